Background: an optimization exercise with open tools, aiming at a short achievable clock period and few clock cycles per item. Do not read the settings as production practice.
Runs are listed by start time; runs that overlapped did not see each other's results, and the first one shown may already differ from the original design.
The series may have gaps, and a smaller design here may also do less where the tests do not look.
Function was not checked in any run shown here: the RTL went through the layout flow alone.
Power and IR drop assume default switching activity.

==> config.mk <==
export PLATFORM = sky130hd
export DESIGN_NAME = rip_relative_displacement_relocator_unit
export DESIGN_NICKNAME = rip_relative_displacement_relocator_unit
export VERILOG_FILES = /design/flow/design.v
export SDC_FILE = /design/flow/constraint.sdc
export NUM_CORES = 4
export LEC_CHECK = 0
export ABC_CLOCK_PERIOD_IN_PS = 2000
export CAP_MARGIN = 20
export CORE_MARGIN = 2
export CORE_UTILIZATION = 60
export SETUP_SLACK_MARGIN = 4.2
export SLEW_MARGIN = 20
==> constraint.sdc <==
create_clock -name core_clock -period 6.3 [get_ports {i_clk}]
set_input_delay 1.2600 -clock core_clock [delete_from_list [all_inputs] [get_ports {i_clk}]]
set_output_delay 1.2600 -clock core_clock [all_outputs]
set_load 0.01 [all_outputs]
==> design.v <==
package rrdr_pkg;
    localparam int LINE_DEPTH = 6;
    localparam int OUT_DEPTH = 8;
    localparam logic [7:0] REG_OPCODE_FIRST  = 8'd0;
    localparam logic [7:0] REG_OPCODE_SECOND = 8'd1;
    localparam logic [7:0] REG_OPCODE_THIRD  = 8'd2;
    localparam logic [7:0] REG_TWO_BYTE_MODE = 8'd3;
    localparam logic [7:0] REG_LOAD_BASE     = 8'd4;
    localparam logic [7:0] REG_WINDOW_START  = 8'd5;
    localparam logic [7:0] REG_WINDOW_LENGTH = 8'd6;
    localparam logic [7:0] REG_DEST_START    = 8'd7;
    localparam logic [7:0]  RST_OPCODE_FIRST  = 8'h48;
    localparam logic [7:0]  RST_OPCODE_SECOND = 8'h8D;
    localparam logic [7:0]  RST_OPCODE_THIRD  = 8'h05;
    localparam logic        RST_TWO_BYTE_MODE = 1'b0;
    localparam logic [31:0] RST_LOAD_BASE     = 32'h0060_0000;
    localparam logic [31:0] RST_WINDOW_START  = 32'h0000_0000;
    localparam logic [26:0] RST_WINDOW_LENGTH = 27'd0;
    localparam logic [31:0] RST_DEST_START    = 32'h00E0_0000;
    localparam logic [2:0] NEED_TWO   = 3'd6;
    localparam logic [2:0] NEED_THREE = 3'd7;
endpackage
module rrdr_scan (
    input  logic       i_two_byte_mode,
    input  logic       i_full,           
    input  logic [2:0] i_h0_eq,          
    input  logic [1:0] i_h1_eq,          
    input  logic       i_h2_eq,          
    input  logic [2:0] i_skip,           
    input  logic [2:0] i_hist,           
    output logic       o_match,          
    output logic [3:0] o_tag,            
    output logic [2:0] o_skip,           
    output logic [2:0] o_hist            
);
    logic cand;
    always_comb begin
        if (i_two_byte_mode) begin
            cand = i_h1_eq[0] & i_h0_eq[1];
        end else begin
            cand = i_h2_eq & i_h1_eq[1] & i_h0_eq[2];
        end
        o_match = cand & i_full & (i_skip == 3'd0);
        if (i_skip != 3'd0) begin
            o_skip = i_skip - 3'd1;
        end else if (o_match) begin
            o_skip = i_two_byte_mode ? 3'd5 : 3'd6;
        end else begin
            o_skip = 3'd0;
        end
        o_tag  = {i_hist, o_match};
        o_hist = {i_hist[1:0], o_match};
    end
endmodule
module rrdr_sum2 (
    input  logic        i_clk,
    input  logic [31:0] i_a,
    input  logic [31:0] i_b,
    input  logic        i_cin,
    output logic [31:0] o_sum
);
    logic [7:0] r_s [4];
    logic [3:0] r_g;
    logic [3:0] p;
    logic [3:0] cin;
    always_ff @(posedge i_clk) begin
        for (int j = 0; j < 4; j++) begin
            {r_g[j], r_s[j]} <= {1'b0, i_a[8*j +: 8]} + {1'b0, i_b[8*j +: 8]} +
                                {8'd0, (j == 0) ? i_cin : 1'b0};
        end
    end
    always_comb begin
        for (int j = 0; j < 4; j++) begin
            p[j] = &r_s[j];
        end
        cin[0] = 1'b0;
        cin[1] = r_g[0];
        cin[2] = r_g[1] | (p[1] & r_g[0]);
        cin[3] = r_g[2] | (p[2] & r_g[1]) | (p[2] & p[1] & r_g[0]);
    end
    always_ff @(posedge i_clk) begin
        for (int j = 0; j < 4; j++) begin
            o_sum[8*j +: 8] <= r_s[j] + {7'd0, cin[j]};
        end
    end
endmodule
module rip_relative_displacement_relocator_unit #(
    parameter int POSITION_BITS = 26
) (
    input  logic               i_clk,
    input  logic               i_rst_n,
    input  logic               i_in_valid,
    output logic               i_in_ready,
    input  logic [7:0]         i_in_byte,
    input  logic               i_in_last,
    output logic               o_out_valid,
    input  logic               o_out_ready,
    output logic [7:0]         o_out_byte,
    output logic               o_out_last,
    input  logic               i_cfg_valid,
    output logic               i_cfg_ready,
    input  logic [7:0]         i_cfg_index,
    input  logic [31:0]        i_cfg_value
);
    localparam int LD = rrdr_pkg::LINE_DEPTH;
    localparam int OD = rrdr_pkg::OUT_DEPTH;
    logic r_run;           
    always_ff @(posedge i_clk) begin
        r_run <= i_rst_n;
    end
    logic [7:0]  r_opc_first;
    logic [7:0]  r_opc_second;
    logic [7:0]  r_opc_third;
    logic        r_two_byte;
    logic [31:0] r_win_start;
    logic [26:0] r_win_len;
    logic [31:0] r_off_base;
    logic [31:0] r_disp_base;
    logic [31:0] disp_base;
    logic        r_cfg_busy;
    logic [1:0]  r_cfg_step;
    logic        r_cfg_ready;
    logic [7:0]  r_cfg_index;
    logic [7:0]  r_cfg_byte;        
    logic        r_cfg_oy, r_cfg_oc;    
    logic        r_cfg_dy, r_cfg_dc;    
    logic        w_load, w_start, w_dest;
    logic [7:0]  off_a, off_b, off_c, disp_a, disp_b, disp_c;
    logic [7:0]  off_m, disp_m;
    logic [8:0]  off_sum, disp_sum;
    assign i_cfg_ready = r_cfg_ready;
    assign disp_base   = r_disp_base;
    assign w_load  = (r_cfg_index == rrdr_pkg::REG_LOAD_BASE);
    assign w_start = (r_cfg_index == rrdr_pkg::REG_WINDOW_START);
    assign w_dest  = (r_cfg_index == rrdr_pkg::REG_DEST_START);
    always_comb begin
        off_a  = w_start ? r_off_base[7:0]  : r_cfg_byte;
        off_b  = w_start ? r_win_start[7:0] : ~r_win_start[7:0];
        off_c  = w_start ? ~r_cfg_byte      : ((r_cfg_step == 2'd0) ? 8'd4 : 8'd0);
        disp_a = w_start ? r_disp_base[7:0] : r_cfg_byte;
        disp_b = w_start ? r_win_start[7:0] : ~r_win_start[7:0];
        disp_c = w_start ? ~r_cfg_byte      : 8'd0;
        off_m    = (off_a & off_b) | (off_a & off_c) | (off_b & off_c);
        disp_m   = (disp_a & disp_b) | (disp_a & disp_c) | (disp_b & disp_c);
        off_sum  = {1'b0, off_a ^ off_b ^ off_c} + {1'b0, off_m[6:0], r_cfg_oy} + {8'd0, r_cfg_oc};
        disp_sum = {1'b0, disp_a ^ disp_b ^ disp_c} + {1'b0, disp_m[6:0], r_cfg_dy} + {8'd0, r_cfg_dc};
    end
    always_ff @(posedge i_clk) begin
        if (!i_rst_n) begin
            r_cfg_busy  <= 1'b0;
            r_cfg_step  <= 2'd0;
            r_cfg_ready <= 1'b0;
        end else if (!r_cfg_busy) begin
            r_cfg_busy  <= i_cfg_valid;
            r_cfg_step  <= 2'd0;
            r_cfg_ready <= 1'b0;
        end else begin
            r_cfg_busy  <= (r_cfg_step != 2'd3);
            r_cfg_step  <= r_cfg_step + 2'd1;
            r_cfg_ready <= (r_cfg_step == 2'd2);
        end
    end
    always_ff @(posedge i_clk) begin
        if (!r_cfg_busy) begin
            r_cfg_index <= i_cfg_index;
            r_cfg_byte  <= i_cfg_value[7:0];
            r_cfg_oy    <= 1'b1;
            r_cfg_oc    <= 1'b0;
            r_cfg_dy    <= 1'b1;
            r_cfg_dc    <= 1'b0;
        end else begin
            case (r_cfg_step)
                2'd0:    r_cfg_byte <= i_cfg_value[15:8];
                2'd1:    r_cfg_byte <= i_cfg_value[23:16];
                default: r_cfg_byte <= i_cfg_value[31:24];
            endcase
            r_cfg_oy <= off_m[7];
            r_cfg_oc <= off_sum[8];
            r_cfg_dy <= disp_m[7];
            r_cfg_dc <= disp_sum[8];
        end
    end
    always_ff @(posedge i_clk) begin
        if (!i_rst_n) begin
            r_opc_first  <= rrdr_pkg::RST_OPCODE_FIRST;
            r_opc_second <= rrdr_pkg::RST_OPCODE_SECOND;
            r_opc_third  <= rrdr_pkg::RST_OPCODE_THIRD;
            r_two_byte   <= rrdr_pkg::RST_TWO_BYTE_MODE;
            r_win_start  <= rrdr_pkg::RST_WINDOW_START;
            r_win_len    <= rrdr_pkg::RST_WINDOW_LENGTH;
            r_off_base   <= rrdr_pkg::RST_LOAD_BASE - rrdr_pkg::RST_WINDOW_START + 32'd4;
            r_disp_base  <= rrdr_pkg::RST_DEST_START - rrdr_pkg::RST_WINDOW_START;
        end else if (r_cfg_busy) begin
            if (r_cfg_step == 2'd0) begin
                case (r_cfg_index)
                    rrdr_pkg::REG_OPCODE_FIRST:  r_opc_first  <= i_cfg_value[7:0];
                    rrdr_pkg::REG_OPCODE_SECOND: r_opc_second <= i_cfg_value[7:0];
                    rrdr_pkg::REG_OPCODE_THIRD:  r_opc_third  <= i_cfg_value[7:0];
                    rrdr_pkg::REG_TWO_BYTE_MODE: r_two_byte   <= i_cfg_value[0];
                    rrdr_pkg::REG_WINDOW_LENGTH: r_win_len    <= i_cfg_value[26:0];
                    default: ;
                endcase
            end
            r_win_start <= {w_start ? r_cfg_byte : r_win_start[7:0], r_win_start[31:8]};
            r_off_base  <= {(w_load || w_start) ? off_sum[7:0] : r_off_base[7:0], r_off_base[31:8]};
            r_disp_base <= {(w_dest || w_start) ? disp_sum[7:0] : r_disp_base[7:0], r_disp_base[31:8]};
        end
    end
    logic       r_in_ready;
    logic       r_iv;
    logic [7:0] r_ib;
    logic       r_il;
    logic       in_go;
    logic [2:0] in_eq;
    assign i_in_ready = r_in_ready;
    assign in_go      = i_in_valid & r_in_ready;
    always_ff @(posedge i_clk) begin
        r_iv <= in_go;
        r_ib <= i_in_byte;
        r_il <= i_in_last;
    end
    assign in_eq = {r_ib == r_opc_third, r_ib == r_opc_second, r_ib == r_opc_first};
    logic [LD-1:0] r_lv;             
    logic [7:0]    r_lb  [LD];
    logic [LD-1:0] r_ll;             
    logic [2:0]    r_le  [LD];       
    logic [LD-1:0] n_lv;
    logic [7:0]    n_lb  [LD];
    logic [LD-1:0] n_ll;
    logic [2:0]    n_le  [LD];
    logic [2:0]               r_h0;
    logic [1:0]               r_h1;
    logic                     r_h2;
    logic [2:0]               r_skip;
    logic [2:0]               r_hist;
    logic [3:0] r_credit;
    logic       r_pop;
    logic       r_rel;           
    logic       rel;
    logic       full4;
    logic       match;
    logic [3:0] tag;
    logic [2:0] scan_skip;
    logic [2:0] scan_hist;
    assign rel   = r_rel;
    assign full4 = r_lv[3] & ~r_ll[0] & ~r_ll[1] & ~r_ll[2];
    rrdr_scan u_scan (
        .i_two_byte_mode (r_two_byte),
        .i_full          (full4),
        .i_h0_eq         (r_h0),
        .i_h1_eq         (r_h1),
        .i_h2_eq         (r_h2),
        .i_skip          (r_skip),
        .i_hist          (r_hist),
        .o_match         (match),
        .o_tag           (tag),
        .o_skip          (scan_skip),
        .o_hist          (scan_hist)
    );
    logic [LD-1:0] s_lv, h_lv;
    logic [7:0]    s_lb  [LD];
    logic [LD-1:0] s_ll, h_ll;
    logic [2:0]    s_le  [LD];
    logic [7:0]    h_lb  [LD];
    logic [2:0]    h_le  [LD];
    always_comb begin
        for (int i = 0; i < LD; i++) begin
            if (i + 1 < LD && r_lv[(i + 1) % LD]) begin
                s_lv[i] = 1'b1;
                s_lb[i] = r_lb[(i + 1) % LD];
                s_ll[i] = r_ll[(i + 1) % LD];
                s_le[i] = r_le[(i + 1) % LD];
            end else begin
                s_lv[i] = r_iv & r_lv[i];
                s_lb[i] = r_ib;
                s_ll[i] = r_il;
                s_le[i] = in_eq;
            end
            if (r_lv[i]) begin
                h_lv[i] = 1'b1;
                h_lb[i] = r_lb[i];
                h_ll[i] = r_ll[i];
                h_le[i] = r_le[i];
            end else begin
                h_lv[i] = r_iv & (i == 0 || r_lv[(i + LD - 1) % LD]);
                h_lb[i] = r_ib;
                h_ll[i] = r_il;
                h_le[i] = in_eq;
            end
        end
        for (int i = 0; i < LD; i++) begin
            n_lv[i] = rel ? s_lv[i] : h_lv[i];
            n_lb[i] = rel ? s_lb[i] : h_lb[i];
            n_ll[i] = rel ? s_ll[i] : h_ll[i];
            n_le[i] = rel ? s_le[i] : h_le[i];
        end
    end
    logic s_ready, h_ready;
    logic s_credit_ok, h_credit_ok;
    assign s_ready = s_lv[3] | (s_lv[0] & s_ll[0]) | (s_lv[1] & s_ll[1]) | (s_lv[2] & s_ll[2]);
    assign h_ready = h_lv[3] | (h_lv[0] & h_ll[0]) | (h_lv[1] & h_ll[1]) | (h_lv[2] & h_ll[2]);
    assign s_credit_ok = (r_credit + {3'd0, r_pop}) != 4'd1;
    assign h_credit_ok = (r_credit + {3'd0, r_pop}) != 4'd0;
    always_ff @(posedge i_clk) begin
        for (int i = 0; i < LD; i++) begin
            r_lb[i] <= n_lb[i];
            r_le[i] <= n_le[i];
        end
        r_ll <= n_ll;
        if (!r_run) begin
            r_lv  <= '0;
            r_rel <= 1'b0;
        end else begin
            r_lv  <= n_lv;
            r_rel <= rel ? (s_ready & s_credit_ok) : (h_ready & h_credit_ok);
        end
    end
    always_ff @(posedge i_clk) begin
        if (!r_run) begin
            r_in_ready <= 1'b0;
        end else if (in_go) begin
            r_in_ready <= ~n_lv[LD-2];
        end else begin
            r_in_ready <= ~n_lv[LD-1];
        end
    end
    logic        r_first;
    logic [31:0] r_run_base;
    always_ff @(posedge i_clk) begin
        if (!r_run) begin
            r_h0    <= '0;
            r_h1    <= '0;
            r_h2    <= 1'b0;
            r_skip  <= '0;
            r_hist  <= '0;
            r_first <= 1'b1;
        end else if (rel) begin
            r_first <= r_ll[0];
            if (r_ll[0]) begin
                r_h0   <= '0;
                r_h1   <= '0;
                r_h2   <= 1'b0;
                r_skip <= '0;
                r_hist <= '0;
            end else begin
                r_h0   <= r_le[0];
                r_h1   <= r_h0[1:0];
                r_h2   <= r_h1[0];
                r_skip <= scan_skip;
                r_hist <= scan_hist;
            end
        end
    end
    always_ff @(posedge i_clk) begin
        if (rel) begin
            r_run_base <= r_ll[0] ? r_off_base : (r_run_base + 32'd1);
        end else if (r_first) begin
            r_run_base <= r_off_base;
        end
    end
    logic        r_k_v;
    logic [3:0]  r_kc_g, r_kc_p;
    logic [7:0]  r_kt_g, r_kt_p;
    logic        r_k_y32;
    logic        r_hit;
    logic [31:0] disp_now;
    logic [31:0] len_inv;
    logic [31:0] cs_x;
    logic [32:0] cs_y;
    logic [31:0] tg, tp, cg, cp;
    logic [3:0]  kc_g, kc_p;
    logic [7:0]  kt_g, kt_p;
    function automatic [1:0] group8(input logic [7:0] g, input logic [7:0] p);
        logic [3:0] g2, p2;
        logic [1:0] g4, p4;
        for (int i = 0; i < 4; i++) begin
            g2[i] = g[2*i+1] | (p[2*i+1] & g[2*i]);
            p2[i] = p[2*i+1] & p[2*i];
        end
        for (int i = 0; i < 2; i++) begin
            g4[i] = g2[2*i+1] | (p2[2*i+1] & g2[2*i]);
            p4[i] = p2[2*i+1] & p2[2*i];
        end
        group8 = {g4[1] | (p4[1] & g4[0]), p4[1] & p4[0]};
    endfunction
    function automatic [1:0] group4(input logic [3:0] g, input logic [3:0] p);
        logic [1:0] g2, p2;
        for (int i = 0; i < 2; i++) begin
            g2[i] = g[2*i+1] | (p[2*i+1] & g[2*i]);
            p2[i] = p[2*i+1] & p[2*i];
        end
        group4 = {g2[1] | (p2[1] & g2[0]), p2[1] & p2[0]};
    endfunction
    assign disp_now = {r_lb[3], r_lb[2], r_lb[1], r_lb[0]};
    assign len_inv  = {5'h1F, ~r_win_len};
    always_comb begin
        cs_x = r_run_base ^ disp_now ^ len_inv;
        cs_y = {(r_run_base & disp_now) | (r_run_base & len_inv) | (disp_now & len_inv), 1'b1};
        tg   = cs_x & cs_y[31:0];
        tp   = cs_x | cs_y[31:0];
        cg   = r_run_base & disp_now;
        cp   = r_run_base | disp_now;
        for (int j = 0; j < 8; j++) begin
            {kt_g[j], kt_p[j]} = group4(tg[4*j +: 4], tp[4*j +: 4]);
        end
        for (int j = 0; j < 4; j++) begin
            {kc_g[j], kc_p[j]} = group8(cg[8*j +: 8], cp[8*j +: 8]);
        end
    end
    always_ff @(posedge i_clk) begin
        r_kc_g  <= kc_g;
        r_kc_p  <= kc_p;
        r_kt_g  <= kt_g;
        r_kt_p  <= kt_p;
        r_k_y32 <= cs_y[32];
        if (!r_run) begin
            r_k_v <= 1'b0;
        end else begin
            r_k_v <= rel & match;
        end
    end
    logic       c32, ct32;
    logic [1:0] kt_all;
    always_comb begin
        c32  = r_kc_g[3] | (r_kc_p[3] & (r_kc_g[2] | (r_kc_p[2] & (r_kc_g[1] | (r_kc_p[1] & r_kc_g[0])))));
        kt_all = group8(r_kt_g, r_kt_p);
        ct32   = kt_all[1];
    end
    always_ff @(posedge i_clk) begin
        if (r_k_v) begin
            r_hit <= c32 ? ~(r_k_y32 & ct32) : ~(r_k_y32 | ct32);
        end
    end
    logic       r_pc;
    logic [8:0] sum_first, sum_next;
    logic [7:0] base_next;
    logic [7:0] patch_byte;
    logic       patch_carry;
    always_comb begin
        case (1'b1)
            r_hist[0]: base_next = disp_base[15:8];
            r_hist[1]: base_next = disp_base[23:16];
            default:   base_next = disp_base[31:24];
        endcase
        sum_first   = {1'b0, r_lb[0]} + {1'b0, disp_base[7:0]};
        sum_next    = {1'b0, r_lb[0]} + {1'b0, base_next} + {8'd0, r_pc};
        patch_byte  = match ? sum_first[7:0] : sum_next[7:0];
        patch_carry = match ? sum_first[8]   : sum_next[8];
    end
    always_ff @(posedge i_clk) begin
        if (rel) begin
            r_pc <= patch_carry;
        end
    end
    logic [1:0] r_dv;
    logic [7:0] r_db [2];            
    logic [7:0] r_dp [2];            
    logic [1:0] r_dl;
    logic [1:0] r_dx;                
    always_ff @(posedge i_clk) begin
        r_db[0] <= r_lb[0];
        r_dp[0] <= patch_byte;
        r_dl[0] <= r_ll[0];
        r_dx[0] <= |tag;
        r_db[1] <= r_db[0];
        r_dp[1] <= r_dp[0];
        r_dl[1] <= r_dl[0];
        r_dx[1] <= r_dx[0];
        if (!r_run) begin
            r_dv <= '0;
        end else begin
            r_dv <= {r_dv[0], rel};
        end
    end
    logic [7:0] fix_byte;
    assign fix_byte = (r_dx[1] && r_hit) ? r_dp[1] : r_db[1];
    logic [8:0] r_fe [OD];           
    logic [3:0] r_wp, r_rp;
    logic       wen;
    logic [8:0] wdata;
    logic       pop;
    logic [3:0] wp_next, rp_inc;
    logic [8:0] head_keep, head_take;
    logic       ne_keep, ne_take;
    logic       r_out_valid;
    logic [8:0] r_out;
    assign wen       = r_dv[1];
    assign wdata     = {r_dl[1], fix_byte};
    assign pop       = r_out_valid & o_out_ready;
    assign wp_next   = r_wp + {3'd0, wen};
    assign rp_inc    = r_rp + 4'd1;
    assign head_keep = (wen && r_wp[2:0] == r_rp[2:0])  ? wdata : r_fe[r_rp[2:0]];
    assign head_take = !r_out_valid ? head_keep :
                       (wen && r_wp[2:0] == rp_inc[2:0]) ? wdata : r_fe[rp_inc[2:0]];
    assign ne_keep   = (wp_next != r_rp);
    assign ne_take   = r_out_valid ? (wp_next != rp_inc) : ne_keep;
    always_ff @(posedge i_clk) begin
        if (wen) begin
            r_fe[r_wp[2:0]] <= wdata;
        end
        if (!r_run) begin
            r_wp  <= '0;
            r_rp  <= '0;
            r_pop <= 1'b0;
        end else begin
            r_wp  <= wp_next;
            r_rp  <= (o_out_ready && r_out_valid) ? rp_inc : r_rp;
            r_pop <= pop;
        end
    end
    always_ff @(posedge i_clk) begin
        if (!r_run) begin
            r_credit <= 4'(OD);
        end else begin
            r_credit <= r_credit - {3'd0, rel} + {3'd0, r_pop};
        end
    end
    always_ff @(posedge i_clk) begin
        if (!i_rst_n || !r_run) begin
            r_out_valid <= 1'b0;
        end else begin
            r_out_valid <= o_out_ready ? ne_take : ne_keep;
        end
        r_out <= o_out_ready ? head_take : head_keep;
    end
    assign o_out_valid = r_out_valid;
    assign o_out_byte  = r_out[7:0];
    assign o_out_last  = r_out[8];
endmodule
==> run.sh <==
#!/bin/bash
# synth_recipe.tcl (not shown) runs the flow's synth.tcl, then flattens the netlist and writes it again
# the make line also repeats each setting of config.mk as NAME=value (left out here)
make -C /OpenROAD-flow-scripts/flow DESIGN_CONFIG=/design/flow/config.mk WORK_HOME=/design/flow/orfs CLKGATE_MAP_FILE= SYNTH_SCRIPT=/design/flow/synth_recipe.tcl finish
==> results of run 1 <==
[state kept, by name, indices dropped and copies added, names as in the netlist, 18 cells and up, named ones only]
register	cells
r_disp_base	32
r_fe	72
r_win_len	27
r_le	18
r_off_base	32
r_win_start	32
r_run_base	32
r_lb	48
[path summary, 6_finish.rpt]
check / start / end / slack [ps] / cells after the start
hold / removal: r_dl[0]$_DFF_P_ / r_dl[1]$_DFF_P_ / 320 / 0
hold reg to reg: r_dl[0]$_DFF_P_ / r_dl[1]$_DFF_P_ / 320 / 0
setup / recovery: r_cfg_index[7]$_DFFE_PN_ / r_off_base[31]$_SDFFE_PN0P_ / 2630 / 16
setup reg to reg: r_cfg_index[7]$_DFFE_PN_ / r_off_base[31]$_SDFFE_PN0P_ / 2630 / 16
[placed cells by master, fill, tap and decap left out, types with 12 or more instances in the layout]
cell type,instances
buf_6,15
a21boi_0,36
xor2_1,47
nand2b_1,19
nor2_1,83
o21ai_0,142
ha_1,109
clkbuf_1,12
dfxtp_1,323
and2_1,22
inv_1,134
xnor2_1,50
a31oi_1,19
mux2_2,42
clkbuf_16,55
nor3_1,13
clkdlybuf4s50_1,52
mux4_2,36
nor2b_1,109
dfxtp_2,16
edfxtp_1,125
mux2i_1,173
nand3_1,26
o21ai_1,14
a21oi_1,76
a22oi_1,19
buf_4,69
fa_1,34
nand2_1,262
[layer usage]
| layer | part of all wire, % | wire, µm | up-vias | GRT usage, % |
|---|---|---|---|---|
| met3 | 5.3 | 3000 | 87 | 5.04 |
| met4 | 2.3 | 1310 | 0 | 6.70 |
| met1 | 44 | 24700 | 8207 | 35.9 |
| met5 | 0 | 0 | - | 0 |
| met2 | 49 | 27500 | 379 | 47.3 |
| li1 | - | - | 8125 | - |
[critical path, cell delays in order, from the launching register on]
cell and delay [ps]:
edfxtp_1 410, nor4_4 380, nand3b_4 130, or3_4 380, buf_12 160, buf_4 130, nand2_1 80, nand2_1 60
ha_1 280, xor2_1 180, ha_1 360, a2111oi_2 370, a21oi_1 100, o21ai_2 80, xor2_1 190, a21oi_1 80
o21a_1 200
[metrics by stage]
step | setup WS (ps) | hold slack, ps | power [mW]
after floorplan | 2720 | 310 | 5.40
after global placement | 2500 | 310 | 5.92
after detailed placement | 2400 | 312 | 6.01
after CTS | 2660 | 326 | 9.13
after global routing | 2430 | 329 | 9.67
final | 2630 | 325 | 9.18
[power by group through the flow]
| stage | clock (mW) | combinational [mW] | sequential [mW] |
|---|---|---|---|
| finish | 3.00 | 2.18 | 3.99 |
| CTS | 3.06 | 2.08 | 3.99 |
| global route | 3.17 | 2.45 | 4.04 |
| floorplan | 0 | 1.54 | 3.87 |
| global placement | 0 | 1.86 | 4.06 |
| detailed placement | 0 | 1.93 | 4.08 |
[cells by family after synthesis]
logic type	share of synthesized area, %
xor gates and xnor gates	4.14
AOI/OAI and AO/OA	10.7
adders and majority gates	9.88
muxes	13.0
and+or+nand+nor	12.9
buffers and inverters	4.48
DFF	45.0
[final cells by class]
type / instances / area, µm²
Inverter: 142 / 537
Clock inverter: 19 / 224
Clock buffer: 73 / 1480
Fill cell: 2932 / 11000
Timing Repair Buffer: 160 / 1610
Sequential cell: 470 / 10700
Multi-Input combinational cell: 1566 / 12600
Tap cell: 518 / 648
Antenna cell: 1 / 2.50
[repair_timing]
action                                  CTS  global route
gates resized for setup                 142            62
pin swaps                                52            35
setup buffers                            46            30
endpoints found under the setup margin  157           142
cloned                                    4             2
==> results.txt, run 1 <==
- After floorplanning, the core was divided into 72 placement rows.
- The power share of the combinational group is 23.8%.
- The final critical-path required period is 3670 ps.
- The fraction of final layout cells with drive strength greater than 1 is 16.8%.
- The number of hold violations in the final report is 0.
- Once layout is done, the placed cells without fillers occupy 27,800 µm².
- The synthesis-stage register bit count is 470.
- After synthesis, the share of flip-flops with an asynchronous set or reset is 0%.
- The wire length of the first global-routing pass is 88,900 µm.
- The core region is 38,800 µm².
- By startpoint and endpoint, the worst setup path is classified as flop to flop.
- VDD sags by at most 0.241 mV.
- At the pin with the least slew margin, the transition time is around 1100 ps.
- The net count of the finished layout is 2,604.
- At the end of routability-driven placement, the weighted congestion stood at around 0.87.
- The detailed router finished its first iteration with 940 violations.
- The share of power burned in registers is a little over two fifths.
- The worst hold path class is flop to flop.
- After synthesis, the cell types taking the most area are dfxtp_1 (29%), edfxtp_1 (16%), mux2i_1 (7.5%), ha_1 (6.3%), nand2_1 (4.3%).
- The number of distinct standard cells referenced by the synthesized netlist is 78.
- Setup violations remaining at the end of the flow were counted as 0.
- The post-synthesis cell type with the largest combined area is dfxtp_1.
- The I/O pin count is 66.
- The area growth from synthesis to layout is 17.2%.
- The final number of max-transition violations is 0.
- The number of antenna violations at the first check in global routing came to 0.
- The total net switching power is around 2.8 mW.
- The sort of element at the start of the critical path is a flop.
- Derived from the worst setup path, the maximum achievable clock frequency is 0.273 GHz.
- The number of enable flip-flop cells after synthesis is 125.
- For this design, the sink count on the clock tree is 470.
- Setup repair after global routing could not meet its margin everywhere.
- The top cell type by area accounts for 29.1% of the synthesized area.
- The die outline height is about 200 µm.
- The tool flagged a number of max-cap violations equal to 0.
- The via total after detailed routing is 16,800.
- The worst setup path is captured at a flop.
- Once layout is complete, the utilization of the core stands at a little under three quarters.
- The number of CTS-inserted buffers is between 40 and 50.
- After detailed placement, the total cell area comes to around 25,000 µm².
- The starting utilization of the core area is 61.1%.
- In this run the static leakage power is 10.7 nW.
- Dividing total power by cell area gives a power density of about 330 nW/µm².
- Ranked by instance count, the synthesized netlist is headed by dfxtp_1 (345), nand2_1 (273), mux2i_1 (177).
- The overall track demand over capacity in global routing is 27.5%.
- The wire length per cell is 19.2 µm.
- TritonCTS built the clock tree.
- The post-synthesis area per instance is between 10 and 15 µm².
- The placed wire-length estimate is 39,100 µm.
- The internal power contribution is 6.40 mW.
- The arrival time at the worst endpoint is 4160 ps.
- The post-detailed-route count of antenna-violating nets is 0.
- The worst pin sits at a relative slew slack of between 20% and 30%.
- The maximum clock skew at final layout is a little under 20 ps.
- The number of hold buffers added after CTS was 0.
- The clock input transition at the sequential cells of the worst setup and hold paths is 60 ps.
- The most numerous cell in the Yosys netlist is dfxtp_1.
- Entering global routing, the biggest net connects 100 pins.
- Counting every net in the synthesized netlist gives 2,512.
- For the worst-skew pair, the clock arrives at the later sink with an insertion delay of 600 ps.
- In this run the cell area of the synthesized design comes to between 20,000 and 25,000 µm².
- The portion of the post-synthesis area used by sequential elements is 45.0%.
- Input and output buffers added on the ports amount to 65.
- For the final routed database, the setup TNS stands at 0 ps.
- For this run, design rule violations remaining after detail routing come to 0.
- Net switching is 30.3% of the power.
- The run finished with no timing, DRC or antenna violations.
- The final period utilization is 58.2%.
- In this run the clock root is driven by a clkbuf_16.
- The most instantiated flip-flop cell in the synthesis netlist is dfxtp_1.
- The die boundary width is 203 µm.
- The area enclosed by the die boundary is 41,100 µm².
- Including well taps, the total number of placed cells is 2,774.
- The clock group share of total power is between 30 and 40%.
- Along the worst path, the maximum fanout reaches 6.
- The number of cells produced by synthesis is 2,297.
- The number of vias per cell after detailed routing is 5.70.
- The total overflow left after global routing is 0.
- The number of optimization iterations in the first detailed-route pass is 5.
- The total wirelength of the detailed-routed design is 56,500 µm.
- The final standard cell count with taps included and fillers excluded is ~2,900.
- The number of global-route vias before repair was 16,500.
- The H-tree was split into 2 levels.
- The number of buffers on the longest clock path is 3.
- During synthesis, Yosys emitted a total of 12 warnings.
- For the worst setup path, the data required time is around 6800 ps.
==> run 2, diff against run 1 <==
--- a/config.mk
+++ b/config.mk
@@ -9,5 +9,7 @@
 export CAP_MARGIN = 20
 export CORE_MARGIN = 2
 export CORE_UTILIZATION = 60
+export CTS_CLUSTER_DIAMETER = 500
+export CTS_CLUSTER_SIZE = 20
 export SETUP_SLACK_MARGIN = 4.2
 export SLEW_MARGIN = 20
==> run 2 against run 1 <==
- worst setup slack worse by 27 ps
- final cell count down 1.2%
- area after synthesis unchanged
- still clean
- largest cell class unchanged
- routed wire length down 1.6%
- non-clock buffer count up 11
==> results.txt, run 2 <==
- The finished cells cover 26,900 µm².
- The slew at the pin closest to its max-slew limit is approximately 1100 ps.
- The portion of synthesized cell area occupied by the leading cell type is 29.1%.
- The synthesis-stage register bit count is 470.
- The maximum number of pins on one net before global-route repair is 100.
- The clock root buffer master is clkbuf_16.
- The endpoint type of the worst setup path is a flop.
- The clock reaches the later pin of the worst-skew pair after ~570 ps.
- In the routed design, unresolved DRC markers number 0.
- In the post-synthesis netlist, the cell with the most instances is dfxtp_1.
- The worst setup path is of the flop to flop kind.
- The area growth from synthesis to layout is 13.4%.
- The arrival time at the worst endpoint is 4120 ps.
- At the end of the flow, the number of nets in the layout was 2,593.
- The most instantiated flip-flop cell in the synthesis netlist is dfxtp_1.
- The overall track demand over capacity in global routing is between 20% and 30%.
- The detail route stage leaves a number of antenna-violating nets equal to 0.
- In this design, the stage delay of the slowest critical-path cell is 420 ps.
- The final-report setup violation count is 0.
- The number of warnings reported in the yosys synthesis log is 12.
- Between clock sinks in the finished design, the worst skew comes to 14.7 ps.
- Counting instances in the post-synthesis netlist gives the leading cell types as dfxtp_1 (345), nand2_1 (273), mux2i_1 (177).
- The netlist uses 78 different library cells.
- The worst IR drop on VDD is roughly 0.26 mV.
- The share of the Yosys chip area taken by registers is about 45%.
- Yosys mapped a number of flops with a built-in enable equal to 125.
- The hold path depth is 0.
- The number of CTS-inserted buffers is 27.
- Buffers inserted to repair hold after CTS numbered 0.
- After layout, the minimum clock period comes to roughly 3700 ps.
- In the layout the commonest cells are dfxtp_1 (323), nand2_1 (263), mux2i_1 (172), o21ai_0 (142), inv_1 (132).
- The average instance in the mapped netlist occupies 10.3 µm².
- Setup repair after global routing could not meet its margin everywhere.
- The initial detailed-routing violation count is 1,058.
- TritonCTS built the clock tree.
- The worst pin sits at a relative slew slack of 28.2%.
- Wires add up to ~56,000 µm.
- The footprint of the flip-flops and latches is 10,700 µm².
- The worst endpoint required time is 6730 ps.
- The maximum frequency from static timing analysis is 0.271 GHz.
- The tightest min-delay check is of the flop to flop type.
- The most common cell after layout, fill and taps aside is dfxtp_1.
- The run finished with no timing, DRC or antenna violations.
- The worst path uses about three fifths of the clock period.
- The number of global-route vias before repair came to 16,300.
- The sum of negative setup slack is 0 ps.
- The number of antenna violations at the first check in global routing is 0.
- The floorplan step defined a core boundary enclosing 38,800 µm².
- The count of buffering cells on the critical path with inverters included is 4.
- The final number of max-transition violations came to 0.
- The leakage dissipation is 10.2 nW.
- The final standard cell count with taps included and fillers excluded is between 2,000 and 3,000.
- The number of optimization iterations in the first detailed-route pass is 5.
- The die outline height is 203 µm.
- After clock tree synthesis, the clock-pin slew on the worst setup and hold paths is 80 ps.
- The clock net sink count is 470.
- The layout has 3,052 filler cells.
- In the final layout, the share of cells above drive strength 1 is 15.4%.
- The multi-input combinational cells in the finished layout cover a total of between 10,000 and 15,000 µm².
- The number of vias per cell after detailed routing is approximately 5.7.
- The die covers between 40,000 and 50,000 µm².
- The total stage count of the critical path is 18.
- The number of standard-cell rows in the floorplan is 72.
- The sort of element at the start of the critical path is a flop.
- The longest clock path from root to sink contains 3 buffers.
- Counting every instance in the synthesized netlist gives ~2,300.
- The weighted congestion at the end of routability-driven global placement is 0.873.
- The number of hold violations in the final report is 0.
- Dividing total power by cell area gives a power density of between 200 and 300 nW/µm².
- The total instance count after detailed placement is around 2,800.
- From left edge to right edge, the die measures 203 µm.
- The cell family with the largest share of critical-path delay is simple AND/OR/NAND/NOR gates.
- dfxtp_1 takes more of the synthesized area than any other cell.
- The number of input and output port buffers inserted is 65.
- The flip-flop count of the largest register, all copies and words added is 72.
- The overall power after layout is ~8 mW.
- The number of H-tree levels is 1.
- The total overflow left after global routing is 0.
- Summing every instance area after synthesis gives between 20,000 and 25,000 µm².
- The number of nets in the synthesized netlist is between 2,000 and 3,000.
- The count of maximum capacitance violations is 0.
- The standard cell area after detailed placement is 24,800 µm².
- The critical path goes through nor4_4 > nand3b_4 > or3_4 > buf_12 > nand2_4 > nand2_4 > ha_4 > xnor2_4 > fa_2 > inv_2 > fa_2 > buf_4 > buf_6 > a21o_1 > a211oi_2 > nor2_1 > mux2i_1 > a21oi_1.
- The wire length of the first global-routing pass is about 87,000 µm.
- After synthesis, the share of flip-flops with an asynchronous set or reset is 0%.
- The slowest cell on the critical path is edfxtp_1.
- By area the synthesized netlist is led by dfxtp_1 (29%), edfxtp_1 (16%), mux2i_1 (7.5%), ha_1 (6.3%), nand2_1 (4.3%).
- The maximum fanout count along the critical path is 6.
- Counting cells, the worst reg-to-reg path comes to 18.
- During I/O placement, the number of pins put on the boundary was between 60 and 70.
- Dividing the detail-routed wire length by the instance count gives about 19 µm.
- The placed wire-length estimate is 39,100 µm.
- Once the floorplan was initialized, standard cells occupied 61.1% of the core.
- The routed layout has 16,600 vias.
[run 2: final cells by class]
| cell class | instances | area share (%) |
|---|---|---|
| antenna | 1 | 0.00931 |
| clock buffer | 45 | 2.77 |
| clock inverter | 1 | 0.0419 |
| inverter | 142 | 2.00 |
| multi-input combinational | 1566 | 46.7 |
| sequential | 470 | 39.8 |
| tap | 518 | 2.41 |
| timing repair buffer | 171 | 6.23 |
[run 2: logic make-up (layout without fill, tap and decap cells)]
logic type,count (synthesis),after routing,synth area share (%)
compound gates,416,416,10.7
xor+xnor,110,110,4.14
fa+ha+maj,163,163,9.88
buf+inv,262,359,4.48
flops,470,470,45.0
mux,257,257,13.0
other cells,0,1,0
simple gates,619,620,12.9
[run 2: path summary, 6_finish.rpt]
check | startpoint | slack, ps | endpoint
worst max-delay path | r_cfg_index[4]$_DFFE_PN_ | 2600 | r_disp_base[28]$_SDFFE_PN0P_
worst min-delay path | r_db[0][0]$_DFF_P_ | 330 | r_db[1][0]$_DFF_P_
worst max register to register | r_cfg_index[4]$_DFFE_PN_ | 2600 | r_disp_base[28]$_SDFFE_PN0P_
worst min register to register | r_db[0][0]$_DFF_P_ | 330 | r_db[1][0]$_DFF_P_
[run 2: stage by stage]
step	hold WS (ps)	utilization, %	setup slack, ps
floorplan	310	-	2720
global placement	310	63.8	2500
detailed placement	312	63.8	2400
CTS	331	67.8	2640
global route	339	69.2	2440
finish	331	69.2	2600
[run 2: timing repair]
action | in CTS | in global routing
pin swaps | 60 | 41
endpoints found under the setup margin | 152 | 137
setup buffers | 48 | 39
resized for setup | 148 | 54
gates cloned | 4 | 2
[run 2: per-layer routing]
metal	vias up	global-route usage (%)	part of all wire [%]
met4	0	7.17	2.7
met2	336	45.7	48
met1	8154	35.9	44
met5	-	0	0
li1	8072	-	-
met3	77	3.40	4.9
[run 2: power breakdown]
group	internal, mW	switching [mW]	total, mW
Combinational	1.02	1.17	2.19
Sequential	3.58	0.394	3.98
Clock	0.808	0.974	1.78
Total	5.41	2.54	7.95
==> run 3, diff against run 2 <==
--- a/design.v
+++ b/design.v
@@ -118,66 +118,66 @@
     logic [31:0] r_disp_base;
     logic [31:0] disp_base;
     logic        r_cfg_busy;
-    logic [1:0]  r_cfg_step;
+    logic [2:0]  r_cfg_step;
     logic        r_cfg_ready;
-    logic [7:0]  r_cfg_index;
-    logic [7:0]  r_cfg_byte;        
+    logic [7:0]  r_cfg_sel;         
+    logic [3:0]  r_cfg_nib;         
     logic        r_cfg_oy, r_cfg_oc;    
     logic        r_cfg_dy, r_cfg_dc;    
     logic        w_load, w_start, w_dest;
-    logic [7:0]  off_a, off_b, off_c, disp_a, disp_b, disp_c;
-    logic [7:0]  off_m, disp_m;
-    logic [8:0]  off_sum, disp_sum;
+    logic [3:0]  off_a, off_b, off_c, disp_a, disp_b, disp_c;
+    logic [3:0]  off_m, disp_m;
+    logic [4:0]  off_sum, disp_sum;
+    logic [7:0]  cfg_sel;
     assign i_cfg_ready = r_cfg_ready;
     assign disp_base   = r_disp_base;
-    assign w_load  = (r_cfg_index == rrdr_pkg::REG_LOAD_BASE);
-    assign w_start = (r_cfg_index == rrdr_pkg::REG_WINDOW_START);
-    assign w_dest  = (r_cfg_index == rrdr_pkg::REG_DEST_START);
+    assign w_load  = r_cfg_sel[rrdr_pkg::REG_LOAD_BASE];
+    assign w_start = r_cfg_sel[rrdr_pkg::REG_WINDOW_START];
+    assign w_dest  = r_cfg_sel[rrdr_pkg::REG_DEST_START];
     always_comb begin
-        off_a  = w_start ? r_off_base[7:0]  : r_cfg_byte;
-        off_b  = w_start ? r_win_start[7:0] : ~r_win_start[7:0];
-        off_c  = w_start ? ~r_cfg_byte      : ((r_cfg_step == 2'd0) ? 8'd4 : 8'd0);
-        disp_a = w_start ? r_disp_base[7:0] : r_cfg_byte;
-        disp_b = w_start ? r_win_start[7:0] : ~r_win_start[7:0];
-        disp_c = w_start ? ~r_cfg_byte      : 8'd0;
+        for (int i = 0; i < 8; i++) begin
+            cfg_sel[i] = (i_cfg_index == 8'(i));
+        end
+        off_a  = w_start ? r_off_base[3:0]  : r_cfg_nib;
+        off_b  = w_start ? r_win_start[3:0] : ~r_win_start[3:0];
+        off_c  = w_start ? ~r_cfg_nib       : ((r_cfg_step == 3'd0) ? 4'd4 : 4'd0);
+        disp_a = w_start ? r_disp_base[3:0] : r_cfg_nib;
+        disp_b = w_start ? r_win_start[3:0] : ~r_win_start[3:0];
+        disp_c = w_start ? ~r_cfg_nib       : 4'd0;
         off_m    = (off_a & off_b) | (off_a & off_c) | (off_b & off_c);
         disp_m   = (disp_a & disp_b) | (disp_a & disp_c) | (disp_b & disp_c);
-        off_sum  = {1'b0, off_a ^ off_b ^ off_c} + {1'b0, off_m[6:0], r_cfg_oy} + {8'd0, r_cfg_oc};
-        disp_sum = {1'b0, disp_a ^ disp_b ^ disp_c} + {1'b0, disp_m[6:0], r_cfg_dy} + {8'd0, r_cfg_dc};
+        off_sum  = {1'b0, off_a ^ off_b ^ off_c} + {1'b0, off_m[2:0], r_cfg_oy} + {4'd0, r_cfg_oc};
+        disp_sum = {1'b0, disp_a ^ disp_b ^ disp_c} + {1'b0, disp_m[2:0], r_cfg_dy} + {4'd0, r_cfg_dc};
     end
     always_ff @(posedge i_clk) begin
         if (!i_rst_n) begin
             r_cfg_busy  <= 1'b0;
-            r_cfg_step  <= 2'd0;
+            r_cfg_step  <= 3'd0;
             r_cfg_ready <= 1'b0;
         end else if (!r_cfg_busy) begin
             r_cfg_busy  <= i_cfg_valid;
-            r_cfg_step  <= 2'd0;
+            r_cfg_step  <= 3'd0;
             r_cfg_ready <= 1'b0;
         end else begin
-            r_cfg_busy  <= (r_cfg_step != 2'd3);
-            r_cfg_step  <= r_cfg_step + 2'd1;
-            r_cfg_ready <= (r_cfg_step == 2'd2);
+            r_cfg_busy  <= (r_cfg_step != 3'd7);
+            r_cfg_step  <= r_cfg_step + 3'd1;
+            r_cfg_ready <= (r_cfg_step == 3'd6);
         end
     end
     always_ff @(posedge i_clk) begin
         if (!r_cfg_busy) begin
-            r_cfg_index <= i_cfg_index;
-            r_cfg_byte  <= i_cfg_value[7:0];
-            r_cfg_oy    <= 1'b1;
-            r_cfg_oc    <= 1'b0;
-            r_cfg_dy    <= 1'b1;
-            r_cfg_dc    <= 1'b0;
+            r_cfg_sel <= cfg_sel;
+            r_cfg_nib <= i_cfg_value[3:0];
+            r_cfg_oy  <= 1'b1;
+            r_cfg_oc  <= 1'b0;
+            r_cfg_dy  <= 1'b1;
+            r_cfg_dc  <= 1'b0;
         end else begin
-            case (r_cfg_step)
-                2'd0:    r_cfg_byte <= i_cfg_value[15:8];
-                2'd1:    r_cfg_byte <= i_cfg_value[23:16];
-                default: r_cfg_byte <= i_cfg_value[31:24];
-            endcase
-            r_cfg_oy <= off_m[7];
-            r_cfg_oc <= off_sum[8];
-            r_cfg_dy <= disp_m[7];
-            r_cfg_dc <= disp_sum[8];
+            r_cfg_nib <= i_cfg_value[4*(r_cfg_step + 3'd1) +: 4];
+            r_cfg_oy  <= off_m[3];
+            r_cfg_oc  <= off_sum[4];
+            r_cfg_dy  <= disp_m[3];
+            r_cfg_dc  <= disp_sum[4];
         end
     end
     always_ff @(posedge i_clk) begin
@@ -191,19 +191,16 @@
             r_off_base   <= rrdr_pkg::RST_LOAD_BASE - rrdr_pkg::RST_WINDOW_START + 32'd4;
             r_disp_base  <= rrdr_pkg::RST_DEST_START - rrdr_pkg::RST_WINDOW_START;
         end else if (r_cfg_busy) begin
-            if (r_cfg_step == 2'd0) begin
-                case (r_cfg_index)
-                    rrdr_pkg::REG_OPCODE_FIRST:  r_opc_first  <= i_cfg_value[7:0];
-                    rrdr_pkg::REG_OPCODE_SECOND: r_opc_second <= i_cfg_value[7:0];
-                    rrdr_pkg::REG_OPCODE_THIRD:  r_opc_third  <= i_cfg_value[7:0];
-                    rrdr_pkg::REG_TWO_BYTE_MODE: r_two_byte   <= i_cfg_value[0];
-                    rrdr_pkg::REG_WINDOW_LENGTH: r_win_len    <= i_cfg_value[26:0];
-                    default: ;
-                endcase
+            if (r_cfg_step == 3'd0) begin
+                if (r_cfg_sel[rrdr_pkg::REG_OPCODE_FIRST])  r_opc_first  <= i_cfg_value[7:0];
+                if (r_cfg_sel[rrdr_pkg::REG_OPCODE_SECOND]) r_opc_second <= i_cfg_value[7:0];
+                if (r_cfg_sel[rrdr_pkg::REG_OPCODE_THIRD])  r_opc_third  <= i_cfg_value[7:0];
+                if (r_cfg_sel[rrdr_pkg::REG_TWO_BYTE_MODE]) r_two_byte   <= i_cfg_value[0];
+                if (r_cfg_sel[rrdr_pkg::REG_WINDOW_LENGTH]) r_win_len    <= i_cfg_value[26:0];
             end
-            r_win_start <= {w_start ? r_cfg_byte : r_win_start[7:0], r_win_start[31:8]};
-            r_off_base  <= {(w_load || w_start) ? off_sum[7:0] : r_off_base[7:0], r_off_base[31:8]};
-            r_disp_base <= {(w_dest || w_start) ? disp_sum[7:0] : r_disp_base[7:0], r_disp_base[31:8]};
+            r_win_start <= {w_start ? r_cfg_nib : r_win_start[3:0], r_win_start[31:4]};
+            r_off_base  <= {(w_load || w_start) ? off_sum[3:0] : r_off_base[3:0], r_off_base[31:4]};
+            r_disp_base <= {(w_dest || w_start) ? disp_sum[3:0] : r_disp_base[3:0], r_disp_base[31:4]};
         end
     end
     logic       r_in_ready;
@@ -431,25 +428,27 @@
             r_hit <= c32 ? ~(r_k_y32 & ct32) : ~(r_k_y32 | ct32);
         end
     end
-    logic       r_pc;
+    logic       r_pc_first, r_pc_next, r_pc_sel;
+    logic       carry_in;
     logic [8:0] sum_first, sum_next;
     logic [7:0] base_next;
     logic [7:0] patch_byte;
-    logic       patch_carry;
     always_comb begin
         case (1'b1)
             r_hist[0]: base_next = disp_base[15:8];
             r_hist[1]: base_next = disp_base[23:16];
             default:   base_next = disp_base[31:24];
         endcase
+        carry_in    = r_pc_sel ? r_pc_first : r_pc_next;
         sum_first   = {1'b0, r_lb[0]} + {1'b0, disp_base[7:0]};
-        sum_next    = {1'b0, r_lb[0]} + {1'b0, base_next} + {8'd0, r_pc};
+        sum_next    = {1'b0, r_lb[0]} + {1'b0, base_next} + {8'd0, carry_in};
         patch_byte  = match ? sum_first[7:0] : sum_next[7:0];
-        patch_carry = match ? sum_first[8]   : sum_next[8];
     end
     always_ff @(posedge i_clk) begin
         if (rel) begin
-            r_pc <= patch_carry;
+            r_pc_first <= sum_first[8];
+            r_pc_next  <= sum_next[8];
+            r_pc_sel   <= match;
         end
     end
     logic [1:0] r_dv;
--- a/config.mk
+++ b/config.mk
@@ -9,7 +9,5 @@
 export CAP_MARGIN = 20
 export CORE_MARGIN = 2
 export CORE_UTILIZATION = 60
-export CTS_CLUSTER_DIAMETER = 500
-export CTS_CLUSTER_SIZE = 20
 export SETUP_SLACK_MARGIN = 4.2
 export SLEW_MARGIN = 20
==> run 3 against run 2 <==
- via count fell by 5.3%
- sequential power about the same
- critical path depth down 7
- highest routed layer unchanged
==> results.txt, run 3 <==
- The flow ran to the end and the layout has no timing, DRC or antenna violations.
- The final period utilization is 40.3%.
- The maximum number of pins on one net before global-route repair is roughly 110.
- When the netlist entered floorplanning its net count stood at 2,389.
- TritonCTS built the clock tree.
- Static timing analysis puts the maximum clock frequency at 0.394 GHz.
- The slowest cell on the critical path is edfxtp_1.
- Data on the critical path arrives at its endpoint at 3020 ps.
- At the end of the flow, the number of nets in the layout was between 2,000 and 2,500.
- Counting flops and latches in the post-synthesis netlist gives 469.
- Cells with a size suffix above 1 make up 17.7% of the layout.
- TritonCTS created 49 clock buffers.
- For the worst-skew pair, the clock arrives at the later sink with an insertion delay of 590 ps.
- The number of optimization iterations in the first detailed-route pass is 5.
- The tool flagged a number of max-cap violations equal to 0.
- The synthesized netlist devotes 3.82% of its cell area to XOR and XNOR gates.
- The standard cell core area is 37,600 µm².
- The type of the worst setup path is flop to flop.
- The number of input and output port buffers inserted is 65.
- The sort of element at the start of the critical path is a flop.
- The number of cells produced by synthesis is 2,192.
- For this run, the number of Yosys warnings is 12.
- The stage delay of the slowest cell on the critical path is about 410 ps.
- Per report_power, the sequential group accounts for 43.8% of the total.
- Setup total negative slack on the finished layout was measured at 0 ps.
- The relative slew slack is a little under a third.
- The top cell types in the final layout, fill and taps aside, are dfxtp_1 (319), nand2_1 (252), mux2i_1 (177), inv_1 (136), edfxtp_1 (127).
- The adder and majority cell fraction of the synthesized area is 9.28%.
- The most numerous cell in the Yosys netlist is dfxtp_1.
- The power share of the combinational group is 23.5%.
- The overflow left after global routing is 0.
- The cell area that synthesis handed to floorplanning was 22,900 µm².
- The number of standard-cell rows in the floorplan is 71.
- The total wirelength of the detailed-routed design is 52,500 µm.
- The initial utilization of the core area, before any placement, comes to 60.9%.
- The worst-case IR drop observed on VDD is 0.236 mV.
- The worst setup slack before clock tree synthesis is 3030 ps.
- Setup repair after global routing could not meet its margin everywhere.
- In this run, placement finished with an instance count of 2,666.
- A synthesized cell averages between 10 and 15 µm².
- In this run, the number of DRC markers left after iteration 0 of detailed routing was 984.
- Counting flops with a built-in enable in the synthesized netlist gives 127.
- The wire length of the first global-routing pass is 82,600 µm.
- The wire length per cell is 18.5 µm.
- Clock tree synthesis found a total of roughly 470 sinks.
- On the final layout, the worst clock skew is 12.3 ps.
- Overall power consumption after layout is estimated at 9.10 mW.
- The synthesized netlist devotes a little under a tenth of its cell area to compound gates.
- The maximum fanout count along the critical path is 6.
- In the routed layout, each cell is associated on average with a via count of roughly 5.5.
- The flip-flop count of the largest register, all copies and words added is just over 70.
- The beginning of the worst register-to-register path is r_cfg_sel[5]$_DFFE_PN_.
- Global routing consumed, over all layers together, between 20% and 30% of the routing resources.
- The total net switching power is 2.77 mW.
- By count the netlist is led by dfxtp_1 (342), nand2_1 (261), mux2i_1 (179).
- After Yosys synthesis, and, or, nand and nor cells account for 13.1% of the synthesized area.
- Synthesis instantiated 69 different standard cells from the library.
- The worst hold path belongs to the class flop to flop.
- The number of buffers on the longest clock path is 3.
- Summing the sequential cell areas from Yosys gives 46.6% of the chip area.
- The area enclosed by the die boundary is 39,700 µm².
- In this run the most critical hold path is launched from r_dx[0]$_DFF_P_.
- After routing the design area is ~27,000 µm².
- The die outline height is ~200 µm.
- The setup slack of the most critical reg-to-reg path is 3760 ps.
- The clock network is responsible for 32.7% of the overall power.
- The slew at the pin closest to its max-slew limit is 1040 ps.
- After synthesis, the share of cell area in mux cells is 13.7%.
- Setup slack closes at approximately 3800 ps.
- Relative to the synthesized area, the layout overhead comes to 17.7%.
- The via total after detailed routing is about 16,000.
- The I/O pin count is 66.
- After synthesis, the share of flip-flops with an asynchronous set or reset is 0%.
- For the worst setup path, the data required time is 6780 ps.
- The library cell used most frequently in the layout, excluding fill and tap cells, is dfxtp_1.
- After synthesis, the largest family of logic cells by area is multiplexers.
- Net switching is 30.4% of the power.
- The final standard cell count with taps included and fillers excluded is between 2,000 and 3,000.
- The clock root buffer master is clkbuf_16.
- Setup violations remaining at the end of the flow were counted as 0.
- The cell family with the largest share of critical-path delay is adder cells.
- The weighted congestion at the end of routability-driven global placement is 0.870.
- The endpoint type of the worst setup path is a flop.
- The post-synthesis cell type with the largest combined area is dfxtp_1.
- The worst hold path terminates at r_dx[1]$_DFF_P_.
- The number of antenna violations at the first check in global routing is 0.
- The number of hold violations in the final report is 0.
- The portion of synthesized cell area occupied by the leading cell type is 29.9%.
- The internal power contribution is about 6.3 mW.
- The die boundary width is 199 µm.
- In the post-synthesis netlist, the biggest area contributors are dfxtp_1 (30%), edfxtp_1 (17%), mux2i_1 (7.8%), ha_1 (5.7%), nand2_1 (4.3%).
- The post-detailed-route count of antenna-violating nets is 0.
- The final number of max-transition violations came to 0.
- The placed wire-length estimate is 35,300 µm.
- The analysis attributes to cell leakage a power of 10.3 nW.
- In this run the critical register-to-register path is captured at r_off_base[30]$_SDFFE_PN0P_.
- The remaining routing DRC violations is 0.
- The final critical-path required period is 2540 ps.
- The signal on the critical path passes through buf_6 > nand2b_4 > nand2_4 > ha_4 > xor2_2 > fa_2 > fa_2 > buf_6 > nor2b_4 > o311ai_4 > o211a_1.
- The logic depth of the worst register-to-register path is 11.
- The most instantiated flip-flop cell in the synthesis netlist is dfxtp_1.
- The number of global-route vias before repair is 15,500.
- Along the worst hold path, the cell count comes to 0.
- The standard cell area after detailed placement is 23,900 µm².
- The number of H-tree levels is 2.
- The number of fill cells in the layout is 2,768.
- After clock tree synthesis, the clock-pin slew on the worst setup and hold paths is 60 ps.
- The areal power density over the cells is 338 nW/µm².
- Together, buffers and inverters on the worst path number 2.
==> run 3: worst max-delay path by stage <==
stage | startpoint | endpoint | slack, ps | cells past startpoint
final | r_cfg_sel[5]$_DFFE_PN_ | r_off_base[30]$_SDFFE_PN0P_ | 3760 | 11
after global routing | r_cfg_sel[5]$_DFFE_PN_ | r_off_base[30]$_SDFFE_PN0P_ | 3690 | 11
after CTS | r_cfg_sel[5]$_DFFE_PN_ | r_off_base[30]$_SDFFE_PN0P_ | 3840 | 9
after detailed placement | r_rp[0]$_SDFFE_PN0P_ | r_out[7]$_DFF_P_ | 3030 | 8
after global placement | r_rp[0]$_SDFFE_PN0P_ | r_out[7]$_DFF_P_ | 3120 | 8
after floorplan | r_cfg_sel[5]$_DFFE_PN_ | r_off_base[30]$_SDFFE_PN0P_ | 3790 | 10
==> run 3: worst register-to-register path, delay by kind of cell, from the launching register on <==
family / cells / cell delay, ps
buf+inv: 2 / 300
simple gates: 3 / 350
flops: 1 / 410
fa+ha+maj: 3 / 950
xor+xnor: 1 / 150
compound gates: 2 / 270
==> run 3: final cells by class <==
class,count,area [µm²],share of cell area [%]
repair buffers,164,1520,5.66
multi-input cells,1464,11800,43.8
clock inverters,23,204,0.758
diodes,1,2.50,0.00930
clock buffers,67,1490,5.54
flip-flops and latches,469,10700,39.8
inverters,145,556,2.06
repair inverters,1,7.51,0.0279
well taps,511,639,2.38
==> run 3: logic make-up after synthesis <==
kind of cell	Yosys count
and+or+nand+nor	611
DFF	469
AOI/OAI and AO/OA	348
buffers and inverters	259
muxes	259
adders and majority gates	147
xor gates and xnor gates	99
==> run 3: routing by layer <==
metal,GRT usage (%),part of all wire (%),up-vias,wire length [µm]
li1,-,-,7712,-
met5,0,0,-,0
met2,43.7,47,345,24700
met4,11.0,3.6,0,1870
met1,36.0,45,7597,23700
met3,3.34,4.3,101,2270
==> run 3: power groups by stage <==
stage / clock network, mW / logic, mW / registers [mW]
after global routing: 3.15 / 2.40 / 4.02
after global placement: 0 / 1.70 / 4.09
final: 2.98 / 2.14 / 3.98
after floorplan: 0 / 1.41 / 3.87
after detailed placement: 0 / 1.75 / 4.10
after CTS: 3.04 / 2.00 / 3.98
==> run 3: timing repair <==
item                                    4_1_cts  5_1_grt
gates resized for setup                     167       64
setup buffers                                55       31
endpoints found under the setup margin      228      157
hold buffers                                  0        0
gates cloned                                  2        0
pin swaps                                    37       43
==> run 3: stage by stage <==
stage,hold WS (ps),utilization [%]
floorplan,310,-
global placement,310,63.6
detailed placement,312,63.6
CTS,321,70.3
global route,325,71.6
finish,319,71.6
==> run 4, diff against run 3 <==
--- a/config.mk
+++ b/config.mk
@@ -9,5 +9,7 @@
 export CAP_MARGIN = 20
 export CORE_MARGIN = 2
 export CORE_UTILIZATION = 60
+export CTS_CLUSTER_DIAMETER = 500
+export CTS_CLUSTER_SIZE = 20
 export SETUP_SLACK_MARGIN = 4.2
 export SLEW_MARGIN = 20
==> run 4 against run 3 <==
- synthesized cell count stayed put
- total power is 14% lower
- still clean on timing, DRC and antenna
- area after synthesis stayed put
- sequential share of layout area is 1.7 points higher
- non-clock buffer count is 8 lower
- clock skew is 14 ps higher
- die area stayed put
- critical path type unchanged
==> results.txt, run 4 <==
- The run finished with no timing, DRC or antenna violations.
- Across all hold checks on the routed design, the worst slack comes to 329 ps.
- The overall track demand over capacity in global routing is about 25%.
- During placement, the flow inserted port buffers numbering 65.
- The maximum number of pins on one net before global-route repair is 108.
- The final number of max-transition violations was 0.
- The global routing stage identified its most utilized layer as met2.
- The number of enable flip-flop cells after synthesis is 127.
- The total net switching power is 2.46 mW.
- The first global-routing pass estimated 79,600 µm of wire.
- IR analysis of the VDD net gives a maximum drop of roughly 0.26 mV.
- In this run the vertical extent of the chip is 199 µm.
- The utilization after layout is 68.6%.
- After technology mapping, the gate count stands at 2,192.
- The growth of design area from synthesis to finish is 12.7%.
- The number of standard-cell rows in the floorplan is 71.
- The relative slew slack is 33.8%.
- The share of cell area taken by muxes after synthesis is 13.7%.
- Setup total negative slack on the finished layout was measured at 0 ps.
- The number of inserted diodes is 0.
- In this run, the number of DRC markers left after iteration 0 of detailed routing was between 800 and 900.
- The adder and majority cell fraction of the synthesized area is 9.28%.
- The worst register-to-register path has a setup slack of 3780 ps.
- The via total after detailed routing is 15,400.
- The wire length per cell is 18.0 µm.
- The worst hold path class is flop to flop.
- The maximum fanout count along the critical path is 12.
- The synthesized netlist devotes 3.82% of its cell area to XOR and XNOR gates.
- After detailed placement, the design holds a cell count of 2,666.
- The clock tree from TritonCTS is done.
- The total wirelength of the detailed-routed design is ~50,000 µm.
- In the layout the commonest cells are dfxtp_1 (320), nand2_1 (256), mux2i_1 (177), inv_1 (138), edfxtp_1 (127).
- Setup violations remaining at the end of the flow were counted as 0.
- The count of nets left with antenna violations once routing finished came out at 0.
- The post-synthesis cell type with the largest combined area is dfxtp_1.
- In the post-synthesis netlist, the cell with the most instances is dfxtp_1.
- The number of global-route vias before repair was 15,000.
- The synthesized cell area is 22,900 µm².
- CTS built an H-tree with a depth of 1.
- The area enclosed by the die boundary is 39,700 µm².
- Clock tree synthesis inserted a total of 27 buffers.
- The share of the Yosys chip area taken by registers is about 47%.
- Of the available clock period, the critical path in the final layout requires about two fifths.
- STA puts the critical path data arrival time at 3030 ps.
- Setup repair after global routing could not meet its margin everywhere.
- The slew at the pin closest to its max-slew limit is 989 ps.
- The number of hold violations in the final report is 0.
- The die is between 150 and 200 µm wide.
- The number of optimization iterations in the first detailed-route pass is 5.
- In the global route stage, met3 resource usage came out at 2.67%.
- The final critical-path required period is 2520 ps.
- The worst setup path is of the flop to flop kind.
- The post-synthesis area per instance is 10.4 µm².
- Counting every net in the synthesized netlist gives 2,389.
- The number of buffers on the longest clock path is 3.
- The power share of the combinational group is 26.6%.
- The clock net sink count is about 470.
- The leakage dissipation is 9.80 nW.
- The register with the most flip-flops in the layout has 72 of them.
- Timing would allow up to 0.397 GHz.
- The remaining routing DRC violations is 0.
- Of the total synthesized cell area, the portion taken by AND, OR, NAND and NOR gates is 13.1%.
- The clock root buffer master is clkbuf_16.
- The worst setup path is launched from a flop.
- Global routing used 35.0% of the available met1 tracks.
- For this run, asynchronously set or reset flops after synthesis account for 0%.
- Clock-pin slew was measured on the worst setup and hold paths at ~80 ps.
- The clock network burns 22.7% of the power.
- The synthesis-stage register bit count is 469.
- The number of vias per cell after detailed routing is 5.51.
- The share of power burned in registers is 50.7%.
- The post-route netlist has 14.6% of its cells at a drive strength greater than 1.
- The most common cell after layout, fill and taps aside is dfxtp_1.
- Of the total power, the share spent switching nets is 31.5%.
- The weighted congestion at the end of routability-driven global placement is 0.870.
- The synthesized netlist contains 69 unique library cells.
- Buffers inserted to repair hold after CTS numbered 0.
- The internal portion of the total power is between 5 and 6 mW.
- The synthesized design devotes to its leading area cell type 29.9% of total area.
- The compound-cell area share of the yosys netlist is roughly 9.1%.
- For met2 alone, demand over resource in global routing was 42.3%.
- For this run the aggregate overflow at the end of global routing stands at 0.
- The placed wire-length estimate is 35,300 µm.
- For this run, the post-layout net count is 2,461.
- By area, the combinational part of the netlist is dominated by multiplexers.
- For the worst setup path, the data required time is 6810 ps.
- The Yosys step of the flow raised 12 warnings.
- The areal power density over the cells is about 300 nW/µm².
- The worst setup path is captured at a flop.
- The number of fill cells in the layout is 2,931.
- The number of antenna violations at the first check in global routing is 0.
- Across the run, the number of max-cap violations was 0.
- Yosys attributes the largest share of cell area to dfxtp_1 (30%), edfxtp_1 (17%), mux2i_1 (7.8%), ha_1 (5.7%), nand2_1 (4.3%).
- The maximum clock skew at final layout is 26.5 ps.
- By count the netlist is led by dfxtp_1 (342), nand2_1 (261), mux2i_1 (179).
- The most instantiated flip-flop cell in the synthesis netlist is dfxtp_1.
- After floorplanning, the core was sized to cover 37,600 µm².
- The latest clock arrival within the worst-skew pair is 580 ps.
- The final standard cell count with taps included and fillers excluded is approximately 2,800.
- For this configuration, the core starts out at a cell density of just over 60%.
- The I/O pin count is 66.
==> run 4: logic make-up after synthesis <==
logic type               count (synthesis)
multiplexers                           259
XOR/XNOR                                99
flip-flops                             469
buffers and inverters                  259
AND/OR/NAND/NOR                        611
AO/OA/AOI/OAI                          348
adder cells (fa/ha/maj)                147
==> run 4: worst paths after layout <==
| check | start | end | cells after the start |
|---|---|---|---|
| worst max-delay path | r_cfg_step[1]$_SDFF_PN0_ | r_off_base[30]$_SDFFE_PN0P_ | 10 |
| worst min-delay path | r_db[0][4]$_DFF_P_ | r_db[1][4]$_DFF_P_ | 0 |
| worst max register to register | r_cfg_step[1]$_SDFF_PN0_ | r_off_base[30]$_SDFFE_PN0P_ | 10 |
| worst min register to register | r_db[0][4]$_DFF_P_ | r_db[1][4]$_DFF_P_ | 0 |
==> run 4: cell type report <==
cell class	instances	area [µm²]	share of cell area, %
Clock buffer	45	743	2.88
Clock inverter	1	16.3	0.0631
Inverter	145	556	2.15
Multi-Input combinational cell	1464	11700	45.2
Sequential cell	469	10700	41.5
Tap cell	511	639	2.48
Timing Repair Buffer	156	1460	5.65
Timing Repair inverter	1	7.51	0.0291
==> run 4: repair_timing <==
action                                  in CTS  in global routing
pin swaps                                   30                 44
setup buffers                               41                 37
cloned                                       2                  0
endpoints found under the setup margin     228                123
resized for setup                          141                 62
==> run 4: critical path: stages (launching register included) <==
cell      delay [ps]
dfxtp_4          400
inv_1             70
ha_1             140
inv_1            100
o31a_1           330
fa_1             510
inv_1             60
ha_4             230
nor2b_2          170
o311ai_2         280
o211a_1          180
==> run 4: metrics by stage <==
step                      total power, mW  worst slack [ps]  area [µm²]
after floorplan                      5.28              3790       23000
after global placement               5.78              3120       23900
after detailed placement             5.86              3030       23900
after CTS                            7.77              3790       25300
after global routing                 8.30              3670       25800
final                                7.82              3780       25800
==> run 4: metal layers <==
layer | vias up | wire length (µm)
li1 | 7611 | -
met1 | 7373 | 22900
met2 | 321 | 23800
met3 | 80 | 2120
met4 | 0 | 1440
met5 | - | 0
==> run 4: power by group through the flow <==
stage | clock network (mW) | registers, mW | logic [mW]
floorplan | 0 | 3.87 | 1.41
CTS | 1.83 | 3.98 | 1.96
finish | 1.78 | 3.97 | 2.08
detailed placement | 0 | 4.10 | 1.75
global placement | 0 | 4.09 | 1.70
global route | 1.94 | 4.02 | 2.35
==> run 5, diff against run 4 <==
--- a/design.v
+++ b/design.v
@@ -120,6 +120,7 @@
     logic        r_cfg_busy;
     logic [2:0]  r_cfg_step;
     logic        r_cfg_ready;
+    logic        r_cfg_first;       
     logic [7:0]  r_cfg_sel;         
     logic [3:0]  r_cfg_nib;         
     logic        r_cfg_oy, r_cfg_oc;    
@@ -140,7 +141,7 @@
         end
         off_a  = w_start ? r_off_base[3:0]  : r_cfg_nib;
         off_b  = w_start ? r_win_start[3:0] : ~r_win_start[3:0];
-        off_c  = w_start ? ~r_cfg_nib       : ((r_cfg_step == 3'd0) ? 4'd4 : 4'd0);
+        off_c  = w_start ? ~r_cfg_nib       : {1'b0, r_cfg_first, 2'b00};
         disp_a = w_start ? r_disp_base[3:0] : r_cfg_nib;
         disp_b = w_start ? r_win_start[3:0] : ~r_win_start[3:0];
         disp_c = w_start ? ~r_cfg_nib       : 4'd0;
@@ -154,14 +155,17 @@
             r_cfg_busy  <= 1'b0;
             r_cfg_step  <= 3'd0;
             r_cfg_ready <= 1'b0;
+            r_cfg_first <= 1'b0;
         end else if (!r_cfg_busy) begin
             r_cfg_busy  <= i_cfg_valid;
             r_cfg_step  <= 3'd0;
             r_cfg_ready <= 1'b0;
+            r_cfg_first <= 1'b1;
         end else begin
             r_cfg_busy  <= (r_cfg_step != 3'd7);
             r_cfg_step  <= r_cfg_step + 3'd1;
             r_cfg_ready <= (r_cfg_step == 3'd6);
+            r_cfg_first <= 1'b0;
         end
     end
     always_ff @(posedge i_clk) begin
@@ -191,7 +195,7 @@
             r_off_base   <= rrdr_pkg::RST_LOAD_BASE - rrdr_pkg::RST_WINDOW_START + 32'd4;
             r_disp_base  <= rrdr_pkg::RST_DEST_START - rrdr_pkg::RST_WINDOW_START;
         end else if (r_cfg_busy) begin
-            if (r_cfg_step == 3'd0) begin
+            if (r_cfg_first) begin
                 if (r_cfg_sel[rrdr_pkg::REG_OPCODE_FIRST])  r_opc_first  <= i_cfg_value[7:0];
                 if (r_cfg_sel[rrdr_pkg::REG_OPCODE_SECOND]) r_opc_second <= i_cfg_value[7:0];
                 if (r_cfg_sel[rrdr_pkg::REG_OPCODE_THIRD])  r_opc_third  <= i_cfg_value[7:0];
@@ -432,7 +436,6 @@
     logic       carry_in;
     logic [8:0] sum_first, sum_next;
     logic [7:0] base_next;
-    logic [7:0] patch_byte;
     always_comb begin
         case (1'b1)
             r_hist[0]: base_next = disp_base[15:8];
@@ -442,7 +445,6 @@
         carry_in    = r_pc_sel ? r_pc_first : r_pc_next;
         sum_first   = {1'b0, r_lb[0]} + {1'b0, disp_base[7:0]};
         sum_next    = {1'b0, r_lb[0]} + {1'b0, base_next} + {8'd0, carry_in};
-        patch_byte  = match ? sum_first[7:0] : sum_next[7:0];
     end
     always_ff @(posedge i_clk) begin
         if (rel) begin
@@ -453,16 +455,20 @@
     end
     logic [1:0] r_dv;
     logic [7:0] r_db [2];            
-    logic [7:0] r_dp [2];            
+    logic [7:0] r_dpf, r_dpn;        
+    logic       r_dpm;               
+    logic [7:0] r_dp;
     logic [1:0] r_dl;
     logic [1:0] r_dx;                
     always_ff @(posedge i_clk) begin
         r_db[0] <= r_lb[0];
-        r_dp[0] <= patch_byte;
+        r_dpf   <= sum_first[7:0];
+        r_dpn   <= sum_next[7:0];
+        r_dpm   <= match;
         r_dl[0] <= r_ll[0];
         r_dx[0] <= |tag;
         r_db[1] <= r_db[0];
-        r_dp[1] <= r_dp[0];
+        r_dp    <= r_dpm ? r_dpf : r_dpn;
         r_dl[1] <= r_dl[0];
         r_dx[1] <= r_dx[0];
         if (!r_run) begin
@@ -472,7 +478,7 @@
         end
     end
     logic [7:0] fix_byte;
-    assign fix_byte = (r_dx[1] && r_hit) ? r_dp[1] : r_db[1];
+    assign fix_byte = (r_dx[1] && r_hit) ? r_dp : r_db[1];
     logic [8:0] r_fe [OD];           
     logic [3:0] r_wp, r_rp;
     logic       wen;
==> run 5 against run 4 <==
- final cell count up 0.29%
- clock skew down 4.6 ps
- sequential share of layout area up 0.41 points
- worst hold slack worse by 0.59 ps
- register-to-register slack worse by 50 ps
==> results.txt, run 5 <==
- The longest clock path from root to sink contains 3 buffers.
- The via total after detailed routing is roughly 16,000.
- The final number of max-transition violations is 0.
- The number of H-tree levels is 1.
- The remaining routing DRC violations is 0.
- The wire-length estimate of the detail-placed layout is 35,800 µm.
- Across the VDD grid, the largest voltage drop is between 0.2 and 0.25 mV.
- The count of cells in the finished layout, fillers not included, comes to 2,800.
- The standard cell area after detailed placement is 24,200 µm².
- The endpoint type of the worst setup path is a flop.
- The post-detailed-route count of antenna-violating nets is 0.
- Leaving out fill and tap cells, the most frequent cells in the layout are dfxtp_1 (330), nand2_1 (253), mux2i_1 (177), inv_1 (144), edfxtp_1 (127).
- The maximum fanout count along the critical path is 5.
- The clock net sink count is 479.
- In the routed layout, each cell is associated on average with a via count of 5.62.
- The starting utilization of the core area is 60.4%.
- The run finished with no timing, DRC or antenna violations.
- The die boundary width is between 200 and 250 µm.
- Cell internal power was estimated by the tool at 5.46 mW.
- The number of warnings reported in the yosys synthesis log is 11.
- Setup repair after global routing could not meet its margin everywhere.
- After the first detailed-routing iteration, the DRC count stood at 955.
- The net count of the finished layout is approximately 2,500.
- The tool flagged a number of max-cap violations equal to 0.
- The number of optimization iterations in the first detailed-route pass is 5.
- In this run, placement finished with an instance count of 2,685.
- Entering global routing, the biggest net connects just under 80 pins.
- The die is 201 µm tall.
- The slowest cell on the critical path is edfxtp_1.
- The I/O pin count is 66.
- The number of inserted diodes is 0.
- The final critical-path required period is about 2600 ps.
- The leakage dissipation is 9.81 nW.
- The synthesis-stage register bit count is 479.
- The growth of design area from synthesis to finish is 12.1%.
- The number of global-route vias before repair is 15,300.
- The type of the worst setup path is flop to flop.
- The cell sitting at the root of the clock tree is a clkbuf_16.
- The die covers 40,300 µm².
- The number of hold violations in the final report is 0.
- The total wirelength of the detailed-routed design is 52,100 µm.
- The number of enable flip-flop cells after synthesis is 127.
- The analysis attributes to net switching a power of 2.54 mW.
- Setup total negative slack on the finished layout was measured at 0 ps.
- After clock tree synthesis, the flow added hold-fix buffers numbering 0.
- The final-layout worst hold slack is 329 ps.
- Data on the critical path is required at its endpoint by 6830 ps.
- Clock tree synthesis inserted a total of 27 buffers.
- The wire length of the first global-routing pass is about 83,000 µm.
- The flip-flop count of the largest register, all copies and words added is 72.
- Ranked by total cell area, the synthesized netlist is headed by dfxtp_1 (30%), edfxtp_1 (16%), mux2i_1 (7.6%), ha_1 (5.6%), nand2_1 (4.2%).
- TritonCTS built the clock tree.
- The clock group share of total power is between 20% and 30%.
- The most instantiated flip-flop cell in the synthesis netlist is dfxtp_1.
- Combinational logic is responsible for 26.5% of the overall power.
- The most numerous cell in the Yosys netlist is dfxtp_1.
- Measured against its own limit, the worst slew margin works out to ~32%.
- The number of antenna violations at the first check in global routing is 0.
- At the pin with the least slew margin, the transition time is 1010 ps.
- The portion of synthesized cell area occupied by the leading cell type is 30.4%.
- Leaving out fill and tap cells, the most frequent cell in the layout is dfxtp_1.
- Counting every net in the synthesized netlist gives about 2,400.
- In this run the cell area of the synthesized design comes to 23,200 µm².
- For the worst-skew pair, the clock arrives at the later sink with an insertion delay of slightly below 600 ps.
- The stage delay of the slowest cell on the critical path is 470 ps.
- Setup violations remaining at the end of the flow were counted as 0.
- The number of cells produced by synthesis is 2,208.
- Yosys mapped the design onto 66 distinct sky130hd cell types.
- The finished cells cover 26,000 µm².
- The share of power burned in registers is 50.9%.
- STA puts the critical path data arrival time at 3100 ps.
- The fraction of final layout cells with drive strength greater than 1 is 14.0%.
- The post-synthesis area per instance is 10.5 µm².
- The portion of the post-synthesis area used by sequential elements is 46.8%.
- Traced cell by cell, the critical path runs through buf_6 > nand2_2 > nand2_2 > ha_4 > xor2_2 > fa_2 > fa_2 > nor2b_4 > o311ai_2 > o211a_1.
- The number of standard-cell rows in the floorplan is 72.
- Sorting the synthesized cells by how often they occur yields dfxtp_1 (352), nand2_1 (258), mux2i_1 (177).
- The worst hold path passes through 0 cells.
- The final period utilization is about two fifths.
- In this run the standard cell core region covers 38,400 µm².
- The sort of element at the start of the critical path is a flop.
- The logic depth of the worst register-to-register path is 10.
- The post-synthesis cell type with the largest combined area is dfxtp_1.
- The utilization after layout is approximately two thirds.
- The maximum frequency from static timing analysis is just under 0.4 GHz.
- The weighted congestion at the end of routability-driven global placement is 0.848.
- Clock-pin slew was measured on the worst setup and hold paths at 80 ps.
- Clock skew on the completed layout was measured at roughly 22 ps.
- Dividing the detail-routed wire length by the instance count gives around 19 µm.
- In this run the power density over the cells is 307 nW/µm².
- Across every metal layer, demand over resource in global routing totals 25.6%.
- Of the total power, the share spent switching nets is 31.7%.
- The worst hold path class is flop to flop.
- Input and output buffers added on the ports amount to 65.
- After global routing the overflow that remains totals 0.
- The proportion of synthesized flip-flops having asynchronous set or reset is 0%.
-- run 5: repair_timing --
item	4_1_cts	5_1_grt
pin swaps	16	27
gates cloned	1	2
resized for setup	112	81
endpoints found under the hold margin	0	0
setup buffers	31	34
setup endpoints to repair	222	149
-- run 5: per-stage QoR --
step                      setup slack [ps]  power, mW
after global placement                3180       5.92
after floorplan                       3830       5.39
after global routing                  3590       8.48
final                                 3730       8.00
after detailed placement              3190       5.99
after CTS                             3760       7.86
-- run 5: critical path, delay by kind of cell, from the launching register on --
kind / cells / cell delay (ps)
and+or+nand+nor: 3 / 260
xor gates and xnor gates: 1 / 180
AOI/OAI and AO/OA: 2 / 410
adders and majority gates: 3 / 1010
DFF: 1 / 470
buffers and inverters: 1 / 190
-- run 5: worst paths after layout --
path / from / endpoint / slack [ps]
hold reg to reg: r_db[0][2]$_DFF_P_ / r_db[1][2]$_DFF_P_ / 330
hold / removal: r_db[0][2]$_DFF_P_ / r_db[1][2]$_DFF_P_ / 330
setup / recovery: r_cfg_sel[5]$_DFFE_PN_ / r_off_base[30]$_SDFFE_PN0P_ / 3730
setup reg to reg: r_cfg_sel[5]$_DFFE_PN_ / r_off_base[30]$_SDFFE_PN0P_ / 3730
-- run 5: per-layer routing --
metal / global-route usage (%) / vias to the layer above / share of wire (%)
met3: 2.99 / 53 / 4.8
met1: 35.6 / 7647 / 46
met4: 6.16 / 0 / 2.0
li1: - / 7668 / -
met2: 43.1 / 355 / 47
met5: 0 / - / 0
-- run 5: power groups by stage --
stage	logic, mW	registers, mW	clock network [mW]
after floorplan	1.43	3.96	0
after global placement	1.72	4.20	0
after detailed placement	1.78	4.21	0
after CTS	1.94	4.08	1.84
after global routing	2.39	4.13	1.96
final	2.12	4.07	1.81
-- run 5: final cells by class --
cell class | count | area, µm²
timing repair buffer | 144 | 1380
clock buffer | 46 | 747
multi-input combinational | 1464 | 11800
inverter | 147 | 556
timing repair inverter | 1 | 5.00
fill | 3009 | 12400
sequential | 479 | 10900
tap | 518 | 648
clock inverter | 1 | 8.76
-- run 5: kinds of logic (layout without fill, tap and decap cells) --
group / count (synthesis) / in the layout / synth area share [%]
compound gates: 334 / 334 / 8.85
fa+ha+maj: 146 / 146 / 9.09
flops: 479 / 479 / 46.8
xor+xnor: 95 / 95 / 3.65
buf+inv: 265 / 339 / 4.40
simple gates: 621 / 621 / 13.2
mux: 268 / 268 / 14.0
==> run 6, diff against run 5 <==
--- a/config.mk
+++ b/config.mk
@@ -8,7 +8,7 @@
 export ABC_CLOCK_PERIOD_IN_PS = 2000
 export CAP_MARGIN = 20
 export CORE_MARGIN = 2
-export CORE_UTILIZATION = 60
+export CORE_UTILIZATION = 50
 export CTS_CLUSTER_DIAMETER = 500
 export CTS_CLUSTER_SIZE = 20
 export SETUP_SLACK_MARGIN = 4.2
==> run 6 against run 5 <==
- global-route usage decreased by 3.3 points
- worst hold slack improved by 1.6 ps
- sequential cell count is the same
- worst setup slack better by 67 ps
- total power decreased by 0.20%
- clock skew grew 11 ps
- routed wire length up 2.3%
- final area rose by 0.35%
- synthesized cell count unchanged
- area after synthesis unchanged
- via count fell by 1.4%
- final cell count up 2.9%
- critical path type unchanged
- largest power group unchanged
- highest routed layer unchanged
==> results.txt, run 6 <==
- The die outline height is 219 µm.
- The clock tree from TritonCTS is done.
- The number of input and output port buffers inserted is 65.
- The type of the worst setup path is flop to flop.
- After Yosys synthesis, XOR and XNOR cells account for 3.65% of the synthesized area.
- The number of placed instances, taps included, is roughly 2,800.
- The die covers 48,100 µm².
- The post-detailed-route count of antenna-violating nets is 0.
- The register with the most flip-flops in the layout has 72 of them.
- The endpoint type of the worst setup path is a flop.
- The number of buffers on the longest clock path is 3.
- The most used flip-flop cell after synthesis is dfxtp_1.
- The synthesized netlist occupies a cell area of 23,200 µm².
- VDD sags by at most 0.192 mV.
- 66 I/O pins were placed.
- Cells with a size suffix above 1 make up roughly 14% of the layout.
- The standard cell core area is 45,600 µm².
- The wire length per cell is 18.5 µm.
- Clock-pin slew was measured on the worst setup and hold paths at ~80 ps.
- For this run, the slowest stage of the critical path takes 480 ps.
- The most common cell after layout, fill and taps aside is dfxtp_1.
- Summed over all cells, the static leakage comes to 9.83 nW.
- The most numerous cell type found on the critical path is fa_2.
- After detailed routing, the total wire length is 53,300 µm.
- In this run switching power makes up 31.8% of total power.
- The number of buffers and inverters on the critical path is 1.
- STA classifies the critical path startpoint as a flop.
- The weighted congestion at the end of routability-driven global placement is 0.855.
- The internal power of the cells totals 5.44 mW.
- The multi-input combinational cell area is 11,800 µm².
- The number of fill cells in the layout is 3,868.
- The commonest cells after synthesis are dfxtp_1 (352), nand2_1 (258), mux2i_1 (177).
- The slowest stage of the critical path is the edfxtp_1 cell.
- The relative slew slack is 29.4%.
- Sequential elements use 46.8% of the synthesized area.
- In this run the number of H-tree levels came out at 1.
- The footprint of the flip-flops and latches is 10,900 µm².
- The maximum number of pins on one net before global-route repair is 89.
- The arrival time at the worst endpoint is between 3000 and 4000 ps.
- At the pin with the least slew margin, the transition time is between 1000 and 1500 ps.
- The number of optimization iterations in the first detailed-route pass is 5.
- The number of cells produced by synthesis is 2,208.
- The final period utilization is 39.8%.
- The initialized floorplan defines 78 standard-cell rows.
- Of all nets on the critical path, the largest fanout is 4.
- The net count after synthesis is 2,404.
- The initial utilization of the core area, before any placement, comes to 50.9%.
- The number of global-route vias before repair is 15,300.
- For the worst-skew pair, the clock arrives at the later sink with an insertion delay of 590 ps.
- The number of warnings reported in the yosys synthesis log is 11.
- Clock tree synthesis found a total of ~480 sinks.
- For the final routed database, the setup TNS stands at 0 ps.
- Summed over its instances, the top area cell type makes up 30.4% of the synthesized netlist area.
- In this run the worst hold path is classified as flop to flop.
- The synthesized netlist devotes 8.85% of its cell area to compound gates.
- Of the post-synthesis cell area, the part taken by muxes is 14.0%.
- The placed wire-length estimate is between 30,000 and 40,000 µm.
- In this run the power spent charging and discharging nets is 2.54 mW.
- The initial detailed-routing violation count is 937.
- Counting flops with an async set or reset pin after synthesis yields a share of 0%.
- Leaving out fill and tap cells, the most frequent cells in the layout are dfxtp_1 (327), nand2_1 (253), mux2i_1 (176), inv_1 (143), edfxtp_1 (127).
- The number of different library cells used by synthesis comes to 66.
- In the post-synthesis netlist, the cell with the most instances is dfxtp_1.
- The synthesized design contains about 130 enable-type register cells.
- On the final layout, the worst clock skew is 33.0 ps.
- The via total after detailed routing is 15,500.
- The final critical-path required period is 2500 ps.
- For this run, the post-layout net count is 2,457.
- The synthesis-stage register bit count is 479.
- Global routing used 22.3% of the available tracks across all layers.
- The signal on the critical path passes through inv_1 > nand2_1 > nand2_2 > ha_4 > xor2_1 > fa_2 > fa_2 > nor2b_1 > o311ai_1 > o211a_1.
- In this run the power density over the cells is between 300 and 400 nW/µm².
- The worst endpoint required time is 6830 ps.
- The maximum frequency from static timing analysis is 0.399 GHz.
- In this run, the clock network consumes 22.6% of the power.
- Setup violations remaining at the end of the flow were counted as 0.
- The number of vias per cell after detailed routing is 5.38.
- The post-synthesis cell type with the largest combined area is dfxtp_1.
- The remaining routing DRC violations is 0.
- The final number of max-transition violations came to 0.
- The cts-stage hold buffer count is 0.
- The die boundary width is 219 µm.
- By area the synthesized netlist is led by dfxtp_1 (30%), edfxtp_1 (16%), mux2i_1 (7.6%), ha_1 (5.6%), nand2_1 (4.2%).
- Timing analysis after detailed placement gives a worst setup slack of 3160 ps.
- The finished cells cover 26,100 µm².
- The kind of cell with the highest combined delay along the critical path is adder cells.
- The clock root buffer master is clkbuf_16.
- Setup slack closes at 3800 ps.
- Relative to the synthesized area, the layout overhead comes to 12.5%.
- The overall power after layout is ~8.0 mW.
- The wire length of the first global-routing pass is ~85,000 µm.
- The power share of the combinational group is 26.2%.
- The flow ran to the end and the layout has no timing, DRC or antenna violations.
- For this run the aggregate overflow at the end of global routing stands at 0.
- Setup repair after global routing could not meet its margin everywhere.
- The finished layout holds 2,880 standard cells, fillers aside.
- The number of antenna violations at the first check in global routing came to 2.
- The number of hold violations in the final report is 0.
- After Yosys synthesis, full adders, half adders and majority gates account for 9.09% of the synthesized area.
- The fraction of the mapped netlist area in simple logic gates is 13.2%.
- Once placement finished, the instance area stood at 24,300 µm².
- Clock tree synthesis inserted a total of 27 buffers.
- In this run the mean area of a mapped cell was approximately 11 µm².
- Max-cap violations in this run came to 0.
- Registers are responsible for 51.2% of the overall power.
- The dominant combinational cell family by area after synthesis is multiplexers.
[run 6: cell count changes in the layout (fill, tap and decap cells not counted), sizes merged]
| cell | delta |
|---|---|
| buf | -4 |
| clkbuf | +2 |
| clkdlybuf4s15 | +1 |
| diode | +1 |
| dlygate4sd2 | -1 |
| inv | -1 |
[run 6: layout make-up]
type	instances	share of cell area, %
diodes	1	0.00959
clock buffers	47	2.88
inverters	147	2.13
multi-input cells	1464	45.1
flip-flops and latches	479	41.8
well taps	600	2.88
repair buffers	141	5.18
repair inverters	1	0.0288
[run 6: worst paths after layout]
check | cells after the start | slack, ps | to | from
min reg2reg | 0 | 330 | r_db[1][1]$_DFF_P_ | r_db[0][1]$_DFF_P_
max | 10 | 3800 | r_off_base[30]$_SDFFE_PN0P_ | r_cfg_sel[5]$_DFFE_PN_
min | 0 | 330 | r_db[1][1]$_DFF_P_ | r_db[0][1]$_DFF_P_
max reg2reg | 10 | 3800 | r_off_base[30]$_SDFFE_PN0P_ | r_cfg_sel[5]$_DFFE_PN_
[run 6: power by group through the flow]
stage	Combinational (mW)	Clock, mW	Sequential (mW)
6_report	2.09	1.81	4.08
5_1_grt	2.35	1.98	4.14
4_1_cts	1.94	1.86	4.09
3_5_place_dp	1.78	0	4.21
3_3_place_gp	1.73	0	4.19
2_1_floorplan	1.43	0	3.96
[run 6: repair_timing]
action	4_1_cts	5_1_grt
resized for setup	136	83
endpoints found under the hold margin	0	0
pin swaps	25	31
gates cloned	3	0
setup buffers	33	29
endpoints found under the setup margin	251	97
[run 6: metrics by stage]
stage	hold slack (ps)	utilization, %
global route	335	57.3
finish	330	57.3
CTS	327	56.1
global placement	310	53.3
detailed placement	312	53.3
floorplan	310	-
[run 6: cells by family (layout without fill, tap and decap cells)]
family / Yosys count / in the layout
compound gates: 334 / 334
xor+xnor: 95 / 95
fa+ha+maj: 146 / 146
buf+inv: 265 / 336
flops: 479 / 479
mux: 268 / 268
other cells: 0 / 1
simple gates: 621 / 621
[run 6: worst register-to-register path, delay by kind of cell (launching register included)]
kind | cells | cell delay [ps]
AO/OA/AOI/OAI | 2 | 410
XOR/XNOR | 1 | 150
adder cells (fa/ha/maj) | 3 | 920
buffers and inverters | 1 | 170
flip-flops | 1 | 480
AND/OR/NAND/NOR | 3 | 340
[run 6: metal layers]
metal | vias up | track usage [%] | wire, µm
met3 | 62 | 2.70 | 2000
li1 | 7648 | - | -
met1 | 7522 | 31.6 | 25200
met4 | 0 | 5.02 | 1040
met5 | - | 0 | 0
met2 | 269 | 36.8 | 25000

[separate check: timing with driven ports]
The flow's constraints put no driver on any port. The routed layouts listed below were extracted and timed again, unchanged, in two steps. Step 1 (the two cells are an assumption about what drives the block):
set clk [get_ports {i_clk}]
set_driving_cell -lib_cell sky130_fd_sc_hd__clkbuf_16 $clk
set_driving_cell -lib_cell sky130_fd_sc_hd__buf_2 [delete_from_list [all_inputs] $clk]
Step 2 adds t to the input delays and takes it off the output delays; t is the mean of the earliest and latest rising clock arrival at the registers after step 1. Input paths then give back, and output paths get back, about the clock's delay inside the block. Slacks: ideal / step 1 / step 2; pairs: ideal / step 1.
| run | t, ns | setup slack, ns | worst data-port slew with drivers (ns) | pins driven straight from the clock port |
|---|---|---|---|---|
| run 1 | 0.647 | 2.631 / 2.631 / 2.631 | 0.04 | 1 |
| run 2 | 0.621 | 2.604 / 2.604 / 2.604 | 0.04 | 1 |
| run 3 | 0.649 | 3.762 / 3.762 / 3.595 | 0.04 | 1 |
| run 4 | 0.625 | 3.780 / 3.780 / 3.603 | 0.04 | 1 |
| run 5 | 0.633 | 3.728 / 3.728 / 3.634 | 0.04 | 1 |
| run 6 | 0.629 | 3.796 / 3.796 / 3.638 | 0.07 | 1 |
After both steps every run listed still meets setup and hold. For run 4, which loses most, drivers alone change the setup slack by 0.000 ns; drivers and shift together by -0.177 ns.
